This design comes from an exercise in tuning for a short achievable clock period and few clock cycles per item on the open sky130 flow, not from production work. In this exercise RTL edits were held to simulation tests only and were not proved equivalent to the original. Order is by start time. A run may have started before the one above it ended, and the first run may already hold edits. Not every run is shown, and edits may drop behaviour that the tests do not exercise.

--- design/flow/design.v ---
package gbn_pkg;
	localparam logic [1:0] CMD_DATA  = 2'd0;
	localparam logic [1:0] CMD_ACK   = 2'd1;
	localparam logic [1:0] CMD_ABORT = 2'd2;
	localparam logic [1:0] CMD_TICK  = 2'd3;
	localparam logic [2:0] KIND_DATA  = 3'd0;
	localparam logic [2:0] KIND_CONF  = 3'd1;
	localparam logic [2:0] KIND_ABORT = 3'd2;
	localparam logic [2:0] KIND_BREAK = 3'd3;
	localparam logic [2:0] KIND_DISC  = 3'd4;
	localparam logic [1:0] REG_CONNECT = 2'd0;
	localparam logic [1:0] REG_RETX    = 2'd1;
	localparam logic [1:0] REG_INACT   = 2'd2;
	localparam logic [15:0] CONNECT_RESET = 16'd5;
	localparam logic [15:0] RETX_RESET    = 16'd5;
	localparam logic [15:0] INACT_RESET   = 16'd10;
	typedef struct packed {
		logic [15:0] seq;
		logic [15:0] conn;
		logic        eom;
		logic [9:0]  len;
		logic [15:0] src;
		logic [15:0] dest;
		logic [31:0] payload;
	} frame_t;
	typedef struct packed {
		logic       tick;
		logic [2:0] arm;
		logic [2:0] disarm;
		logic       clear;
	} tmr_ctl_t;
endpackage
import gbn_pkg::*;
module gbn_timers (
	input  logic             clk,
	input  logic             arst_n,
	input  gbn_pkg::tmr_ctl_t ctl,
	input  logic [15:0]      lim_connect,
	input  logic [15:0]      lim_retx,
	input  logic [15:0]      lim_inact,
	output logic             busy,
	output logic [2:0]       fired
);
	logic [15:0] count_q [3];
	logic [2:0]  armed_q;
	logic [2:0]  fired_q;
	logic [1:0]  idx_q;
	logic        run_q;
	logic [15:0] cur;
	logic [15:0] nxt;
	logic [15:0] lim;
	always_comb begin
		cur = count_q[idx_q];
		nxt = (cur == 16'hFFFF) ? cur : cur + 16'd1;
		unique case (idx_q)
			2'd0:    lim = lim_connect;
			2'd1:    lim = lim_retx;
			default: lim = lim_inact;
		endcase
	end
	assign busy  = run_q || ctl.tick;
	assign fired = fired_q;
	always_ff @(posedge clk or negedge arst_n) begin
		if (!arst_n) begin
			armed_q <= '0;
			fired_q <= '0;
			idx_q   <= '0;
			run_q   <= 1'b0;
			for (int t = 0; t < 3; t++) count_q[t] <= '0;
		end else if (ctl.clear) begin
			armed_q <= '0;
			run_q   <= 1'b0;
			for (int t = 0; t < 3; t++) count_q[t] <= '0;
		end else if (ctl.tick) begin
			run_q   <= 1'b1;
			idx_q   <= '0;
			fired_q <= '0;
		end else if (run_q) begin
			if (armed_q[idx_q]) begin
				count_q[idx_q] <= nxt;
				if (nxt >= lim) begin
					fired_q[idx_q] <= 1'b1;
					armed_q[idx_q] <= 1'b0;
				end
			end
			if (idx_q == 2'd2) run_q <= 1'b0;
			idx_q <= idx_q + 2'd1;
		end else begin
			for (int t = 0; t < 3; t++) begin
				if (ctl.arm[t]) begin
					count_q[t] <= '0;
					armed_q[t] <= 1'b1;
				end else if (ctl.disarm[t]) begin
					armed_q[t] <= 1'b0;
				end
			end
		end
	end
endmodule
import gbn_pkg::*;
module go_back_n_sender_top #(
	parameter int WINDOW = 5
) (
	input  logic        clk,
	input  logic        arst_n,
	input  logic        in_valid,
	output logic        in_stall,
	input  logic [1:0]  command,
	input  logic [15:0] seq_num,
	input  logic        end_of_message,
	input  logic [15:0] conn_id,
	input  logic [15:0] dest_address,
	input  logic [15:0] src_address,
	input  logic [9:0]  payload_len,
	input  logic [31:0] payload_word,
	output logic        out_valid,
	input  logic        out_stall,
	output logic [2:0]  kind,
	output logic [15:0] out_seq,
	output logic        out_eom,
	output logic [15:0] out_conn,
	output logic [15:0] out_dest,
	output logic [15:0] out_src,
	output logic [9:0]  out_len,
	output logic [31:0] out_payload,
	output logic        last_of_run,
	input  logic        psel,
	input  logic        penable,
	input  logic        pwrite,
	input  logic [3:0]  paddr,
	input  logic [31:0] pwdata,
	output logic [31:0] prdata,
	output logic        pready
);
	localparam int IW = $clog2(WINDOW);
	localparam int CW = $clog2(WINDOW + 1);
	typedef enum logic [3:0] {
		S_IDLE, S_DISPATCH, S_TICKWAIT, S_TICKDEC, S_RESEND, S_SEARCH,
		S_SHIFT, S_ACKEND, S_DATA2, S_EMIT
	} state_t;
	typedef enum logic [1:0] {M_IDLE, M_AWAIT, M_CONN, M_BREAK} mode_t;
	state_t      state_q;
	state_t      after_q;
	mode_t       mode_q;
	logic        cfb_q;
	logic [CW-1:0] count_q;
	logic [106:0] win_q [WINDOW];
	gbn_pkg::frame_t      win_ptr;
	gbn_pkg::frame_t      win_last;
	logic [15:0] final_q;
	logic [15:0] cur_conn_q;
	logic [15:0] lim_q [3];
	gbn_pkg::frame_t      in_q;
	logic [1:0]  cmd_q;
	logic [IW-1:0] ptr_q;
	logic        found_q;
	logic [15:0] newest_q;
	logic        pend_last_q;
	logic [2:0]  pend_kind_q;
	gbn_pkg::frame_t      pend_q_f;
	logic        ov_q;
	logic [2:0]  kind_q;
	gbn_pkg::frame_t      of_q;
	logic        last_q;
	gbn_pkg::tmr_ctl_t    tctl;
	logic        tbusy;
	logic [2:0]  fired;
	logic [IW-1:0] nxt_ptr;
	logic        out_free;
	logic        wr_en;
	logic [1:0]  widx;
	gbn_timers u_timers (
		.clk(clk), .arst_n(arst_n), .ctl(tctl),
		.lim_connect(lim_q[0]), .lim_retx(lim_q[1]), .lim_inact(lim_q[2]),
		.busy(tbusy), .fired(fired)
	);
	assign pready = 1'b1;
	assign widx   = paddr[3:2];
	assign wr_en  = psel && penable && pwrite;
	always_comb begin
		unique case (widx)
			REG_CONNECT: prdata = {16'd0, lim_q[0]};
			REG_RETX:    prdata = {16'd0, lim_q[1]};
			REG_INACT:   prdata = {16'd0, lim_q[2]};
			default:     prdata = '0;
		endcase
	end
	assign in_stall = (state_q != S_IDLE);
	assign out_free = !ov_q || !out_stall;
	assign nxt_ptr  = ptr_q + IW'(1);
	assign win_ptr  = win_q[ptr_q];
	assign win_last = win_q[count_q == '0 ? '0 : IW'(count_q - CW'(1))];
	assign out_valid   = ov_q;
	assign kind        = kind_q;
	assign out_seq     = of_q.seq;
	assign out_eom     = of_q.eom;
	assign out_conn    = of_q.conn;
	assign out_dest    = of_q.dest;
	assign out_src     = of_q.src;
	assign out_len     = of_q.len;
	assign out_payload = of_q.payload;
	assign last_of_run = last_q;
	function automatic logic [106:0] ctl_frame(input logic [15:0] s, input logic [15:0] c);
		ctl_frame = {s, c, 75'd0};
	endfunction
	always_ff @(posedge clk or negedge arst_n) begin
		if (!arst_n) begin
			lim_q[0] <= CONNECT_RESET;
			lim_q[1] <= RETX_RESET;
			lim_q[2] <= INACT_RESET;
		end else if (wr_en) begin
			unique case (widx)
				REG_CONNECT: lim_q[0] <= pwdata[15:0];
				REG_RETX:    lim_q[1] <= pwdata[15:0];
				REG_INACT:   lim_q[2] <= pwdata[15:0];
				default: ;
			endcase
		end
	end
	always_ff @(posedge clk or negedge arst_n) begin
		logic       tn_tick;
		logic [2:0] tn_arm;
		logic [2:0] tn_disarm;
		logic       tn_clear;
		if (!arst_n) begin
			state_q     <= S_IDLE;
			after_q     <= S_IDLE;
			mode_q      <= M_IDLE;
			cfb_q       <= 1'b0;
			count_q     <= '0;
			final_q     <= '0;
			cur_conn_q  <= '0;
			ov_q        <= 1'b0;
			found_q     <= 1'b0;
			ptr_q       <= '0;
			tctl        <= '0;
			cmd_q       <= CMD_DATA;
		end else begin
			tn_tick = 1'b0; tn_arm = 3'b000; tn_disarm = 3'b000; tn_clear = 1'b0;
			if (ov_q && !out_stall && state_q != S_EMIT) ov_q <= 1'b0;
			unique case (state_q)
				S_IDLE: begin
					if (in_valid) begin
						cmd_q <= command;
						in_q  <= {seq_num, conn_id, end_of_message, payload_len,
							src_address, dest_address, payload_word};
						state_q <= S_DISPATCH;
					end
				end
				S_DISPATCH: begin
					if (cmd_q == CMD_TICK) begin
						tn_tick = 1'b1;
						state_q <= S_TICKWAIT;
					end else if (mode_q == M_IDLE) begin
						if (cmd_q == CMD_DATA) begin
							cur_conn_q  <= in_q.conn;
							pend_kind_q <= KIND_DATA;
							pend_q_f    <= in_q;
							pend_last_q <= 1'b1;
							tn_arm      = 3'b001;
							mode_q      <= M_AWAIT;
							after_q     <= S_IDLE;
							state_q     <= S_EMIT;
						end else begin
							state_q <= S_IDLE;
						end
					end else if (mode_q == M_AWAIT) begin
						if (cmd_q == CMD_ACK) begin
							tn_arm      = (in_q.seq == 16'd1) ? 3'b110 : 3'b000;
							tn_disarm   = 3'b001;
							cur_conn_q  <= in_q.conn;
							if (in_q.seq == 16'd1) begin
								pend_kind_q <= KIND_CONF;
								pend_q_f    <= ctl_frame(in_q.seq, in_q.conn);
								pend_last_q <= 1'b1;
								mode_q      <= M_CONN;
								after_q     <= S_IDLE;
								state_q     <= S_EMIT;
							end else begin
								state_q <= S_IDLE;
							end
						end else begin
							state_q <= S_IDLE;
						end
					end else if (cmd_q == CMD_ABORT) begin
						tn_clear    = 1'b1;
						mode_q <= M_IDLE; count_q <= '0; final_q <= '0; cfb_q <= 1'b0;
						pend_kind_q <= KIND_ABORT;
						pend_q_f    <= ctl_frame(16'd0, in_q.conn);
						pend_last_q <= 1'b1;
						after_q     <= S_IDLE;
						state_q     <= S_EMIT;
					end else if (cmd_q == CMD_ACK) begin
						tn_arm   = (mode_q == M_BREAK) ? 3'b110 : 3'b010;
						newest_q <= win_last.seq;
						ptr_q    <= '0;
						found_q  <= 1'b0;
						state_q  <= S_SEARCH;
					end else if (mode_q == M_CONN) begin
						cur_conn_q  <= in_q.conn;
						pend_kind_q <= KIND_DATA;
						pend_q_f    <= in_q;
						pend_last_q <= 1'b0;
						if (count_q < CW'(WINDOW)) begin
							win_q[IW'(count_q)] <= in_q;
							count_q <= count_q + CW'(1);
						end
						if (in_q.eom) final_q <= in_q.seq;
						after_q <= S_DATA2;
						state_q <= S_EMIT;
					end else begin
						state_q <= S_IDLE;
					end
				end
				S_DATA2: begin
					pend_last_q <= 1'b1;
					if (count_q >= CW'(WINDOW)) begin
						mode_q      <= M_BREAK;
						tn_arm      = 3'b110;
						pend_kind_q <= KIND_BREAK;
						pend_q_f    <= ctl_frame(16'd0, in_q.conn);
					end else begin
						tn_arm      = 3'b100;
						pend_kind_q <= KIND_CONF;
						pend_q_f    <= ctl_frame(in_q.seq, in_q.conn);
					end
					after_q <= S_IDLE;
					state_q <= S_EMIT;
				end
				S_TICKWAIT: begin
					if (!tbusy) state_q <= S_TICKDEC;
				end
				S_TICKDEC: begin
					if ((mode_q == M_AWAIT && fired[0]) ||
						((mode_q == M_CONN || mode_q == M_BREAK) && fired[2])) begin
						tn_clear    = 1'b1;
						pend_kind_q <= KIND_ABORT;
						pend_q_f    <= ctl_frame(16'd0, cur_conn_q);
						pend_last_q <= 1'b1;
						mode_q <= M_IDLE; count_q <= '0; final_q <= '0; cfb_q <= 1'b0;
						after_q <= S_IDLE;
						state_q <= S_EMIT;
					end else if ((mode_q == M_CONN || mode_q == M_BREAK) && fired[1]) begin
						cfb_q    <= (mode_q == M_BREAK);
						tn_arm   = 3'b010;
						ptr_q    <= '0;
						state_q  <= (count_q != '0) ? S_RESEND : S_IDLE;
					end else begin
						state_q <= S_IDLE;
					end
				end
				S_RESEND: begin
					pend_kind_q <= KIND_DATA;
					pend_q_f    <= win_ptr;
					pend_last_q <= (CW'(ptr_q) + CW'(1) >= count_q);
					ptr_q       <= nxt_ptr;
					after_q     <= (CW'(ptr_q) + CW'(1) >= count_q) ? S_IDLE : S_RESEND;
					state_q     <= S_EMIT;
				end
				S_SEARCH: begin
					if (CW'(ptr_q) >= count_q) begin
						state_q <= S_ACKEND;
					end else if (win_ptr.seq == in_q.seq) begin
						found_q <= 1'b1;
						state_q <= S_SHIFT;
					end else if (CW'(ptr_q) + CW'(1) >= count_q) begin
						state_q <= S_ACKEND;
					end else begin
						ptr_q <= nxt_ptr;
					end
				end
				S_SHIFT: begin
					if (CW'(ptr_q) + CW'(1) < count_q) begin
						win_q[ptr_q] <= win_q[nxt_ptr];
						ptr_q <= nxt_ptr;
					end else begin
						count_q <= count_q - CW'(1);
						state_q <= S_ACKEND;
					end
				end
				S_ACKEND: begin
					if (mode_q == M_CONN && in_q.seq == final_q) begin
						tn_clear    = 1'b1;
						pend_kind_q <= KIND_DISC;
						pend_q_f    <= ctl_frame(16'd0, in_q.conn);
						pend_last_q <= 1'b1;
						mode_q <= M_IDLE; count_q <= '0; final_q <= '0; cfb_q <= 1'b0;
						after_q <= S_IDLE;
						state_q <= S_EMIT;
					end else if (mode_q == M_BREAK && found_q && in_q.seq == newest_q) begin
						pend_kind_q <= KIND_CONF;
						pend_q_f    <= ctl_frame(in_q.seq, in_q.conn);
						pend_last_q <= 1'b1;
						mode_q      <= M_CONN;
						cfb_q       <= 1'b0;
						after_q     <= S_IDLE;
						state_q     <= S_EMIT;
					end else begin
						state_q <= S_IDLE;
					end
				end
				S_EMIT: begin
					if (out_free) begin
						ov_q    <= 1'b1;
						kind_q  <= pend_kind_q;
						of_q    <= pend_q_f;
						last_q  <= pend_last_q;
						state_q <= after_q;
					end
				end
				default: state_q <= S_IDLE;
			endcase
			tctl <= {tn_tick, tn_arm, tn_disarm, tn_clear};
		end
	end
endmodule
--- design/flow/run.sh ---
#!/bin/bash
# synth_recipe.tcl (not shown) runs the flow's synth.tcl, then flattens the netlist and writes it again
# the make line also repeats each setting of config.mk as NAME=value (left out here)
make -C /OpenROAD-flow-scripts/flow DESIGN_CONFIG=/design/flow/config.mk WORK_HOME=/design/flow/orfs CLKGATE_MAP_FILE= SYNTH_SCRIPT=/design/flow/synth_recipe.tcl finish
--- design/flow/config.mk ---
export PLATFORM = sky130hd
export DESIGN_NAME = go_back_n_sender_top
export DESIGN_NICKNAME = go_back_n_sender_top
export VERILOG_FILES = /design/flow/design.v
export SDC_FILE = /design/flow/constraint.sdc
export NUM_CORES = 4
export LEC_CHECK = 0
export CAP_MARGIN = 20
export CORE_MARGIN = 2
export CORE_UTILIZATION = 40
export SLEW_MARGIN = 20
--- design/flow/constraint.sdc ---
create_clock -name core_clock -period 5.0 [get_ports {clk}]
set_input_delay 1.0000 -clock core_clock [delete_from_list [all_inputs] [get_ports {clk}]]
set_output_delay 1.0000 -clock core_clock [all_outputs]
set_load 0.01 [all_outputs]
==> results of run 1 <==
final timing paths:
check	cells past startpoint	startpoint	slack, ps	endpoint
worst max-delay path	18	u_timers.idx_q[1]	540	u_timers.fired_q[2]
worst min-delay path	1	arst_n	280	final_q[4]
worst max register to register	18	u_timers.idx_q[1]	540	u_timers.fired_q[2]
worst min register to register	0	pend_q_f[102]	410	of_q[102]
max in group asynchronous	2	arst_n	3550	lim_q[2][2]
min in group core_clock	0	pend_q_f[102]	410	of_q[102]
synth_stat cells (all sizes together), types with 17 or more instances:
cell type  number
a22o           69
inv            26
o21ai         261
a22oi         407
dfrtp         155
edfxtp        880
xor2           43
nand2         398
ha             45
buf            51
clkbuf        220
nand3b         36
nor4           20
nor2           79
nand3          37
mux2           71
nand2b         18
nand4          26
a21oi         364
a31oi          18
xnor2          17
mux2i          62
nor3           25
worst reg2reg max path, stage by stage, from the launching register on:
cell and delay [ps]:
dfrtp_1 430, inv_1 130, ha_1 220, buf_4 220, a22o_1 210, mux2i_1 320, nor3_1 100, nand3b_1 240
nor3_4 80, buf_4 170, nor4_1 310, xor2_1 330, ha_1 310, nand4_1 150, nor3_1 80, nor3_1 210
a31oi_1 160, o31a_1 390, a32o_1 280
metrics by stage:
stage | util | TNS [ps] | instances | area [sq um]
floorplan | - | -9640 | 3466 | 45200
global placement | 0.443 | 0 | 5052 | 49700
detailed placement | 0.443 | 0 | 5052 | 49700
CTS | 0.475 | 0 | 5256 | 53200
global route | 0.475 | 0 | 5257 | 53300
finish | 0.475 | 0 | 5257 | 53300
flip-flops by register name, indices dropped and copies added, names as in the netlist, 48 cells and up:
signal and count:
of_q 107, pend_q_f 107, win_q 535, in_q 107, u_timers.count_q 48, lim_q 48
cells by family after synthesis:
| group | synth area share |
|---|---|
| buf+inv | 0.0271 |
| other cells | 0.000167 |
| mux | 0.0390 |
| simple gates | 0.0676 |
| flops | 0.676 |
| compound gates | 0.165 |
| xor+xnor | 0.0117 |
| fa+ha+maj | 0.0127 |
routing by layer:
metal	part of all wire	routed length, microns	vias to the layer above	track usage
met5	0.00015	19	-	0
met4	0.024	2930	4	0.0665
met3	0.070	8660	194	0.0316
met2	0.48	59600	1197	0.343
met1	0.43	52900	15448	0.289
li1	-	-	13728	-
area by class of cell:
type	instances	area, sq um
clock inverters	74	677
repair buffers	358	3660
inverters	26	97.6
flip-flops and latches	1041	30500
clock buffers	130	2870
multi-input cells	2128	13600
well taps	1500	1880
fillers	9917	58800
==> summary.txt, run 1 <==
Worst hold path:
- The class of the tightest hold or removal check is in -> async.

Drt:
- The total via count in the routed design is approximately 31000.
- Using the TritonRoute via totals, the vias-per-cell ratio works out to slightly below 6.
- For this run, design rule violations remaining after detail routing come to 0.
- The average detailed-routed wire length per instance is ~24 microns.
- In this run the remaining antenna-violating nets after routing total 0.
- The number of DRC violations after detailed-routing iteration 0 is slightly above 3000.
- For this run, the detailed router's first-pass iteration total came to 6.
- The final routed wirelength across all metal layers is about 120000 microns.

Timing:
- The max-slew violation total from the final report came to 0.
- The share of the clock period used by the worst path is 0.892.
- The worst setup margin is 541 ps.
- The number of failing hold endpoints at the final stage is 0.
- The count of final setup violators is 0.
- The worst pin sits at a relative slew slack of 0.300.
- The minimum clock period after layout is 4460 ps.
- The clock skew is between 50 and 60 ps.
- At the pin with the least slew margin, the transition time is ~1000 ps.
- Setup repair after global routing left no endpoint under its margin.
- The maximum operating frequency is 224 MHz.
- The worst hold margin is between 200 and 300 ps.

Critical path:
- STA classifies the critical path startpoint as a flip-flop.
- The critical path class is reg -> reg.
- At the worst endpoint, the required time is around 5600 ps.
- Data on the critical path arrives at its endpoint at 5040 ps.
- The cell seen most often among critical-path stages is nor3_1.
- Along the worst path, the maximum fanout reaches 20.
- The type of destination of the critical path is a flip-flop.
- The buffer and inverter count on the worst path is 3.
- The kind of cell with the highest combined delay along the critical path is simple AND/OR/NAND/NOR gates.
- The largest individual stage delay along the critical path comes from the cell dfrtp_1.
- The largest single stage delay on the critical path is about 430 ps.
- Walking the worst path, the cells encountered are inv_1 > ha_1 > buf_4 > a22o_1 > mux2i_1 > nor3_1 > nand3b_1 > nor3_4 > buf_4 > nor4_1 > xor2_1 > ha_1 > nand4_1 > nor3_1 > nor3_1 > a31oi_1 > o31a_1 > a32o_1.

Clock tree:
- The number of buffers on the longest clock path is 3.
- CTS saw around 1000 sinks.
- The clock root buffer is clkbuf_16.
- The number of hold buffers added after CTS is 0.
- In this run, CTS created clock tree buffers numbering ~110.
- For the worst-skew pair, the clock arrives at the later sink with an insertion delay of between 700 and 800 ps.
- The number of cells upsized or downsized after cts is 0.
- The H-tree was split into 3 levels.
- TritonCTS built the clock tree.
- The number of setup buffers added after CTS is 0.
- After clock tree synthesis, the clock-pin slew on the worst setup and hold paths is roughly 60 ps.

Finish:
- The top cell types in the final layout, fill and taps aside, are edfxtp_1, a22oi_1, nand2_1.
- The layout-stage area growth over the synthesis result is 18.3%.
- The library cell used most frequently in the layout, excluding fill and tap cells, is edfxtp_1.
- The number of diodes is 0.
- The number of nets in the finished design is 3860.
- The fraction of final layout cells sized beyond drive strength 1 is 0.101.

Synth:
- The synthesized instance count is 3451.
- The register bit count reported by yosys is around 1000.
- Ranked by total cell area, the synthesized netlist is headed by edfxtp_1, dfrtp_1, a22oi_1, a21oi_1, nand2_1.
- Dividing the synthesized area by the synthesized cell count gives 13.0 sq um.
- The top cell type by total area after synthesis is edfxtp_1.
- The sequential area share after synthesis is 0.676.
- The cell area after technology mapping is between 40000 and 50000 sq um.
- For this run, asynchronously set or reset flops after synthesis account for 0.155.
- The primary flip-flop cell chosen by synthesis mapping is edfxtp_1.
- The portion of synthesized cell area occupied by the leading cell type is 0.587.
- The total number of yosys warnings is 7.
- The synthesized design contains 880 enable-type register cells.
- The netlist uses 64 different library cells.

Place:
- The setup slack after placement is about 570 ps.
- The count of input and output buffers is between 200 and 300.
- The wire-length estimate of the detail-placed layout is about 69000 microns.
- Routability-driven placement finished with a final weighted congestion of about 0.85.

Global route:
- The number of global-route vias before repair is ~30000.
- The initial antenna violation count is 4.
- Entering global routing, the biggest net connects 200 pins.
- For this run the aggregate overflow at the end of global routing stands at 0.
- For this run, the total global-route usage over all layers was measured as 0.210.
- The first global-routing pass estimated around 190000 microns of wire.

Floorplan:
- The initial core utilization is 0.402.
- The die covers between 100000 and 150000 sq um.
- The number of rows in the core area is between 100 and 150.
- between 200 and 300 I/O pins were placed.
- The die boundary height is about 340 microns.
- The region available for standard cell placement spans about 110000 sq um.
- The width of the chip is roughly 340 microns.

Run status:
- The flow ran to the end and the layout has no timing, DRC or antenna violations.

Run:
- Max-cap violations in this run came to 0.
Testbench counts, summed over its fixed seeds: cycles 29,727, commands 5,600.
Power of run 1 is not shown: the default activity estimate is doubtful for this run.
==> run 2, diff against run 1 <==
==> design/flow/design.v (replaced) <==
package gbn_pkg;
	localparam logic [1:0] CMD_DATA  = 2'd0;
	localparam logic [1:0] CMD_ACK   = 2'd1;
	localparam logic [1:0] CMD_ABORT = 2'd2;
	localparam logic [1:0] CMD_TICK  = 2'd3;
	localparam logic [2:0] KIND_DATA  = 3'd0;
	localparam logic [2:0] KIND_CONF  = 3'd1;
	localparam logic [2:0] KIND_ABORT = 3'd2;
	localparam logic [2:0] KIND_BREAK = 3'd3;
	localparam logic [2:0] KIND_DISC  = 3'd4;
	localparam logic [1:0] REG_CONNECT = 2'd0;
	localparam logic [1:0] REG_RETX    = 2'd1;
	localparam logic [1:0] REG_INACT   = 2'd2;
	localparam logic [15:0] CONNECT_RESET = 16'd5;
	localparam logic [15:0] RETX_RESET    = 16'd5;
	localparam logic [15:0] INACT_RESET   = 16'd10;
	typedef struct packed {
		logic [15:0] seq;
		logic [15:0] conn;
		logic        eom;
		logic [9:0]  len;
		logic [15:0] src;
		logic [15:0] dest;
		logic [31:0] payload;
	} frame_t;
	typedef struct packed {
		logic       tick;
		logic [2:0] arm;
		logic [2:0] disarm;
		logic       clear;
	} tmr_ctl_t;
endpackage
import gbn_pkg::*;
module gbn_timers (
	input  logic        clk,
	input  logic        arst_n,
	input  logic        tick,
	input  logic [2:0]  arm,
	input  logic [2:0]  disarm,
	input  logic [1:0]  recalc,
	input  logic [15:0] lim_connect,
	input  logic [15:0] lim_retx,
	input  logic [15:0] lim_inact,
	output logic [2:0]  fire
);
	logic [16:0] rem_q [3];
	logic [15:0] cnt_q [3];
	logic [2:0]  armed_q;
	logic [2:0]  le1_q;
	logic [2:0]  le2_q;
	logic [15:0] lim [3];
	assign lim[0] = lim_connect;
	assign lim[1] = lim_retx;
	assign lim[2] = lim_inact;
	assign fire = armed_q & le1_q;
	always_ff @(posedge clk or negedge arst_n) begin
		if (!arst_n) begin
			armed_q <= '0;
			le1_q   <= '0;
			le2_q   <= '0;
			for (int t = 0; t < 3; t++) begin
				rem_q[t] <= '0;
				cnt_q[t] <= '0;
			end
		end else begin
			for (int t = 0; t < 3; t++) begin
				if (recalc == 2'd2) begin
					rem_q[t] <= {1'b0, lim[t]} - {1'b0, cnt_q[t]};
				end else if (recalc == 2'd1) begin
					le1_q[t] <= rem_q[t][16] || (rem_q[t][15:1] == 15'd0);
					le2_q[t] <= rem_q[t][16] || (rem_q[t][15:2] == 14'd0 && rem_q[t][1:0] != 2'd3);
				end else if (arm[t]) begin
					armed_q[t] <= 1'b1;
					cnt_q[t]   <= '0;
					rem_q[t]   <= {1'b0, lim[t]};
					le1_q[t]   <= (lim[t][15:1] == 15'd0);
					le2_q[t]   <= (lim[t][15:2] == 14'd0 && lim[t][1:0] != 2'd3);
				end else if (disarm[t]) begin
					armed_q[t] <= 1'b0;
				end else if (tick && armed_q[t]) begin
					if (le1_q[t]) armed_q[t] <= 1'b0;
					cnt_q[t] <= cnt_q[t] + 16'd1;
					rem_q[t] <= rem_q[t] - 17'd1;
					le1_q[t] <= le2_q[t];
					le2_q[t] <= rem_q[t][16] || (rem_q[t][15:2] == 14'd0);
				end
			end
		end
	end
endmodule
import gbn_pkg::*;
module go_back_n_sender_top #(
	parameter int WINDOW = 5
) (
	input  logic        clk,
	input  logic        arst_n,
	input  logic        in_valid,
	output logic        in_stall,
	input  logic [1:0]  command,
	input  logic [15:0] seq_num,
	input  logic        end_of_message,
	input  logic [15:0] conn_id,
	input  logic [15:0] dest_address,
	input  logic [15:0] src_address,
	input  logic [9:0]  payload_len,
	input  logic [31:0] payload_word,
	output logic        out_valid,
	input  logic        out_stall,
	output logic [2:0]  kind,
	output logic [15:0] out_seq,
	output logic        out_eom,
	output logic [15:0] out_conn,
	output logic [15:0] out_dest,
	output logic [15:0] out_src,
	output logic [9:0]  out_len,
	output logic [31:0] out_payload,
	output logic        last_of_run,
	input  logic        psel,
	input  logic        penable,
	input  logic        pwrite,
	input  logic [3:0]  paddr,
	input  logic [31:0] pwdata,
	output logic [31:0] prdata,
	output logic        pready
);
	localparam int W  = 5;         
	localparam int D  = 16;        
	localparam int DW = 4;
	localparam int EW = 107 + 6;   
	localparam logic [1:0] M_IDLE = 2'd0, M_AWAIT = 2'd1, M_CONN = 2'd2, M_BREAK = 2'd3;
	logic          in_stall_q;
	logic          iv_q;
	logic [1:0]    icmd_q;
	logic [106:0]  if_q;
	logic [W-1:0]  mv_q;
	logic          eqf_q;
	logic          eq1_q;
	logic [1:0]    mode_q;
	logic [2:0]    cnt_q;
	logic [106:0]  win_q [W];
	logic [15:0]   fin_q;
	logic [15:0]   cc_q;
	logic          rs_q;
	logic [2:0]    rp_q;
	logic [1:0]    rc_q;
	logic [15:0]   lim_q [3];
	logic [EW-1:0] mem_q [D];
	logic [DW-1:0] wp_q;
	logic [DW-1:0] rd_q;
	logic [DW:0]   fc_q;
	logic          ov_q;
	logic [2:0]    ok_q;
	logic [106:0]  of_q;
	logic          ol_q;
	logic          otwo_q;
	logic          obrk_q;
	gbn_pkg::frame_t ifr;
	assign ifr = if_q;
	logic wr_en;
	assign wr_en  = psel && penable && pwrite;
	assign pready = 1'b1;
	always_comb begin
		unique case (paddr[3:2])
			REG_CONNECT: prdata = {16'd0, lim_q[0]};
			REG_RETX:    prdata = {16'd0, lim_q[1]};
			REG_INACT:   prdata = {16'd0, lim_q[2]};
			default:     prdata = '0;
		endcase
	end
	always_ff @(posedge clk or negedge arst_n) begin
		if (!arst_n) begin
			lim_q[0] <= CONNECT_RESET;
			lim_q[1] <= RETX_RESET;
			lim_q[2] <= INACT_RESET;
		end else if (wr_en) begin
			unique case (paddr[3:2])
				REG_CONNECT: lim_q[0] <= pwdata[15:0];
				REG_RETX:    lim_q[1] <= pwdata[15:0];
				REG_INACT:   lim_q[2] <= pwdata[15:0];
				default: ;
			endcase
		end
	end
	logic [2:0] fire;
	logic full, blk, go;
	logic t_data, t_ack, t_abort, t_tick;
	logic m_idle, m_await, m_conn, m_break, m_cb;
	logic [W-1:0] vld, mvv, pre, sh;
	logic newest_m;
	logic tk_abort, tk_resend, cmd_abort, ack_conn, ack_break, ack_cb, disc, drop;
	logic data_idle, data_conn, ack_await, await_conf, brk_conf, full5, rel_any;
	logic push_p, push_r, push;
	logic [2:0] arm, disarm;
	logic rs_d;
	assign full = (fc_q == (DW+1)'(D));
	assign blk  = rs_q || (rc_q != 2'd0) || full;
	assign go   = iv_q && !blk;
	assign t_data  = (icmd_q == CMD_DATA);
	assign t_ack   = (icmd_q == CMD_ACK);
	assign t_abort = (icmd_q == CMD_ABORT);
	assign t_tick  = (icmd_q == CMD_TICK);
	assign m_idle  = (mode_q == M_IDLE);
	assign m_await = (mode_q == M_AWAIT);
	assign m_conn  = (mode_q == M_CONN);
	assign m_break = (mode_q == M_BREAK);
	assign m_cb    = mode_q[1];
	always_comb begin
		for (int j = 0; j < W; j++) vld[j] = (cnt_q > 3'(j));
		mvv = mv_q & vld;
		pre[0] = mvv[0];
		for (int j = 1; j < W; j++) pre[j] = pre[j-1] | mvv[j];
		newest_m = 1'b0;
		for (int j = 0; j < W; j++) if (cnt_q == 3'(j + 1)) newest_m = mv_q[j];
	end
	assign rel_any = pre[W-1];
	assign tk_abort   = t_tick && ((m_await && fire[0]) || (m_cb && fire[2]));
	assign tk_resend  = t_tick && m_cb && !fire[2] && fire[1];
	assign cmd_abort  = t_abort && m_cb;
	assign ack_conn   = t_ack && m_conn;
	assign ack_break  = t_ack && m_break;
	assign ack_cb     = t_ack && m_cb;
	assign disc       = ack_conn && eqf_q;
	assign drop       = tk_abort || cmd_abort || disc;
	assign data_idle  = t_data && m_idle;
	assign data_conn  = t_data && m_conn;
	assign ack_await  = t_ack && m_await;
	assign await_conf = ack_await && eq1_q;
	assign brk_conf   = ack_break && newest_m;
	assign full5      = (cnt_q == 3'd4);
	assign sh         = (go && ack_cb) ? pre : '0;
	assign push_p = go && (data_idle || await_conf || cmd_abort || tk_abort || disc ||
		data_conn || brk_conf);
	assign push_r = rs_q && !full;
	assign push   = push_p || push_r;
	always_comb begin
		arm = 3'b000; disarm = 3'b000;
		if (go) begin
			if (drop) begin
				disarm = 3'b111;
			end else begin
				if (data_idle)  arm[0] = 1'b1;
				if (ack_await)  disarm[0] = 1'b1;
				if (await_conf) arm[2:1] = 2'b11;
				if (ack_cb)     arm[1] = 1'b1;
				if (ack_break)  arm[2] = 1'b1;
				if (data_conn)  begin arm[2] = 1'b1; if (full5) arm[1] = 1'b1; end
				if (tk_resend)  arm[1] = 1'b1;
			end
		end
	end
	gbn_timers u_timers (
		.clk(clk), .arst_n(arst_n), .tick(go && t_tick), .arm(arm), .disarm(disarm),
		.recalc(rc_q), .lim_connect(lim_q[0]), .lim_retx(lim_q[1]), .lim_inact(lim_q[2]),
		.fire(fire)
	);
	assign rs_d = (go && tk_resend && cnt_q != 3'd0) ||
		(rs_q && !(push_r && rp_q + 3'd1 == cnt_q));
	logic [EW-1:0] ent;
	logic [106:0]  win_rp;
	always_comb begin
		win_rp = win_q[0];
		for (int j = 1; j < W; j++) if (rp_q == 3'(j)) win_rp = win_q[j];
		if (rs_q) begin
			ent = {KIND_DATA, (rp_q + 3'd1 == cnt_q), 1'b0, 1'b0, win_rp};
		end else begin
			ent[106:91] = (t_abort || t_tick || (t_ack && m_conn)) ? 16'd0 : ifr.seq;
			ent[90:75]  = t_tick ? cc_q : ifr.conn;
			ent[74:0]   = t_data ? if_q[74:0] : 75'd0;
			ent[EW-1:EW-3] = t_data ? KIND_DATA : t_ack ? (m_conn ? KIND_DISC : KIND_CONF) : KIND_ABORT;
			ent[109] = !(t_data && m_conn);
			ent[108] = t_data && m_conn;
			ent[107] = full5;
		end
	end
	logic [W:0] eqw;
	logic       eqi, eq0, eqfin;
	logic [W-1:0] mv_d;
	always_comb begin
		for (int j = 0; j < W; j++) eqw[j] = (seq_num == win_q[j][106:91]);
		eqw[W] = 1'b0;
		eqi   = (seq_num == ifr.seq);
		eq0   = (seq_num == 16'd0);
		eqfin = (seq_num == fin_q);
		for (int j = 0; j < W; j++)
			mv_d[j] = (cnt_q <= 3'(j)) ? eqi : (sh[j] ? eqw[j+1] : eqw[j]);
	end
	always_ff @(posedge clk) begin
		if (!in_stall_q) begin
			icmd_q <= command;
			if_q   <= {seq_num, conn_id, end_of_message, payload_len, src_address,
				dest_address, payload_word};
			mv_q   <= mv_d;
			eqf_q  <= (go && drop) ? eq0 : (go && data_conn && ifr.eom) ? eqi : eqfin;
			eq1_q  <= (seq_num == 16'd1);
		end
		for (int j = 0; j < W; j++) begin
			if (cnt_q <= 3'(j)) win_q[j] <= if_q;
			else if (sh[j] && j < W - 1) win_q[j] <= win_q[(j < W - 1) ? j + 1 : j];
		end
		for (int e = 0; e < D; e++)
			if (wp_q == DW'(e) && !full) mem_q[e] <= ent;
	end
	logic ld, take;
	assign take = ov_q && !out_stall;
	assign ld   = (!ov_q || (take && !otwo_q)) && (fc_q != '0);
	always_ff @(posedge clk or negedge arst_n) begin
		if (!arst_n) begin
			in_stall_q <= 1'b0;
			iv_q   <= 1'b0;
			mode_q <= M_IDLE;
			cnt_q  <= '0;
			fin_q  <= '0;
			cc_q   <= '0;
			rs_q   <= 1'b0;
			rp_q   <= '0;
			rc_q   <= '0;
			wp_q   <= '0;
			rd_q   <= '0;
			fc_q   <= '0;
			ov_q   <= 1'b0;
		end else begin
			in_stall_q <= wr_en || (rc_q == 2'd2) || rs_d || (fc_q >= (DW+1)'(D - 2));
			if (!in_stall_q) iv_q <= in_valid;
			else if (go)     iv_q <= 1'b0;
			rc_q <= wr_en ? 2'd2 : (rc_q != 2'd0) ? rc_q - 2'd1 : 2'd0;
			rs_q <= rs_d;
			if (go && tk_resend) rp_q <= '0;
			else if (push_r)     rp_q <= rp_q + 3'd1;
			if (go) begin
				if (drop) begin
					mode_q <= M_IDLE;
					cnt_q  <= '0;
					fin_q  <= '0;
				end else begin
					if (data_idle)  mode_q <= M_AWAIT;
					if (await_conf) mode_q <= M_CONN;
					if (data_conn && full5) mode_q <= M_BREAK;
					if (brk_conf)   mode_q <= M_CONN;
					if (data_conn)  cnt_q <= cnt_q + 3'd1;
					else if (ack_cb && rel_any) cnt_q <= cnt_q - 3'd1;
					if (data_conn && ifr.eom) fin_q <= ifr.seq;
				end
				if (data_idle || data_conn || ack_await) cc_q <= ifr.conn;
			end
			if (push) wp_q <= wp_q + DW'(1);
			if (ld)   rd_q <= rd_q + DW'(1);
			fc_q <= fc_q + (DW+1)'(push) - (DW+1)'(ld);
			if (ld) ov_q <= 1'b1;
			else if (take && !otwo_q) ov_q <= 1'b0;
		end
	end
	logic [EW-1:0] head;
	assign head = mem_q[rd_q];
	always_ff @(posedge clk) begin
		if (ld) begin
			ok_q   <= head[EW-1:EW-3];
			ol_q   <= head[109];
			otwo_q <= head[108];
			obrk_q <= head[107];
			of_q   <= head[106:0];
		end else if (take && otwo_q) begin
			ok_q   <= obrk_q ? KIND_BREAK : KIND_CONF;
			ol_q   <= 1'b1;
			otwo_q <= 1'b0;
			if (obrk_q) of_q[106:91] <= 16'd0;
			of_q[74:0] <= 75'd0;
		end
	end
	gbn_pkg::frame_t ofr;
	assign ofr = of_q;
	assign in_stall    = in_stall_q;
	assign out_valid   = ov_q;
	assign kind        = ok_q;
	assign out_seq     = ofr.seq;
	assign out_eom     = ofr.eom;
	assign out_conn    = ofr.conn;
	assign out_dest    = ofr.dest;
	assign out_src     = ofr.src;
	assign out_len     = ofr.len;
	assign out_payload = ofr.payload;
	assign last_of_run = ol_q;
endmodule
==> run 2 against run 1 <==
Synthesized cell count rose by 120%. Routed wire length rose to 3.0 times the previous value. Area after synthesis rose to 2.6 times the previous value. Still clean. Via count rose by 140%. Critical path depth fell by 11. Clock skew rose by 22 ps. Setup slack improved by 340 ps.
==> summary.txt, run 2 <==
Synth:
- Yosys mapped the design onto 85 distinct sky130hd cell types.
- The area share of xor/xnor cells in the synthesized design is 0.0169.
- The most instantiated library cell after synthesis is edfxtp_1.
- The mean post-synth cell area is 15.2 sq um.
- The synthesized design contains 2572 enable-type register cells.
- For this run, the number of Yosys warnings is 11.
- The cell area after technology mapping is between 100000 and 150000 sq um.
- For this run, asynchronously set or reset flops after synthesis account for 0.0771.
- The portion of synthesized cell area occupied by the leading cell type is 0.670.
- After technology mapping, the gate count stands at around 7600.
- In this run, synthesis produced a sequential element count of 2787.
- The post-synthesis mux area share is 0.0706.
- The complex-gate fraction of the synthesized area is 0.114.
- The primary flip-flop cell chosen by synthesis mapping is edfxtp_1.
- Of the total synthesized cell area, the portion taken by AND, OR, NAND and NOR gates is 0.0501.
- Sorting the synthesized cells by area gives the leading types as edfxtp_1, mux2_2, dfrtp_1, a22oi_1, mux2i_1.
- edfxtp_1 takes more of the synthesized area than any other cell.
- After synthesis, the largest family of logic cells by area is compound AO/OA/AOI/OAI gates.
- In the synthesized netlist, the cells that appear most often are edfxtp_1, mux2_2, nor2_1.
- Of the total synthesized cell area, the portion taken by full adders, half adders and majority gates is 0.0104.
- Of the synthesized area, sequential elements account for 0.717.

Drt:
- The antenna violation net count after detailed routing is 0.
- After detailed routing, the average wire length per cell comes to approximately 31 microns.
- The via-per-instance ratio is between 6 and 7.
- The number of design rule violations left after detail routing is 0.
- The number of DRC violations after detailed-routing iteration 0 is around 10000.
- The total via count in the routed design is around 73000.
- The final routed wirelength across all metal layers is about 370000 microns.
- The first-pass detailed-route iteration total is 7.

Critical path:
- The cell with the largest stage delay on the worst path is clkdlybuf4s50_1.
- The startpoint of the worst-slack reg-to-reg timing path is cnt_q[2].
- The type of destination of the critical path is a primary output.
- The data required time at the worst endpoint is approximately 4000 ps.
- The worst setup path is of the in -> out kind.
- The category of cells accounting for the largest share of critical-path delay is buffers and inverters.
- In this run the worst setup path begins at paddr[3].
- STA classifies the critical path startpoint as a primary input.
- Along the worst path, the maximum fanout reaches 20.
- The stage delay of the slowest cell on the critical path is approximately 570 ps.
- Traced cell by cell, the critical path runs through clkdlybuf4s50_1 > buf_4 > nor2b_1 > buf_4 > nand2_1 > o21ai_0 > clkdlybuf4s50_1.
- Counting cells, the worst reg-to-reg path comes to 17.
- At the worst endpoint, the arrival time is between 3000 and 4000 ps.
- The number of gates on the worst path with buffers counted is 7.
- The number of buffers and inverters on the critical path is 4.

Finish:
- Leaving out fill and tap cells, the most frequent cell in the layout is edfxtp_1.
- In the final layout, the registers with the most flip-flops are mem_q: 1808 flops, win_q: 535 flops.
- Counting the fill cells in the layout gives roughly 25000.
- For this run, the post-layout net count is slightly above 8000.
- mem_q holds more flip-flops than any other register.
- The flip-flop count of the largest register, all copies and words added is roughly 1800.
- Compared with the post-synthesis result, the final layout area differs by 15.7%.
- Of the cells placed in the final design, the portion with a size suffix greater than 1 is 0.161.
- The finished layout holds around 12000 standard cells, fillers aside.
- In the layout the commonest cells are edfxtp_1, mux2_2, nor2_1.
- The finished layout cell area is 133000 sq um.

Floorplan:
- The top-level I/O count is 298.
- The core box area is 287000 sq um.
- The number of rows in the core area is slightly below 200.
- The die is between 500 and 600 microns wide.
- The die boundary height is ~540 microns.
- The die covers a little under 300000 sq um.
- The initial core utilization is 0.401.

Timing:
- The clock arrives with 73.3 ps of skew.
- The max-slew violation total from the final report came to 0.
- Timing would allow up to 243 MHz.
- Setup violations remaining at the end of the flow were counted as 0.
- Setup repair after global routing left no endpoint under its margin.
- The worst-margin pin slew is around 1300 ps.
- Adding up every negative setup slack in the final design gives 0 ps.
- The number of failing hold endpoints at the final stage is 0.
- The worst setup margin is about 890 ps.
- In the finished design, the share of the clock period the worst path needs comes to 0.823.
- The worst max-slew margin expressed relative to the limit is 0.166.
- The minimum clock period after layout is ~4000 ps.

Clock tree:
- Clock-pin slew was measured on the worst setup and hold paths at approximately 60 ps.
- CTS built an H-tree with a depth of 5.
- TritonCTS built the clock tree.
- The clock net sink count is roughly 2800.
- The clock root buffer is clkbuf_16.
- The number of gates resized after CTS was 0.
- In this run the deepest clock path goes through 4 buffers.
- The CTS buffer count is 305.
- The number of hold buffers added after CTS is 0.
- The insertion delay to the later sink of the worst-skew pair is ~880 ps.
- Buffers added to address setup during post-CTS repair amount to 0.

Global route:
- The initial antenna violation count is 16.
- The total overflow left after global routing is 0.
- The number of global-route vias before repair is slightly above 70000.
- The total routing usage reported by global routing is 0.248.
- The first-pass GRT wire length is roughly 530000 microns.
- The maximum number of pins on one net before global-route repair is between 100 and 150.

Place:
- At the placement stage, the worst setup path has a slack of approximately 890 ps.
- Port buffering added ~260 buffers.
- At the end of routability-driven placement, the weighted congestion stood at 0.849.
- The total half-perimeter wirelength after legalization and detailed placement is 214000 microns.
- Once placement finished, the instance area stood at between 100000 and 150000 sq um.
- The cell count after placement is roughly 11000.

Worst hold path:
- The class of the tightest hold or removal check is in -> async.

Run status:
- The run finished with no timing, DRC or antenna violations.

Run:
- The max-capacitance violation count is 0.
-- run 2: changes by cell type after synthesis, moves of 138 or more --
cell	before	now
clkbuf_1	220	391
mux2i_1	62	225
edfxtp_1	880	2572
mux2_2	71	520
a22o_1	69	207
nor2_1	79	441
a211oi_1	1	140
-- run 2: logic make-up (layout without fill, tap and decap cells) --
kind of cell / count (synthesis) / in the layout
DFF: 2787 / 2787
AOI/OAI and AO/OA: 1873 / 1873
and+or+nand+nor: 1259 / 1259
muxes: 746 / 746
buffers and inverters: 616 / 1139
xor gates and xnor gates: 222 / 222
adders and majority gates: 93 / 93
other: 2 / 28
-- run 2: area by class of cell --
| type | count | area [sq um] | share of cell area |
|---|---|---|---|
| antenna | 11 | 27.5 | 0.000207 |
| clock inverter | 149 | 1420 | 0.0107 |
| tap | 3781 | 4730 | 0.0355 |
| timing repair buffer | 504 | 5320 | 0.0399 |
| clock buffer | 385 | 8060 | 0.0605 |
| multi-input combinational | 4210 | 30700 | 0.230 |
| inverter | 101 | 387 | 0.00290 |
| sequential | 2787 | 82600 | 0.620 |
-- run 2: path summary, 6_finish.rpt --
kind                                        end  slack, ps
max                                  prdata[10]        890
min in group core_clock     u_timers.armed_q[1]        500
min reg2reg                 u_timers.armed_q[1]        500
min                        u_timers.rem_q[2][8]        190
max reg2reg                             fc_q[4]       1070
max in group asynchronous               rd_q[3]       3650
-- run 2: through the flow --
stage,hold WS [ps],util
final,188,0.464
after global routing,230,0.464
after CTS,190,0.464
after detailed placement,490,0.431
after global placement,485,0.431
after floorplan,463,-
-- run 2: layer usage --
| layer | GRT usage | wire, microns |
|---|---|---|
| met3 | 0.0430 | 39100 |
| met4 | 0.0628 | 9150 |
| met1 | 0.362 | 156000 |
| met5 | 0 | 51 |
| met2 | 0.384 | 168000 |
Testbench counts for the RTL of run 2, summed over its fixed seeds: cycles 5,635, commands 5,600.
Power of run 2 is not shown: the default activity estimate is doubtful for this run.
==> run 3, diff against run 2 <==
--- a/design/flow/design.v
+++ b/design/flow/design.v
@@ -147,7 +147,7 @@
 	logic [EW-1:0] mem_q [D];
 	logic [DW-1:0] wp_q;
 	logic [DW-1:0] rd_q;
-	logic [DW:0]   fc_q;
+	logic [D-1:0]  fc_q;      
 	logic          ov_q;
 	logic [2:0]    ok_q;
 	logic [106:0]  of_q;
@@ -192,7 +192,7 @@
 	logic push_p, push_r, push;
 	logic [2:0] arm, disarm;
 	logic rs_d;
-	assign full = (fc_q == (DW+1)'(D));
+	assign full = fc_q[D-1];
 	assign blk  = rs_q || (rc_q != 2'd0) || full;
 	assign go   = iv_q && !blk;
 	assign t_data  = (icmd_q == CMD_DATA);
@@ -302,7 +302,7 @@
 	end
 	logic ld, take;
 	assign take = ov_q && !out_stall;
-	assign ld   = (!ov_q || (take && !otwo_q)) && (fc_q != '0);
+	assign ld   = (!ov_q || (take && !otwo_q)) && fc_q[0];
 	always_ff @(posedge clk or negedge arst_n) begin
 		if (!arst_n) begin
 			in_stall_q <= 1'b0;
@@ -319,7 +319,7 @@
 			fc_q   <= '0;
 			ov_q   <= 1'b0;
 		end else begin
-			in_stall_q <= wr_en || (rc_q == 2'd2) || rs_d || (fc_q >= (DW+1)'(D - 2));
+			in_stall_q <= wr_en || (rc_q == 2'd2) || rs_d || fc_q[D-3];
 			if (!in_stall_q) iv_q <= in_valid;
 			else if (go)     iv_q <= 1'b0;
 			rc_q <= wr_en ? 2'd2 : (rc_q != 2'd0) ? rc_q - 2'd1 : 2'd0;
@@ -344,7 +344,8 @@
 			end
 			if (push) wp_q <= wp_q + DW'(1);
 			if (ld)   rd_q <= rd_q + DW'(1);
-			fc_q <= fc_q + (DW+1)'(push) - (DW+1)'(ld);
+			if (push && !ld)      fc_q <= {fc_q[D-2:0], 1'b1};
+			else if (ld && !push) fc_q <= {1'b0, fc_q[D-1:1]};
 			if (ld) ov_q <= 1'b1;
 			else if (take && !otwo_q) ov_q <= 1'b0;
 		end
--- a/design/flow/config.mk
+++ b/design/flow/config.mk
@@ -8,4 +8,5 @@
 export CAP_MARGIN = 20
 export CORE_MARGIN = 2
 export CORE_UTILIZATION = 40
+export SETUP_SLACK_MARGIN = 2.0
 export SLEW_MARGIN = 20
==> run 3 against run 2 <==
The layout now fails its checks (antenna violations). Hold slack improved by 47 ps. Routed wire length increased by 1.6%. Critical path depth increased by 3. Global-route usage increased by 0.29 points. Setup slack improved by 1100 ps. Synthesized cell count decreased by 1.0%. Sequential share of layout area decreased by 0.27 points. Utilization increased by 0.64 points. Area after synthesis decreased by 0.18%. First-iteration DRC count decreased by 1.7%. Flip-flop and latch count increased by 11. Register-to-register slack improved by 900 ps.
==> summary.txt, run 3 <==
Run status:
- The flow ran to the end, but the layout failed its checks.
- The layout checks failed on antenna violations.

Synth:
- The total number of yosys warnings is 11.
- Synthesis produced approximately 7500 cells.
- By area the synthesized netlist is led by edfxtp_1, mux2_2, dfrtp_1, a22oi_1, mux2i_1.
- The most instantiated library cell after synthesis is edfxtp_1.
- The primary flip-flop cell chosen by synthesis mapping is edfxtp_1.
- The register bit count reported by yosys is 2798.
- The portion of synthesized cell area occupied by the leading cell type is 0.672.
- The async set-or-reset flop fraction in the synthesized netlist is 0.0808.
- The mean post-synth cell area is around 15 sq um.
- The biggest area contributor in the post-synthesis netlist is edfxtp_1.
- Yosys mapped a number of flops with a built-in enable equal to roughly 2600.
- Counting instances in the post-synthesis netlist gives the leading cell types as edfxtp_1, mux2_2, nor2_1.
- Counting distinct cell types in the post-synthesis netlist gives 89.
- The sequential area share after synthesis is 0.721.
- The cell area after technology mapping is around 110000 sq um.

Timing:
- Between clock sinks in the finished design, the worst skew comes to ~80 ps.
- Adding up every negative setup slack in the final design gives 0 ps.
- The worst-margin pin slew is about 1200 ps.
- The routed design could run at a clock period as short as around 3000 ps.
- The share of the clock period used by the worst path is 0.607.
- The maximum operating frequency is about 330 MHz.
- The number of failing hold endpoints at the final stage is 0.
- Setup repair after global routing could not meet its margin everywhere.
- The count of final setup violators is 0.
- Measured against its own limit, the worst slew margin works out to 0.226.
- The max-slew violation total from the final report is 0.

Critical path:
- The critical path startpoint category is a flip-flop.
- The stage delay of the slowest cell on the critical path is roughly 460 ps.
- The cell seen most often among critical-path stages is buf_4.
- Together, buffers and inverters on the worst path number 3.
- For the worst setup path, the data arrival time is ~3700 ps.
- STA classifies the critical path endpoint as a flip-flop.
- The category of cells accounting for the largest share of critical-path delay is simple AND/OR/NAND/NOR gates.
- Of all nets on the critical path, the largest fanout is 12.
- Walking the worst path, the cells encountered are inv_1 > ha_4 > buf_4 > nor2b_1 > and2_4 > buf_4 > a221oi_1 > nand4_1 > a21oi_2 > nor2_1.
- STA puts the critical path data required time at roughly 5600 ps.
- The critical path is of the reg -> reg type.
- For this design, the slowest cell found on the critical path is dfrtp_2.

Clock tree:
- TritonCTS built the clock tree.
- The insertion delay to the later sink of the worst-skew pair is between 800 and 900 ps.
- The CTS buffer count is about 300.
- CTS placed an instance of clkbuf_16 at the clock tree root.
- The number of buffers on the longest clock path is 4.
- Clock-pin slew was measured on the worst setup and hold paths at 60 ps.
- The CTS H-tree depth is 5.
- The number of hold buffers added after CTS is 0.
- The clock net in this run drives a total of approximately 2800 sinks.

Finish:
- The register with the most flip-flops is mem_q.
- In the final layout, the share of cells above drive strength 1 is 0.193.
- The largest registers in the layout are mem_q: 1808 flops, win_q: 535 flops.
- The number of nets in the finished design is between 8000 and 9000.
- The flip-flop count of the largest register, all copies and words added is 1808.
- Leaving out fill and tap cells, the most frequent cells in the layout are edfxtp_1, mux2_2, nor2_1.
- The layout-stage area growth over the synthesis result is 16.8%.
- The most common cell after layout, fill and taps aside is edfxtp_1.

Global route:
- The initial antenna violation count is 22.
- Entering global routing, the biggest net connects between 100 and 150 pins.
- The number of global-route vias before repair was 70449.
- The first global-routing pass estimated between 500000 and 600000 microns of wire.
- The met2 demand-to-capacity share in global routing is 0.399.
- Summed over all layers, the global routing overflow is 0.
- The most heavily used metal layer in global routing is met2.
- In the global route stage, overall resource usage came out at 0.251.
- For this run, global-route usage on met3 was measured as 0.0394.
- The met1 global-route usage is 0.358.

Place:
- After legalization and detailed placement, the total HPWL measured 210000 microns.
- The congestion estimate from routability-driven global placement came to about 0.84.
- The count of buffers added on input and output ports is 262.

Drt:
- Dividing the detail-routed wire length by the instance count gives roughly 32 microns.
- The first-pass detailed-route iteration total is 6.
- The number of DRC violations after detailed-routing iteration 0 is ~10000.
- Dividing the detail-routed via count by the number of cells gives roughly 6.1.
- The final routed wirelength across all metal layers is 379000 microns.
- In the routed design, unresolved DRC markers number 0.
- The total via count in the routed design is 73579.
- The count of nets left with antenna violations once routing finished came out at 1.

Floorplan:
- The top-level I/O count is between 200 and 300.
- The initial core utilization is 0.403.
- The floorplan has a little under 200 rows.
- The die boundary height is ~540 microns.
- The total area inside the core boundary comes to between 200000 and 300000 sq um.
- The width of the chip is about 540 microns.
- The full die area is 292000 sq um.

Worst hold path:
- The class of the tightest hold or removal check is in -> async.

Run:
- Max-cap violations in this run came to 0.
-- run 3: cell count changes after synthesis, moves of 11 or more --
cell,delta
dfrtp_1,+11
a21oi_1,-20
a222oi_1,-15
o221a_2,+14
nor2_1,-30
nand4_1,+15
o21a_1,-15
nor2b_1,+11
a22oi_1,+15
o21ai_0,+33
-- run 3: final timing paths --
path | from | endpoint | slack (ps) | depth (start not counted)
min reg2reg | u_timers.le2_q[0] | u_timers.le2_q[0] | 480 | 2
min | arst_n | lim_q[2][11] | 230 | 1
min in group core_clock | u_timers.le2_q[0] | u_timers.le2_q[0] | 480 | 2
max reg2reg | rd_q[1] | of_q[40] | 1970 | 10
max in group asynchronous | arst_n | rs_q | 3650 | 2
max | rd_q[1] | of_q[40] | 1970 | 10
-- run 3: repair_timing --
action,in CTS,in global routing
gates cloned,17,1
gates resized for setup,260,64
hold endpoints to repair,0,0
pin swaps,17,11
setup endpoints to repair,1837,1431
setup buffers,75,29
-- run 3: layout make-up --
class | count | area, sq um
diodes | 19 | 47.5
inverters | 100 | 389
clock buffers | 394 | 8230
repair buffers | 597 | 6020
well taps | 3762 | 4710
multi-input cells | 4156 | 30900
clock inverters | 145 | 1120
fillers | 24482 | 151000
flip-flops and latches | 2798 | 82900
-- run 3: logic make-up (layout without fill, tap and decap cells) --
| family | count (synthesis) | after routing | synth area share |
|---|---|---|---|
| flip-flops | 2798 | 2798 | 0.721 |
| XOR/XNOR | 224 | 224 | 0.0171 |
| multiplexers | 744 | 744 | 0.0705 |
| other | 2 | 36 | 0.0000653 |
| AND/OR/NAND/NOR | 1214 | 1229 | 0.0485 |
| adder cells (fa/ha/maj) | 84 | 84 | 0.00934 |
| AO/OA/AOI/OAI | 1857 | 1858 | 0.113 |
| buffers and inverters | 596 | 1236 | 0.0204 |
-- run 3: worst reg2reg max path: stages (launching register included) --
cell      delay (ps)
dfrtp_2          460
inv_1            190
ha_4             280
buf_4            200
nor2b_1          270
and2_4           350
buf_4            300
a221oi_1         130
nand4_1          150
a21oi_2           80
nor2_1           370
-- run 3: per-layer routing --
metal  up-vias  part of all wire
met2      4167              0.46
met1     38031              0.41
met4        14             0.030
li1      30697                 -
met5         -           0.00023
met3       670              0.10
-- run 3: through the flow --
stage / utilization / cells / setup slack [ps] / cell area, sq um / hold WS, ps
after floorplan: - / 7534 / 836 / 115000 / 449
after global placement: 0.432 / 11288 / 932 / 123000 / 464
after detailed placement: 0.432 / 11290 / 953 / 123000 / 472
after CTS: 0.469 / 11921 / 1860 / 134000 / 272
after global routing: 0.470 / 11959 / 1910 / 134000 / 308
final: 0.471 / 11971 / 1970 / 134000 / 235
Testbench counts for the RTL of run 3, summed over its fixed seeds: cycles 5,635, commands 5,600.
Power of run 3 is not shown: the default activity estimate is doubtful for this run.
==> run 4, diff against run 3 <==
--- a/design/flow/design.v
+++ b/design/flow/design.v
@@ -49,10 +49,14 @@
 	logic [2:0]  le1_q;
 	logic [2:0]  le2_q;
 	logic [15:0] lim [3];
+	logic [16:0] diff_q [3];
 	assign lim[0] = lim_connect;
 	assign lim[1] = lim_retx;
 	assign lim[2] = lim_inact;
 	assign fire = armed_q & le1_q;
+	always_ff @(posedge clk) begin
+		for (int t = 0; t < 3; t++) diff_q[t] <= {1'b0, lim[t]} - {1'b0, cnt_q[t]};
+	end
 	always_ff @(posedge clk or negedge arst_n) begin
 		if (!arst_n) begin
 			armed_q <= '0;
@@ -65,10 +69,10 @@
 		end else begin
 			for (int t = 0; t < 3; t++) begin
 				if (recalc == 2'd2) begin
-					rem_q[t] <= {1'b0, lim[t]} - {1'b0, cnt_q[t]};
 				end else if (recalc == 2'd1) begin
-					le1_q[t] <= rem_q[t][16] || (rem_q[t][15:1] == 15'd0);
-					le2_q[t] <= rem_q[t][16] || (rem_q[t][15:2] == 14'd0 && rem_q[t][1:0] != 2'd3);
+					rem_q[t] <= diff_q[t];
+					le1_q[t] <= diff_q[t][16] || (diff_q[t][15:1] == 15'd0);
+					le2_q[t] <= diff_q[t][16] || (diff_q[t][15:2] == 14'd0 && diff_q[t][1:0] != 2'd3);
 				end else if (arm[t]) begin
 					armed_q[t] <= 1'b1;
 					cnt_q[t]   <= '0;
@@ -125,7 +129,6 @@
 );
 	localparam int W  = 5;         
 	localparam int D  = 16;        
-	localparam int DW = 4;
 	localparam int EW = 107 + 6;   
 	localparam logic [1:0] M_IDLE = 2'd0, M_AWAIT = 2'd1, M_CONN = 2'd2, M_BREAK = 2'd3;
 	logic          in_stall_q;
@@ -136,17 +139,20 @@
 	logic          eqf_q;
 	logic          eq1_q;
 	logic [1:0]    mode_q;
-	logic [2:0]    cnt_q;
+	logic [W-1:0]  vld_q;     
 	logic [106:0]  win_q [W];
 	logic [15:0]   fin_q;
 	logic [15:0]   cc_q;
 	logic          rs_q;
-	logic [2:0]    rp_q;
+	logic [W-1:0]  rp_q;      
 	logic [1:0]    rc_q;
+	logic          blk_q;     
+	logic          go_q;      
+	logic [15:0]   limx_q [3];    
 	logic [15:0]   lim_q [3];
 	logic [EW-1:0] mem_q [D];
-	logic [DW-1:0] wp_q;
-	logic [DW-1:0] rd_q;
+	logic [D-1:0]  wp_q;      
+	logic [D-1:0]  rd_q;      
 	logic [D-1:0]  fc_q;      
 	logic          ov_q;
 	logic [2:0]    ok_q;
@@ -167,34 +173,36 @@
 			default:     prdata = '0;
 		endcase
 	end
+	assign lim_q[0] = limx_q[0] ^ CONNECT_RESET;
+	assign lim_q[1] = limx_q[1] ^ RETX_RESET;
+	assign lim_q[2] = limx_q[2] ^ INACT_RESET;
 	always_ff @(posedge clk or negedge arst_n) begin
 		if (!arst_n) begin
-			lim_q[0] <= CONNECT_RESET;
-			lim_q[1] <= RETX_RESET;
-			lim_q[2] <= INACT_RESET;
+			limx_q[0] <= '0;
+			limx_q[1] <= '0;
+			limx_q[2] <= '0;
 		end else if (wr_en) begin
 			unique case (paddr[3:2])
-				REG_CONNECT: lim_q[0] <= pwdata[15:0];
-				REG_RETX:    lim_q[1] <= pwdata[15:0];
-				REG_INACT:   lim_q[2] <= pwdata[15:0];
+				REG_CONNECT: limx_q[0] <= pwdata[15:0] ^ CONNECT_RESET;
+				REG_RETX:    limx_q[1] <= pwdata[15:0] ^ RETX_RESET;
+				REG_INACT:   limx_q[2] <= pwdata[15:0] ^ INACT_RESET;
 				default: ;
 			endcase
 		end
 	end
 	logic [2:0] fire;
-	logic full, blk, go;
+	logic go;
+	logic [W-1:0] lst;
 	logic t_data, t_ack, t_abort, t_tick;
 	logic m_idle, m_await, m_conn, m_break, m_cb;
-	logic [W-1:0] vld, mvv, pre, sh;
+	logic [W-1:0] mvv, pre, sh;
 	logic newest_m;
 	logic tk_abort, tk_resend, cmd_abort, ack_conn, ack_break, ack_cb, disc, drop;
 	logic data_idle, data_conn, ack_await, await_conf, brk_conf, full5, rel_any;
 	logic push_p, push_r, push;
 	logic [2:0] arm, disarm;
 	logic rs_d;
-	assign full = fc_q[D-1];
-	assign blk  = rs_q || (rc_q != 2'd0) || full;
-	assign go   = iv_q && !blk;
+	assign go   = go_q;
 	assign t_data  = (icmd_q == CMD_DATA);
 	assign t_ack   = (icmd_q == CMD_ACK);
 	assign t_abort = (icmd_q == CMD_ABORT);
@@ -205,12 +213,11 @@
 	assign m_break = (mode_q == M_BREAK);
 	assign m_cb    = mode_q[1];
 	always_comb begin
-		for (int j = 0; j < W; j++) vld[j] = (cnt_q > 3'(j));
-		mvv = mv_q & vld;
+		lst = vld_q & ~{1'b0, vld_q[W-1:1]};
+		mvv = mv_q & vld_q;
 		pre[0] = mvv[0];
 		for (int j = 1; j < W; j++) pre[j] = pre[j-1] | mvv[j];
-		newest_m = 1'b0;
-		for (int j = 0; j < W; j++) if (cnt_q == 3'(j + 1)) newest_m = mv_q[j];
+		newest_m = |(mv_q & lst);
 	end
 	assign rel_any = pre[W-1];
 	assign tk_abort   = t_tick && ((m_await && fire[0]) || (m_cb && fire[2]));
@@ -226,11 +233,11 @@
 	assign ack_await  = t_ack && m_await;
 	assign await_conf = ack_await && eq1_q;
 	assign brk_conf   = ack_break && newest_m;
-	assign full5      = (cnt_q == 3'd4);
+	assign full5      = vld_q[3] && !vld_q[4];
 	assign sh         = (go && ack_cb) ? pre : '0;
 	assign push_p = go && (data_idle || await_conf || cmd_abort || tk_abort || disc ||
 		data_conn || brk_conf);
-	assign push_r = rs_q && !full;
+	assign push_r = rs_q && !fc_q[D-2];
 	assign push   = push_p || push_r;
 	always_comb begin
 		arm = 3'b000; disarm = 3'b000;
@@ -253,15 +260,15 @@
 		.recalc(rc_q), .lim_connect(lim_q[0]), .lim_retx(lim_q[1]), .lim_inact(lim_q[2]),
 		.fire(fire)
 	);
-	assign rs_d = (go && tk_resend && cnt_q != 3'd0) ||
-		(rs_q && !(push_r && rp_q + 3'd1 == cnt_q));
+	assign rs_d = (go && tk_resend && vld_q[0]) ||
+		(rs_q && !(push_r && |(rp_q & lst)));
 	logic [EW-1:0] ent;
 	logic [106:0]  win_rp;
 	always_comb begin
-		win_rp = win_q[0];
-		for (int j = 1; j < W; j++) if (rp_q == 3'(j)) win_rp = win_q[j];
+		win_rp = '0;
+		for (int j = 0; j < W; j++) win_rp = win_rp | (rp_q[j] ? win_q[j] : 107'd0);
 		if (rs_q) begin
-			ent = {KIND_DATA, (rp_q + 3'd1 == cnt_q), 1'b0, 1'b0, win_rp};
+			ent = {KIND_DATA, |(rp_q & lst), 1'b0, 1'b0, win_rp};
 		end else begin
 			ent[106:91] = (t_abort || t_tick || (t_ack && m_conn)) ? 16'd0 : ifr.seq;
 			ent[90:75]  = t_tick ? cc_q : ifr.conn;
@@ -282,7 +289,7 @@
 		eq0   = (seq_num == 16'd0);
 		eqfin = (seq_num == fin_q);
 		for (int j = 0; j < W; j++)
-			mv_d[j] = (cnt_q <= 3'(j)) ? eqi : (sh[j] ? eqw[j+1] : eqw[j]);
+			mv_d[j] = !vld_q[j] ? eqi : (sh[j] ? eqw[j+1] : eqw[j]);
 	end
 	always_ff @(posedge clk) begin
 		if (!in_stall_q) begin
@@ -294,13 +301,15 @@
 			eq1_q  <= (seq_num == 16'd1);
 		end
 		for (int j = 0; j < W; j++) begin
-			if (cnt_q <= 3'(j)) win_q[j] <= if_q;
+			if (!vld_q[j]) win_q[j] <= if_q;
 			else if (sh[j] && j < W - 1) win_q[j] <= win_q[(j < W - 1) ? j + 1 : j];
 		end
 		for (int e = 0; e < D; e++)
-			if (wp_q == DW'(e) && !full) mem_q[e] <= ent;
+			if (wp_q[e] && !fc_q[D-1]) mem_q[e] <= ent;
 	end
-	logic ld, take;
+	logic ld, take, iv_d, blk_d;
+	assign iv_d  = !in_stall_q ? in_valid : (go ? 1'b0 : iv_q);
+	assign blk_d = rs_d || wr_en || (rc_q == 2'd2);
 	assign take = ov_q && !out_stall;
 	assign ld   = (!ov_q || (take && !otwo_q)) && fc_q[0];
 	always_ff @(posedge clk or negedge arst_n) begin
@@ -308,42 +317,45 @@
 			in_stall_q <= 1'b0;
 			iv_q   <= 1'b0;
 			mode_q <= M_IDLE;
-			cnt_q  <= '0;
+			vld_q  <= '0;
 			fin_q  <= '0;
 			cc_q   <= '0;
 			rs_q   <= 1'b0;
 			rp_q   <= '0;
 			rc_q   <= '0;
-			wp_q   <= '0;
-			rd_q   <= '0;
+			blk_q  <= 1'b0;
+			go_q   <= 1'b0;
+			wp_q   <= D'(1);
+			rd_q   <= D'(1);
 			fc_q   <= '0;
 			ov_q   <= 1'b0;
 		end else begin
 			in_stall_q <= wr_en || (rc_q == 2'd2) || rs_d || fc_q[D-3];
-			if (!in_stall_q) iv_q <= in_valid;
-			else if (go)     iv_q <= 1'b0;
+			iv_q  <= iv_d;
+			blk_q <= blk_d;
+			go_q  <= iv_d && !blk_d;
 			rc_q <= wr_en ? 2'd2 : (rc_q != 2'd0) ? rc_q - 2'd1 : 2'd0;
 			rs_q <= rs_d;
-			if (go && tk_resend) rp_q <= '0;
-			else if (push_r)     rp_q <= rp_q + 3'd1;
+			if (go && tk_resend) rp_q <= W'(1);
+			else if (push_r)     rp_q <= {rp_q[W-2:0], 1'b0};
 			if (go) begin
 				if (drop) begin
 					mode_q <= M_IDLE;
-					cnt_q  <= '0;
+					vld_q  <= '0;
 					fin_q  <= '0;
 				end else begin
 					if (data_idle)  mode_q <= M_AWAIT;
 					if (await_conf) mode_q <= M_CONN;
 					if (data_conn && full5) mode_q <= M_BREAK;
 					if (brk_conf)   mode_q <= M_CONN;
-					if (data_conn)  cnt_q <= cnt_q + 3'd1;
-					else if (ack_cb && rel_any) cnt_q <= cnt_q - 3'd1;
+					if (data_conn)  vld_q <= {vld_q[W-2:0], 1'b1};
+					else if (ack_cb && rel_any) vld_q <= {1'b0, vld_q[W-1:1]};
 					if (data_conn && ifr.eom) fin_q <= ifr.seq;
 				end
 				if (data_idle || data_conn || ack_await) cc_q <= ifr.conn;
 			end
-			if (push) wp_q <= wp_q + DW'(1);
-			if (ld)   rd_q <= rd_q + DW'(1);
+			if (push) wp_q <= {wp_q[D-2:0], wp_q[D-1]};
+			if (ld)   rd_q <= {rd_q[D-2:0], rd_q[D-1]};
 			if (push && !ld)      fc_q <= {fc_q[D-2:0], 1'b1};
 			else if (ld && !push) fc_q <= {1'b0, fc_q[D-1:1]};
 			if (ld) ov_q <= 1'b1;
@@ -351,7 +363,10 @@
 		end
 	end
 	logic [EW-1:0] head;
-	assign head = mem_q[rd_q];
+	always_comb begin
+		head = '0;
+		for (int e = 0; e < D; e++) head = head | (rd_q[e] ? mem_q[e] : {EW{1'b0}});
+	end
 	always_ff @(posedge clk) begin
 		if (ld) begin
 			ok_q   <= head[EW-1:EW-3];
--- a/design/flow/config.mk
+++ b/design/flow/config.mk
@@ -7,6 +7,7 @@
 export LEC_CHECK = 0
 export CAP_MARGIN = 20
 export CORE_MARGIN = 2
-export CORE_UTILIZATION = 40
-export SETUP_SLACK_MARGIN = 2.0
+export CORE_UTILIZATION = 55
+export SETUP_SLACK_MARGIN = 2.6
 export SLEW_MARGIN = 20
+export TNS_END_PERCENT = 10
==> run 4 against run 3 <==
Highest routed layer is now met4. Sequential share of layout area up 2.4 points. Die area is 28% lower. Largest cell class unchanged. Routed wire length shrank 8.0%. The run now finishes clean.
==> summary.txt, run 4 <==
Run status:
- The flow ran to the end and the layout has no timing, DRC or antenna violations.

Drt:
- The final routed wirelength across all metal layers is approximately 350000 microns.
- In this run the remaining antenna-violating nets after routing total 0.
- The pre-antenna-repair detailed-routing pass consisted of 8 iterations.
- The number of DRC violations after detailed-routing iteration 0 is 9642.
- The number of design rule violations left after detail routing is 0.
- The via-per-instance ratio is 6.76.
- The total via count in the routed design is approximately 70000.
- After detailed routing, the average wire length per cell comes to ~34 microns.

Global route:
- The overall overflow remaining after global route is 0.
- The number of global-route vias before repair is a little under 70000.
- Entering global routing, the biggest net connects 117 pins.
- The total routing usage reported by global routing is 0.318.
- The initial antenna violation count is 13.
- The first global-routing pass estimated 485000 microns of wire.

Timing:
- Timing would allow up to roughly 360 MHz.
- The clock skew is between 50 and 60 ps.
- At the pin with the least slew margin, the transition time is roughly 1100 ps.
- Summed over all failing endpoints, the final setup total negative slack is 0 ps.
- The count of final setup violators is 0.
- The minimum clock period after layout is around 2800 ps.
- Setup repair after global routing could not meet its margin everywhere.
- The number of failing hold endpoints at the final stage is 0.
- The max-slew violation total from the final report was 0.
- In this run the tightest slew margin relative to its limit is 0.243.
- The share of the clock period used by the worst path is 0.560.

Synth:
- The synthesized instance count is roughly 7000.
- Among all cell types in the netlist, the one instantiated most often is edfxtp_1.
- The total number of yosys warnings is 14.
- The count of different cell masters after synthesis is between 80 and 90.
- The cell area after technology mapping is roughly 110000 sq um.
- The primary flip-flop cell chosen by synthesis mapping is edfxtp_1.
- The sequential area share after synthesis is 0.743.
- Of all flip-flops after synthesis, the portion carrying an async set or reset was 0.0886.
- In this run, synthesis produced a sequential element count of approximately 2900.
- Yosys attributes the largest share of cell area to edfxtp_1, dfrtp_1, mux2_2, a22o_1, a221oi_1.
- The portion of synthesized cell area occupied by the leading cell type is 0.678.
- The top cell type by total area after synthesis is edfxtp_1.
- The mean post-synth cell area is 16.4 sq um.
- The count of flip-flops with a built-in enable after synthesis is around 2600.
- The commonest cells after synthesis are edfxtp_1, mux2_2, a22o_1.

Clock tree:
- The clock root buffer is clkbuf_16.
- The number of buffers on the longest clock path is 4.
- The clock net sink count is around 2900.
- TritonCTS created 311 clock buffers.
- The clock-pin slew on the worst setup and hold paths is roughly 50 ps.
- The insertion delay to the later sink of the worst-skew pair is between 900 and 1000 ps.
- The clock tree from TritonCTS is built.
- The number of hold buffers added after CTS is 0.
- In this run the number of H-tree levels came out at 5.

Critical path:
- The critical path startpoint category is a primary input.
- The worst setup path is of the in -> out kind.
- Walking the worst path, the cells encountered are buf_6 > buf_6 > buf_4 > buf_4 > o22ai_2 > buf_2.
- The cell with the largest stage delay on the worst path is buf_2.
- In this run the worst path has a maximum fanout of 6.
- The type of destination of the critical path is a primary output.
- On the worst path, the slowest cell contributes a delay of 160 ps.
- Data on the critical path is required at its endpoint by 4000 ps.
- Data arrives at the worst endpoint at approximately 1800 ps.

Finish:
- The library cell used most frequently in the layout, excluding fill and tap cells, is edfxtp_1.
- The fraction of final layout cells sized beyond drive strength 1 is 0.215.
- The register with the most flip-flops is mem_q.
- In the final design database the tool counted 7640 nets.
- The finished cells cover roughly 130000 sq um.
- The library cells used most frequently in the layout, excluding fill and tap cells, are edfxtp_1, mux2_2, a22o_1.
- The layout-stage area growth over the synthesis result is 16.1%.
- At the end of the flow the core is filled with cells to 0.641.
- The largest registers in the layout are mem_q: 1808 flops, win_q: 535 flops.
- The number of inserted filler cells in the final layout is between 10000 and 15000.
- The sequential cell area is approximately 85000 sq um.
- The flip-flop count of the largest register, all copies and words added is approximately 1800.
- The multi-input combinational cells in the finished layout cover a total of about 28000 sq um.

Floorplan:
- The die covers approximately 210000 sq um.
- For this configuration, the core starts out at a cell density of 0.552.
- The die boundary height is ~460 microns.
- The number of rows in the core area is between 150 and 200.
- The total area inside the core boundary comes to 206000 sq um.
- about 300 I/O pins were placed.
- In this run the horizontal extent of the chip is ~460 microns.

Place:
- The cell area reported after detailed placement is 120000 sq um.
- Port buffering added about 260 buffers.
- Detailed placement finished with a half-perimeter wire length of approximately 180000 microns.
- The congestion estimate from routability-driven global placement came to 0.855.

Run:
- The max-capacitance violation count is 0.

Worst hold path:
- The tightest min-delay check is of the in -> async type.
==> run 4: cell type report <==
| type | count | share of cell area |
|---|---|---|
| repair inverters | 1 | 0.0000378 |
| clock buffers | 400 | 0.0641 |
| repair buffers | 600 | 0.0443 |
| multi-input cells | 3545 | 0.214 |
| inverters | 90 | 0.00268 |
| well taps | 2704 | 0.0256 |
| diodes | 11 | 0.000208 |
| flip-flops and latches | 2878 | 0.641 |
| clock inverters | 131 | 0.00755 |
==> run 4: final timing paths <==
| kind | start | end | slack (ps) | cells after the start |
|---|---|---|---|---|
| setup / recovery | paddr[3] | prdata[3] | 2200 | 6 |
| hold / removal | arst_n | u_timers.rem_q[0][7] | 130 | 1 |
| setup reg to reg | rs_q | mem_q[4][91] | 2230 | 2 |
| hold reg to reg | u_timers.le2_q[0] | u_timers.le2_q[0] | 480 | 2 |
| max in group asynchronous | arst_n | rp_q[4] | 3760 | 2 |
| min in group core_clock | u_timers.le2_q[0] | u_timers.le2_q[0] | 480 | 2 |
==> run 4: what timing repair did <==
item                       4_1_cts  5_1_grt
resized for setup              401      258
gates cloned                     7        8
pin swaps                       22       56
setup buffers                  105       64
setup endpoints to repair     3181     2060
==> run 4: worst max-delay path, delay by kind of cell <==
| kind | cells | cell delay [ps] |
|---|---|---|
| compound gates | 1 | 140 |
| buf+inv | 5 | 650 |
==> run 4: through the flow <==
step                      worst slack [ps]  hold slack (ps)  std cells
after floorplan                       1540              428       6975
after global placement                 865              453       9633
after detailed placement               900              468       9633
after CTS                             2170              134      10276
after global routing                  2150              185      10349
final                                 2200              126      10360
==> run 4: layer usage <==
metal	global-route usage	wire, microns	vias to the layer above
met5	0	0	-
met4	0.0745	8010	0
met3	0.0467	32600	502
met2	0.510	165000	3679
met1	0.465	143000	36536
li1	-	-	29275
==> run 4: logic make-up after synthesis <==
family / share of synthesized area
AO/OA/AOI/OAI: 0.121
XOR/XNOR: 0.0154
adder cells (fa/ha/maj): 0.00690
buffers and inverters: 0.0194
flip-flops: 0.743
multiplexers: 0.0533
other: 0.0000659
AND/OR/NAND/NOR: 0.0408
Testbench counts for the RTL of run 4, summed over its fixed seeds: cycles 5,635, commands 5,600.
Power of run 4 is not shown: the default activity estimate is doubtful for this run.
==> run 5, diff against run 4 <==
--- a/design/flow/design.v
+++ b/design/flow/design.v
@@ -128,7 +128,7 @@
 	output logic        pready
 );
 	localparam int W  = 5;         
-	localparam int D  = 16;        
+	localparam int D  = 12;        
 	localparam int EW = 107 + 6;   
 	localparam logic [1:0] M_IDLE = 2'd0, M_AWAIT = 2'd1, M_CONN = 2'd2, M_BREAK = 2'd3;
 	logic          in_stall_q;
==> run 5 against run 4 <==
Still clean. Highest routed layer is now met5. Largest cell class unchanged. First-iteration DRC count down 28%. Non-clock buffer count is 38 lower. Die area shrank 14%.
==> summary.txt, run 5 <==
Timing:
- The minimum clock period after layout is between 2000 and 3000 ps.
- The worst max-slew margin expressed relative to the limit is 0.266.
- The clock skew is 26.5 ps.
- In the final timing run, aggregate negative setup slack is 0 ps.
- The count of final setup violators is 0.
- In the finished design, the share of the clock period the worst path needs comes to 0.561.
- The number of failing hold endpoints at the final stage is 0.
- The maximum operating frequency is ~360 MHz.
- The max-slew violation total from the final report is 0.
- Setup repair after global routing could not meet its margin everywhere.
- For the pin with the worst max-slew slack, the measured transition is roughly 1100 ps.

Drt:
- The final routed wirelength across all metal layers is 279000 microns.
- The first-pass detailed-route iteration total is 7.
- The number of design rule violations left after detail routing is 0.
- Dividing the detail-routed wire length by the instance count gives approximately 31 microns.
- Detailed routing inserted a total of 58877 vias.
- The antenna violation net count after detailed routing is 0.
- The via-per-instance ratio is around 6.5.
- The number of DRC violations after detailed-routing iteration 0 is between 6000 and 7000.

Synth:
- The mean post-synth cell area is ~16 sq um.
- The cell area after technology mapping is 97400 sq um.
- The count of flip-flops with a built-in enable after synthesis is 2120.
- The portion of synthesized cell area occupied by the leading cell type is 0.654.
- By instance count, the leading cell after synthesis is edfxtp_1.
- Summed over all instances, the cell type with the most area after synthesis is edfxtp_1.
- The count of different cell masters after synthesis is just under 90.
- Ranked by instance count, the synthesized netlist is headed by edfxtp_1, mux2_2, a22o_1.
- By area the synthesized netlist is led by edfxtp_1, dfrtp_1, mux2_2, a22o_1, a221oi_1.
- The sequential area share after synthesis is 0.727.
- The register bit count reported by yosys is between 2000 and 2500.
- The synthesized instance count is about 6000.
- In the synthesized netlist the async set-or-reset flop fraction comes to 0.101.
- The primary flip-flop cell chosen by synthesis mapping is edfxtp_1.
- The Yosys step of the flow raised 14 warnings.

Clock tree:
- The number of buffers on the longest clock path is 3.
- The clock tree from TritonCTS is built.
- For the worst-skew pair, the clock arrives at the later sink with an insertion delay of slightly below 900 ps.
- The clock-pin slew on the worst setup and hold paths is 70 ps.
- The clock root buffer is clkbuf_16.
- Counting the buffers created by CTS gives between 200 and 250.
- Buffers inserted to repair hold after CTS numbered 0.
- The clock drives 2414 sinks.
- In this run the number of H-tree levels came out at 4.

Finish:
- The sequential cell area is roughly 71000 sq um.
- In the layout the commonest cells are edfxtp_1, mux2_2, a22o_1.
- The area growth from synthesis to layout is 16.3%.
- The largest registers in the layout are mem_q: 1356 flops, win_q: 535 flops.
- The finished layout cell area is between 100000 and 150000 sq um.
- The most common cell after layout, fill and taps aside is edfxtp_1.
- The number of inserted filler cells in the final layout is between 10000 and 15000.
- The finished layout holds 9024 standard cells, fillers aside.
- The register with the most flip-flops is mem_q.
- The fraction of final layout cells sized beyond drive strength 1 is 0.217.
- The combined area of the multi-input logic cells is 25700 sq um.
- The number of nets in the finished design is approximately 6700.
- The flip-flop count of the largest register, all copies and words added is between 1000 and 1500.

Critical path:
- The startpoint identified for the worst register-to-register timing path is mode_q[0].
- The type of destination of the critical path is a primary output.
- The origin of the worst setup path is limx_q[1][0].
- Along the worst path, the maximum fanout reaches 2.
- The data required time at the worst endpoint is about 4000 ps.
- The worst setup path is of the reg -> out kind.
- Data on the critical path arrives at its endpoint at 1810 ps.
- The cell depth of the worst flop-to-flop path is 7.
- For flop-to-flop paths, the worst setup slack is roughly 2300 ps.
- The critical path startpoint category is a flip-flop.
- The endpoint of the worst register-to-register path is u_timers.cnt_q[2][10].

Floorplan:
- Row generation in the floorplan step produced 154 rows.
- In this run the vertical extent of the chip is about 420 microns.
- The full die area is roughly 180000 sq um.
- Pin placement for this block handled approximately 300 I/O pins.
- The initial core utilization is 0.553.
- The total area inside the core boundary comes to about 180000 sq um.
- The die is approximately 420 microns wide.

Global route:
- The initial antenna violation count is 9.
- Entering global routing, the biggest net connects around 110 pins.
- The number of global-route vias before repair came to about 59000.
- The overall overflow remaining after global route is 0.
- The total routing usage reported by global routing is 0.304.
- The first global-routing pass estimated around 400000 microns of wire.

Place:
- The cell area reported after detailed placement is 103000 sq um.
- During placement, the flow inserted port buffers numbering 262.
- The cell count after placement is between 8000 and 9000.
- The total half-perimeter wirelength after legalization and detailed placement is 148000 microns.
- The weighted congestion reported at the end of routability-driven placement is around 0.83.

Run status:
- The flow ran to the end and the layout has no timing, DRC or antenna violations.

Worst hold path:
- The class of the tightest hold or removal check is in -> async.

Run:
- The max-capacitance violation count is 0.
run 5: cell count changes after synthesis, sizes merged, moves of 16 or more:
| cell | change |
|---|---|
| nand4 | -20 |
| a21oi | -16 |
| edfxtp | -452 |
| buf | -25 |
| clkbuf | -34 |
| nand2 | -27 |
| and3 | -91 |
| o21ai | -37 |
| a22oi | -200 |
| nor3 | -23 |
| nand3 | +29 |
run 5: worst max-delay path, cell delays in order (launching register included):
cell and delay [ps]:
dfrtp_2 420, mux2_4 270, o22ai_2 90, buf_2 150
run 5: how the worst max path moves through the flow:
stage                      end  slack [ps]  cells past startpoint
CTS                  prdata[0]        2140                      3
floorplan            of_q[100]        1540                      2
global route         prdata[0]        2140                      3
global placement     prdata[5]         960                      5
finish               prdata[0]        2190                      3
detailed placement  prdata[15]         980                      5
run 5: timing repair:
action,in CTS,in global routing
setup endpoints to repair,1992,1860
setup buffers,103,43
gates cloned,6,8
pin swaps,23,47
gates resized for setup,267,251
run 5: cell families after synthesis:
| group | Yosys count | synth area share |
|---|---|---|
| DFF | 2414 | 0.727 |
| and+or+nand+nor | 815 | 0.0404 |
| buffers and inverters | 507 | 0.0207 |
| xor gates and xnor gates | 210 | 0.0189 |
| adders and majority gates | 61 | 0.00807 |
| other | 2 | 0.0000771 |
| muxes | 558 | 0.0639 |
| AOI/OAI and AO/OA | 1491 | 0.121 |
run 5: final cells by class:
type | count | share of cell area
Timing Repair inverter | 1 | 0.0000442
Antenna cell | 9 | 0.000199
Timing Repair Buffer | 562 | 0.0497
Tap cell | 2340 | 0.0259
Sequential cell | 2414 | 0.626
Clock inverter | 128 | 0.00994
Multi-Input combinational cell | 3153 | 0.227
Clock buffer | 323 | 0.0581
Inverter | 94 | 0.00323
run 5: layer usage:
metal  routed length, microns  track usage  part of all wire  vias up
met1                   115000        0.422              0.41    30456
li1                         -            -                 -    25372
met5                       27            0          0.000097        -
met4                     9290        0.105             0.033        4
met3                    21900       0.0541             0.079      456
met2                   133000        0.488              0.48     2589
run 5: per-stage QoR:
stage / worst slack (ps) / hold slack, ps / utilization
global route: 2140 / 189 / 0.643
CTS: 2140 / 156 / 0.636
finish: 2190 / 128 / 0.643
floorplan: 1540 / 435 / -
detailed placement: 977 / 470 / 0.586
global placement: 962 / 454 / 0.586
Testbench counts for the RTL of run 5, summed over its fixed seeds: cycles 5,635, commands 5,600.
Power of run 5 is not shown: the default activity estimate is doubtful for this run.
==> run 6, diff against run 5 <==
--- a/design/flow/config.mk
+++ b/design/flow/config.mk
@@ -7,7 +7,7 @@
 export LEC_CHECK = 0
 export CAP_MARGIN = 20
 export CORE_MARGIN = 2
-export CORE_UTILIZATION = 55
+export CORE_UTILIZATION = 65
 export SETUP_SLACK_MARGIN = 2.6
 export SLEW_MARGIN = 20
 export TNS_END_PERCENT = 10
==> run 6 against run 5 <==
Largest cell class unchanged. Register-to-register slack is essentially flat. Still clean. Critical path depth shrank 2. Utilization grew 10 points.
==> summary.txt, run 6 <==
Run status:
- The run finished with no timing, DRC or antenna violations.

Floorplan:
- The core box area is 149000 sq um.
- The width of the chip is a little under 400 microns.
- After floorplanning, the core was divided into roughly 140 placement rows.
- From bottom edge to top edge, the die measures 391 microns.
- The top-level I/O count is ~300.
- For this configuration, the core starts out at a cell density of 0.653.
- The floorplan step defined a die boundary enclosing 153000 sq um.

Finish:
- The area growth from synthesis to layout is 14.6%.
- The register with the most flip-flops in the layout has approximately 1400 of them.
- In the final layout, the share of cells above drive strength 1 is 0.197.
- The number of nets in the finished design is 6606.
- The register with the most flip-flops is mem_q.
- Leaving out fill and tap cells, the most frequent cell in the layout is edfxtp_1.
- The largest registers in the layout are mem_q: 1356 flops, win_q: 535 flops.
- The finished layout holds ~8500 standard cells, fillers aside.
- The library cells used most frequently in the layout, excluding fill and tap cells, are edfxtp_1, mux2_2, a22o_1.

Critical path:
- The cell with the largest stage delay on the worst path is clkdlybuf4s50_1.
- The capture point of the critical path is out_seq[10].
- The worst register-to-register path begins at icmd_q[0].
- The arrival time at the worst endpoint is about 1800 ps.
- The endpoint of the worst register-to-register path is u_timers.cnt_q[2][10].
- For flop-to-flop paths, the worst setup slack is ~2300 ps.
- In this run the number of cells on the critical path is 1.
- The buffer and inverter count on the worst path is 1.
- STA classifies the critical path startpoint as a flip-flop.
- The maximum fanout count along the critical path is 1.
- The data required time at the worst endpoint is 4000 ps.
- STA classifies the critical path endpoint as a primary output.
- On the worst path, the slowest cell contributes a delay of 560 ps.
- The origin of the worst setup path is of_q[101].
- The cell depth of the worst flop-to-flop path is 8.
- The signal on the critical path passes through clkdlybuf4s50_1.
- Broken down by cell family, the worst path's largest delay share belongs to buffers and inverters.
- The critical path class is reg -> out.

Global route:
- The met2 demand-to-capacity share in global routing is 0.541.
- The number of global-route vias before repair is slightly below 60000.
- The initial antenna violation count is 18.
- Entering global routing, the biggest net connects ~150 pins.
- The first-pass GRT wire length is just under 400000 microns.
- The fraction of met3 tracks used by global routing is 0.0629.
- The total routing usage reported by global routing is 0.343.
- The overall overflow remaining after global route is 0.
- In this run the most used layer during global routing was met2.
- The met1 global-route usage is 0.495.

Run:
- The max-capacitance violation count is 0.

Place:
- The count of input and output buffers is approximately 260.
- The cell count after placement is about 8000.
- The weighted congestion reported at the end of routability-driven placement is 0.866.
- After legalization and detailed placement, the total HPWL measured 140000 microns.

Timing:
- Clock skew on the completed layout was measured at between 50 and 60 ps.
- After layout, the minimum clock period comes to between 2000 and 3000 ps.
- The worst max-slew margin expressed relative to the limit is 0.233.
- Adding up every negative setup slack in the final design gives 0 ps.
- The worst-margin pin slew is 1150 ps.
- The number of failing hold endpoints at the final stage was 0.
- Setup violations remaining at the end of the flow were counted as 0.
- Setup repair after global routing could not meet its margin everywhere.
- The maximum operating frequency is around 350 MHz.
- The max-slew violation total from the final report was 0.
- The share of the clock period used by the worst path is 0.564.

Drt:
- In the routed layout, each cell is associated on average with a via count of approximately 7.0.
- For this block, the routed nets add up to ~270000 microns of wire.
- The number of design rule violations left after detail routing is 0.
- The total via count in the routed design is between 50000 and 60000.
- The first-pass detailed-route iteration total is 6.
- The antenna violation net count after detailed routing is 0.
- After the first detailed-routing iteration, the DRC count stood at a little under 8000.
- Dividing the detail-routed wire length by the instance count gives 31.1 microns.

Clock tree:
- The CTS H-tree depth is 4.
- The longest clock path from root to sink contains 3 buffers.
- The root buffer cell chosen for the clock tree is clkbuf_16.
- The insertion delay to the later sink of the worst-skew pair is ~870 ps.
- Clock-pin slew was measured on the worst setup and hold paths at ~60 ps.
- The CTS buffer count is roughly 230.
- Counting every sink on the clock net gives 2414.
- The number of hold buffers added after CTS is 0.
- The clock tree from TritonCTS is built.

Synth:
- The cell area after technology mapping is between 90000 and 100000 sq um.
- Sorting the synthesized cells by area gives the leading types as edfxtp_1, dfrtp_1, mux2_2, a22o_1, a221oi_1.
- The share of synthesized area in the top cell type comes to 0.654.
- The async set-or-reset flop fraction in the synthesized netlist is 0.101.
- The sequential area share after synthesis is 0.727.
- The primary flip-flop cell chosen by synthesis mapping is edfxtp_1.
- edfxtp_1 takes more of the synthesized area than any other cell.
- The synthesized design contains between 2000 and 2500 register bits.
- The count of flip-flops with a built-in enable after synthesis is 2120.
- The count of different cell masters after synthesis is just under 90.
- The mean post-synth cell area is between 15 and 20 sq um.
- By instance count, the leading cell after synthesis is edfxtp_1.
- By count the netlist is led by edfxtp_1, mux2_2, a22o_1.
- The synthesized instance count is just over 6000.
- For this run, the number of Yosys warnings is 14.

Worst hold path:
- The min-delay analysis places its worst path in the category in -> async.
run 6: how the worst min path moves through the flow:
stage | start | end | slack, ps | cells after the start
4_1_cts | arst_n | u_timers.rem_q[2][14] | 160 | 2
5_1_grt | arst_n | u_timers.rem_q[2][14] | 170 | 2
3_3_place_gp | u_timers.le2_q[2] | u_timers.le2_q[2] | 460 | 1
6_report | arst_n | u_timers.rem_q[2][14] | 150 | 2
2_1_floorplan | u_timers.diff_q[0][0] | u_timers.rem_q[0][0] | 440 | 2
3_5_place_dp | u_timers.le2_q[2] | u_timers.le2_q[2] | 470 | 1
run 6: layout make-up:
| cell class | count | area (sq um) |
|---|---|---|
| Timing Repair Buffer | 498 | 5120 |
| Fill cell | 9080 | 37700 |
| Antenna cell | 4 | 10.0 |
| Multi-Input combinational cell | 3156 | 25400 |
| Clock inverter | 115 | 1130 |
| Sequential cell | 2414 | 70900 |
| Clock buffer | 306 | 6210 |
| Inverter | 94 | 368 |
| Tap cell | 1944 | 2430 |
| Timing Repair inverter | 1 | 5.00 |
run 6: layer usage:
metal | vias to the layer above | routed length, microns
met1 | 30371 | 105000
met3 | 452 | 28600
li1 | 25218 | -
met5 | - | 102
met4 | 16 | 7190
met2 | 3513 | 125000
run 6: through the flow:
step	hold WS, ps	util	setup WS [ps]	cell area (sq um)
after floorplan	435	-	1540	97700
after global placement	463	0.686	924	102000
after detailed placement	470	0.686	888	102000
after CTS	161	0.743	2140	111000
after global routing	172	0.748	2130	112000
final	148	0.748	2180	112000
run 6: kinds of logic after synthesis:
logic type               count (synthesis)  synth area share
AND/OR/NAND/NOR                        815            0.0404
other                                    2         0.0000771
adder cells (fa/ha/maj)                 61           0.00807
flip-flops                            2414             0.727
buffers and inverters                  507            0.0207
XOR/XNOR                               210            0.0189
AO/OA/AOI/OAI                         1491             0.121
multiplexers                           558            0.0639
run 6: what timing repair did:
action | in CTS | in global routing
endpoints found under the hold margin | 0 | 0
gates resized for setup | 265 | 97
pin swaps | 23 | 22
endpoints found under the setup margin | 2521 | 2371
gates cloned | 8 | 3
setup buffers | 74 | 40
Power of run 6 is not shown: the default activity estimate is doubtful for this run.
==> run 7, diff against run 6 <==
==> design/flow/flow/run.sh (new file) <==
#!/bin/bash
# The standard layout (standard.sh: the standard flow's synthesis and ORFS flow, unchanged
# settings from config.mk), except that the port buffers are buf_4 cells
# instead of the smallest buffer, so the output paths do not start from a
# slow delay-cell buffer that repair_timing leaves in place.
set -euo pipefail
export BUFFER_PORTS_ARGS="-buffer_cell sky130_fd_sc_hd__buf_4"
bash standard.sh finish > flow_make.log 2>&1
==> design/flow/standard.sh (new file) <==
#!/bin/bash
# synth_recipe.tcl (not shown) runs the flow's synth.tcl, then flattens the netlist and writes it again
# the make line also repeats each setting of config.mk as NAME=value (left out here)
make -C /OpenROAD-flow-scripts/flow DESIGN_CONFIG=/design/flow/config.mk WORK_HOME=/design/flow/orfs CLKGATE_MAP_FILE= SYNTH_SCRIPT=/design/flow/synth_recipe.tcl "${@:-finish}"
removed: design/flow/run.sh
==> run 7 against run 6 <==
Now fails the layout checks on antenna violations. Hold slack gained 6.6 ps. Routed wire length grew 0.33%. Flip-flop and latch count is the same. Utilization grew 0.30 points. Register-to-register slack lost 40 ps. Critical path depth grew 2. Clock skew is essentially flat. Global-route usage is essentially flat. Design area grew 0.41%. Critical path type unchanged.
==> summary.txt, run 7 <==
Run status:
- The run finished, with violations left.
- The violated checks flagged are antenna violations.

Finish:
- In the final layout, the registers with the most flip-flops are mem_q: 1356 flops, win_q: 535 flops.
- The library cells used most frequently in the layout, excluding fill and tap cells, are edfxtp_1, mux2_2, buf_4.
- In the final layout, the share of cells above drive strength 1 is 0.244.
- The register with the most flip-flops in the layout has approximately 1400 of them.
- The layout-stage area growth over the synthesis result is 15.0%.
- The number of nets in the finished design is 6662.
- The library cell used most frequently in the layout, excluding fill and tap cells, is edfxtp_1.
- The register with the most flip-flops in the final layout is mem_q.
- The final cell utilization of the core is 0.751.

Synth:
- The area share of xor/xnor cells in the synthesized design is 0.0189.
- The async set-or-reset flop fraction in the synthesized netlist is 0.101.
- The share of the Yosys chip area taken by registers is 0.727.
- The count of flip-flops with a built-in enable after synthesis is approximately 2100.
- edfxtp_1 takes more of the synthesized area than any other cell.
- Of the total synthesized cell area, the portion taken by full adders, half adders and majority gates is 0.00807.
- By area, the combinational part of the netlist is dominated by compound AO/OA/AOI/OAI gates.
- Of the total synthesized cell area, the portion taken by AND, OR, NAND and NOR gates is 0.0404.
- The register bit count reported by yosys is roughly 2400.
- The primary flip-flop cell chosen by synthesis mapping is edfxtp_1.
- Ranked by instance count, the synthesized netlist is headed by edfxtp_1, mux2_2, a22o_1.
- In the post-synthesis netlist, the biggest area contributors are edfxtp_1, dfrtp_1, mux2_2, a22o_1, a221oi_1.
- Among all cell types in the netlist, the one instantiated most often is edfxtp_1.
- The cell count after synthesis came out at 6058.
- The post-synthesis mux area share is 0.0639.
- The cell area after technology mapping is 97400 sq um.
- The complex-gate fraction of the synthesized area is 0.121.
- The number of different library cells used by synthesis comes to 89.
- The portion of synthesized cell area occupied by the leading cell type is 0.654.
- Dividing the synthesized area by the synthesized cell count gives between 15 and 20 sq um.
- The total number of yosys warnings is 14.

Drt:
- The number of DRC violations after detailed-routing iteration 0 is between 7000 and 8000.
- In the final routing, the length of wire on met1 measures around 110000 microns.
- In this run the top signal layer used is met5.
- The first-pass detailed-route iteration total is 7.
- After detailed routing, the average wire length per cell comes to 31.0 microns.
- The detail route stage leaves a number of antenna-violating nets equal to 1.
- After detailed routing, the total wire length is between 200000 and 300000 microns.
- The number of design rule violations left after detail routing is 0.
- The wire length on met3 is 26400 microns.
- The total via count in the routed design is 59925.
- After detailed routing, the number of vias per cell comes to between 6 and 7.
- Summed over all nets, wire length on met2 after detailed routing comes to around 130000 microns.

Worst hold path:
- In this run the worst hold path is classified as in -> async.

Critical path:
- On the critical path, the stage with the largest delay is an instance of dfrtp_2.
- STA classifies the critical path startpoint as a flip-flop.
- Data on the critical path is required at its endpoint by around 4000 ps.
- The maximum fanout count along the critical path is 2.
- Measured in cells, the most critical reg-to-reg path has a length of 10.
- Setup slack on the worst reg-to-reg path comes out at about 2200 ps.
- Walking the worst path, the cells encountered are mux2_4 > o22ai_4 > buf_6.
- The capture point of the critical path is prdata[0].
- Among cell families on the critical path, the largest total delay comes from flip-flops.
- The endpoint of the worst register-to-register path is u_timers.cnt_q[2][10].
- The stage delay of the slowest cell on the critical path is ~410 ps.
- The number of gates on the worst path with buffers counted is 3.
- In this run the critical register-to-register path is launched from icmd_q[1].
- The number of buffers and inverters on the critical path is 1.
- Tracing the worst setup path back leads to its startpoint at limx_q[0][0].
- By startpoint and endpoint, the worst setup path is classified as reg -> out.
- Data arrives at the worst endpoint at roughly 1800 ps.
- The type of destination of the critical path is a primary output.

Place:
- The weighted congestion reported at the end of routability-driven placement is 0.857.
- The total half-perimeter wirelength after legalization and detailed placement is ~140000 microns.
- The count of input and output buffers is 262.

Floorplan:
- The width of the chip is 391 microns.
- approximately 300 I/O pins were placed.
- The core box area is 149000 sq um.
- The number of rows in the core area is around 140.
- The full die area is between 150000 and 200000 sq um.
- The die boundary height is roughly 390 microns.
- The initial core utilization is 0.653.

Timing:
- The max-slew violation total from the final report was 0.
- Measured against its own limit, the worst slew margin works out to 0.239.
- Between clock sinks in the finished design, the worst skew comes to between 50 and 60 ps.
- Counting I/O delays and the setup requirement, the final critical path takes approximately 2800 ps.
- Dividing the final minimum period by the clock period gives 0.568.
- The count of final setup violators is 0.
- The post-route setup TNS is 0 ps.
- Setup repair after global routing could not meet its margin everywhere.
- Based on the critical path, the design can be clocked at up to 352 MHz.
- At the pin with the least slew margin, the transition time is 1140 ps.
- The number of failing hold endpoints at the final stage was 0.

Clock tree:
- TritonCTS built the clock tree.
- The H-tree generated during clock tree synthesis spans 4 levels.
- The tree built by TritonCTS fans out to about 2400 sinks.
- The root buffer cell chosen for the clock tree is clkbuf_16.
- Clock-pin slew was measured on the worst setup and hold paths at approximately 70 ps.
- The insertion delay to the later sink of the worst-skew pair is a little under 900 ps.
- The number of buffers on the longest clock path is 3.
- TritonCTS created between 200 and 250 clock buffers.

Global route:
- The initial antenna violation count came to 19.
- The first global-routing pass estimated just under 400000 microns of wire.
- The number of global-route vias before repair is 59209.
- Entering global routing, the biggest net connects 114 pins.
- The total routing usage reported by global routing is 0.343.
- For this run the aggregate overflow at the end of global routing stands at 0.

Run:
- Across the run, the number of max-cap violations was 0.
## run 7: per-layer routing
metal | GRT usage | vias to the layer above
met5 | 0 | -
met4 | 0.0979 | 10
met3 | 0.0576 | 430
met2 | 0.545 | 3439
met1 | 0.498 | 30717
li1 | - | 25329
## run 7: how the worst min path moves through the flow
stage / endpoint / slack, ps / cells after the start / start
after floorplan: u_timers.rem_q[0][0] / 440 / 2 / u_timers.diff_q[0][0]
after global placement: u_timers.le2_q[2] / 470 / 1 / u_timers.le2_q[2]
after detailed placement: u_timers.le2_q[2] / 480 / 1 / u_timers.le2_q[2]
after CTS: wp_q[10] / 120 / 1 / arst_n
after global routing: u_timers.rem_q[1][11] / 180 / 1 / arst_n
final: u_timers.rem_q[1][10] / 160 / 1 / arst_n
## run 7: final cells by class
cell class / count / area (sq um)
antenna: 13 / 32.5
tap: 1944 / 2430
sequential: 2414 / 70900
inverter: 94 / 365
clock inverter: 132 / 1240
clock buffer: 297 / 6130
fill: 8921 / 37200
timing repair buffer: 550 / 5180
multi-input combinational: 3159 / 25800
## run 7: cells by family after synthesis
logic type,after synthesis
other,2
AO/OA/AOI/OAI,1491
adder cells (fa/ha/maj),61
multiplexers,558
flip-flops,2414
AND/OR/NAND/NOR,815
XOR/XNOR,210
buffers and inverters,507
## run 7: repair_timing
action	4_1_cts	5_1_grt
gates resized for setup	163	140
setup endpoints to repair	2042	1852
hold buffers	0	0
endpoints found under the hold margin	0	0
gates cloned	12	11
pin swaps	33	41
setup buffers	103	49
## run 7: stage by stage
step           cell area, sq um  cells  hold slack, ps  setup WS (ps)
2_1_floorplan             97700   6073             435           1540
5_1_grt                  112000   8593             185           2120
3_5_place_dp             102000   7985             477           1470
4_1_cts                  111000   8529             119           2120
6_report                 112000   8603             155           2160
3_3_place_gp             102000   7982             470           1570
Power of run 7 is not shown: the default activity estimate is doubtful for this run.
==> run 8, diff against run 7 <==
--- a/design/flow/design.v
+++ b/design/flow/design.v
@@ -150,6 +150,7 @@
 	logic          go_q;      
 	logic [15:0]   limx_q [3];    
 	logic [15:0]   lim_q [3];
+	logic [15:0]   limn_q [3];    
 	logic [EW-1:0] mem_q [D];
 	logic [D-1:0]  wp_q;      
 	logic [D-1:0]  rd_q;      
@@ -190,6 +191,20 @@
 			endcase
 		end
 	end
+	always_ff @(posedge clk or negedge arst_n) begin
+		if (!arst_n) begin
+			limn_q[0] <= ~CONNECT_RESET;
+			limn_q[1] <= ~RETX_RESET;
+			limn_q[2] <= ~INACT_RESET;
+		end else if (wr_en) begin
+			unique case (paddr[3:2])
+				REG_CONNECT: limn_q[0] <= ~pwdata[15:0];
+				REG_RETX:    limn_q[1] <= ~pwdata[15:0];
+				REG_INACT:   limn_q[2] <= ~pwdata[15:0];
+				default: ;
+			endcase
+		end
+	end
 	logic [2:0] fire;
 	logic go;
 	logic [W-1:0] lst;
@@ -257,7 +272,7 @@
 	end
 	gbn_timers u_timers (
 		.clk(clk), .arst_n(arst_n), .tick(go && t_tick), .arm(arm), .disarm(disarm),
-		.recalc(rc_q), .lim_connect(lim_q[0]), .lim_retx(lim_q[1]), .lim_inact(lim_q[2]),
+		.recalc(rc_q), .lim_connect(~limn_q[0]), .lim_retx(~limn_q[1]), .lim_inact(~limn_q[2]),
 		.fire(fire)
 	);
 	assign rs_d = (go && tk_resend && vld_q[0]) ||
==> run 8 against run 7 <==
The run now finishes clean. Largest cell class unchanged. Via count increased by 2.5%. Utilization decreased by 0.20 points. Count of clock-buffer cells in the layout increased by 2. Design area increased by 1.4%.
==> summary.txt, run 8 <==
Synth:
- Yosys attributes the largest share of cell area to edfxtp_1, dfrtp_1, mux2_2, a22o_1, a221oi_1.
- The register bit count reported by yosys is around 2500.
- In the synthesized netlist the dominant register cell turns out to be edfxtp_1.
- edfxtp_1 is the most common cell in the netlist.
- Counting flops with an async set or reset pin after synthesis yields a share of 0.116.
- Synthesis produced about 6300 cells.
- Counting instances in the post-synthesis netlist gives the leading cell types as edfxtp_1, mux2_2, a22o_1.
- The synthesized design contains ~2100 enable-type register cells.
- The total number of yosys warnings is 11.
- The share of synthesized area in the top cell type comes to 0.642.
- Of all cell types, the one taking the most synthesized area is edfxtp_1.
- In this run the mean area of a mapped cell was 15.8 sq um.
- The count of different cell masters after synthesis is between 90 and 100.
- The mapped netlist covers about 99000 sq um.
- The sequential area share after synthesis is 0.724.

Floorplan:
- The core region is 152000 sq um.
- In this run the core area contains about 140 standard-cell rows.
- The full die area is around 160000 sq um.
- The die boundary height is between 300 and 400 microns.
- From left edge to right edge, the die measures slightly below 400 microns.
- In this run the count of I/O pins placed on the die edge is a little under 300.
- The initial core utilization is 0.654.

Clock tree:
- The clock drives 2456 sinks.
- TritonCTS built the clock tree.
- The tree is rooted in a clkbuf_16.
- Clock-pin slew was measured on the worst setup and hold paths at ~60 ps.
- Buffers inserted during clock tree synthesis total between 200 and 250.
- Clock latency on the worst-skew pair, taken at its later pin, is 890 ps.
- The number of hold buffers added after CTS is 0.
- The H-tree generated during clock tree synthesis spans 4 levels.
- The number of buffers on the longest clock path is 3.

Critical path:
- The signal on the critical path passes through mux2_4 > o21ai_2 > buf_4.
- Of all nets on the critical path, the largest fanout is 2.
- The data required time at the worst endpoint is about 4000 ps.
- The startpoint of the worst-slack reg-to-reg timing path is rd_q[2].
- The cell depth of the worst flop-to-flop path is 5.
- In this run the critical register-to-register path is captured at ok_q[1].
- The worst setup path is captured at a primary output.
- Data on the critical path arrives at its endpoint at about 1800 ps.
- The critical path class is reg -> out.
- The stage delay of the slowest cell on the critical path is approximately 400 ps.
- The worst setup path is launched from a flip-flop.
- The worst register-to-register path has a setup slack of between 2000 and 2500 ps.
- Among all stages on the critical path, the largest delay is contributed by dfrtp_2.

Timing:
- For the finished layout, the period the worst path requires is roughly 2800 ps.
- Derived from the worst setup path, the maximum achievable clock frequency is between 300 and 400 MHz.
- The clock skew is roughly 70 ps.
- The count of final setup violators is 0.
- The max-slew violation total from the final report is 0.
- Setup repair after global routing could not meet its margin everywhere.
- Headroom to the max-slew limit came out at 0.274.
- The share of the clock period used by the worst path is 0.563.
- For the pin with the worst max-slew slack, the measured transition is approximately 1100 ps.
- The number of failing hold endpoints at the final stage is 0.
- Adding up every negative setup slack in the final design gives 0 ps.

Finish:
- mem_q holds more flip-flops than any other register.
- The register with the most flip-flops in the layout has 1356 of them.
- In the final layout, the registers with the most flip-flops are mem_q: 1356 flops, win_q: 535 flops.
- Leaving out fill and tap cells, the most frequent cell in the layout is edfxtp_1.
- The number of nets in the finished design is 6826.
- In the layout the commonest cells are edfxtp_1, mux2_2, a22o_1.
- The layout-stage area growth over the synthesis result is 14.5%.
- The fraction of final layout cells sized beyond drive strength 1 is 0.234.

Drt:
- The final layout contains routed wiring with a total length of between 200000 and 300000 microns.
- After detailed routing, the number of remaining DRC violations is 0.
- The number of DRC violations after detailed-routing iteration 0 is just under 8000.
- The total via count in the routed design is ~60000.
- The average detailed-routed wire length per instance is slightly above 30 microns.
- Dividing the detail-routed via count by the number of cells gives 6.95.
- In this run the remaining antenna-violating nets after routing total 0.
- The first detailed-routing pass ran for 9 iterations.

Run:
- The max-capacitance violation count is 0.

Global route:
- For this run the aggregate overflow at the end of global routing stands at 0.
- In the global route stage, overall resource usage came out at 0.343.
- The number of global-route vias before repair came to approximately 60000.
- The maximum number of pins on one net before global-route repair is between 100 and 150.
- The initial antenna violation count is 17.
- The first-pass GRT wire length is around 390000 microns.

Run status:
- The flow ran to the end and the layout has no timing, DRC or antenna violations.

Place:
- The total half-perimeter wirelength after legalization and detailed placement is between 100000 and 150000 microns.
- Input and output buffers added on the ports amount to 262.
- The weighted congestion reported at the end of routability-driven placement is 0.839.

Worst hold path:
- The class of the tightest hold or removal check is in -> async.
## run 8: changes by cell type in the layout (fill, tap and decap cells not counted), moves of 24 or more
cell | previous run | this run
dfstp_2 | 1 | 43
inv_1 | 87 | 114
nand2_1 | 291 | 322
buf_4 | 447 | 393
a21oi_1 | 83 | 140
xnor2_1 | 101 | 71
xor2_1 | 106 | 130
dfrtp_1 | 173 | 214
dfrtp_2 | 46 | 6
## run 8: cells by family (layout without fill, tap and decap cells)
group	Yosys count	count (layout)	synth area share
mux	533	533	0.0601
flops	2456	2456	0.724
buf+inv	548	1036	0.0219
simple gates	880	883	0.0414
other cells	2	27	0.0000757
compound gates	1604	1611	0.126
xor+xnor	201	201	0.0177
fa+ha+maj	61	61	0.00792
## run 8: final cells by class
class,count,area (sq um)
multi-input combinational,3306,26500
antenna,10,25.0
sequential,2456,72000
fill,9205,38100
timing repair buffer,498,4760
tap,2030,2540
clock inverter,118,1220
clock buffer,299,6150
inverter,121,468
## run 8: timing repair
item | in CTS | in global routing
gates resized for setup | 143 | 161
endpoints found under the hold margin | 0 | 0
pin swaps | 28 | 57
setup endpoints to repair | 2316 | 1792
setup buffers | 66 | 46
gates cloned | 10 | 8
## run 8: worst max path at each step
stage	startpoint	to	slack [ps]	cells after the start
global route	limn_q[1][0]	prdata[0]	2130	3
finish	limn_q[1][0]	prdata[0]	2190	3
global placement	paddr[2]	prdata[10]	1610	5
detailed placement	icmd_q[0]	fc_q[2]	1580	9
CTS	limn_q[0][0]	prdata[0]	2140	3
floorplan	out_stall	of_q[100]	1540	2
## run 8: per-stage QoR
stage                     cell area [sq um]  hold slack (ps)  worst slack, ps  utilization  cells
final                                114000              141             2190        0.749   8838
after CTS                            112000              179             2140        0.740   8774
after detailed placement             104000              476             1580        0.683   8281
after global routing                 114000              189             2130        0.749   8831
after global placement               104000              469             1610        0.683   8281
after floorplan                       99400              423             1540            -   6300
## run 8: layer usage
metal	vias up	part of all wire	track usage
li1	26013	-	-
met1	31343	0.39	0.485
met2	3521	0.48	0.546
met3	526	0.11	0.0706
met4	24	0.029	0.0990
met5	-	0.00059	0
## run 8: critical path, delay by kind of cell, from the launching register on
| family | cells | cell delay, ps |
|---|---|---|
| AO/OA/AOI/OAI | 1 | 110 |
| buffers and inverters | 1 | 140 |
| flip-flops | 1 | 400 |
| multiplexers | 1 | 280 |
Testbench counts for the RTL of run 8, summed over its fixed seeds: cycles 5,635, commands 5,600.
Power of run 8 is not shown: the default activity estimate is doubtful for this run.

==> separate check: timing with driven ports <==
The flow's constraints put no driver on any port. The routed layouts listed below were extracted and timed again, unchanged, in two steps.
Step 1 assumes that a clkbuf_16 drives the clock port and a buf_2 every other input.
Step 2 also shifts input and output timing later by t, the mid clock arrival at the registers, as if the neighbouring blocks saw the same clock.
a / b / c = ideal ports / drivers / drivers and shift; a / b = the first two.
| run | t (ns) | setup slack, ns | latest minus earliest clock arrival (ns) |
|---|---|---|---|
| run 1 | 0.752 | 0.541 / 0.541 / 0.541 | 0.053 / 0.053 |
| run 2 | 0.944 | 0.885 / 0.862 / 0.862 | 0.098 / 0.099 |
| run 3 | 0.937 | 1.965 / 1.940 / 1.288 | 0.082 / 0.082 |
| run 4 | 1.022 | 2.199 / 2.109 / 1.347 | 0.058 / 0.058 |
| run 5 | 0.953 | 2.194 / 2.108 / 1.426 | 0.032 / 0.032 |
| run 6 | 0.928 | 2.181 / 2.090 / 1.548 | 0.058 / 0.057 |
| run 7 | 0.933 | 2.158 / 2.066 / 1.799 | 0.067 / 0.067 |
| run 8 | 0.942 | 2.186 / 2.022 / 1.986 | 0.074 / 0.073 |
The setup slack of run 4, which loses most, moves by -0.090 ns with the drivers and by -0.852 ns with both steps.
